What follows belongs to an exercise in optimizing a design on an open flow for a short achievable clock period and few clock cycles; a production flow would make more cautious choices.
In this exercise RTL edits were held to simulation tests only and were not proved equivalent to the original.
Order is by start time. A run may have started before the one above it ended, and the first run may already hold edits.
Some runs may be left out. An edit can pass the tests and still lose a function that they never use.
Power is estimated from default activity; no workload was simulated.

--- flow/run.sh ---
#!/bin/bash
# synth_recipe.tcl (not shown) runs the flow's synth.tcl, then flattens the netlist and writes it again
# the make line also repeats each setting of config.mk as NAME=value (left out here)
make -C /OpenROAD-flow-scripts/flow DESIGN_CONFIG=/design/flow/config.mk WORK_HOME=/design/flow/orfs CLKGATE_MAP_FILE= SYNTH_SCRIPT=/design/flow/synth_recipe.tcl finish
--- flow/config.mk ---
export PLATFORM = sky130hd
export DESIGN_NAME = rv_core
export DESIGN_NICKNAME = rv_core
export VERILOG_FILES = /design/flow/design.v
export SDC_FILE = /design/flow/constraint.sdc
export NUM_CORES = 4
export LEC_CHECK = 0
export CAP_MARGIN = 20
export CORE_MARGIN = 2
export CORE_UTILIZATION = 40
export SLEW_MARGIN = 20
--- flow/constraint.sdc ---
create_clock -name core_clock -period 10.0 [get_ports {CLK}]
set_input_delay 2.0000 -clock core_clock [delete_from_list [all_inputs] [get_ports {CLK}]]
set_output_delay 2.0000 -clock core_clock [all_outputs]
set_load 0.01 [all_outputs]
--- flow/design.v ---
`timescale 1ns/1ps
package rv_pkg;
    typedef logic [32-1:0] word_t;    
    typedef logic [5-1:0] reg_idx_t;  
    typedef enum logic [6:0] {
        opc_lui    = 7'b0110111,
        opc_auipc  = 7'b0010111,
        opc_jal    = 7'b1101111,
        opc_jalr   = 7'b1100111,
        opc_branch = 7'b1100011,
        opc_load   = 7'b0000011,
        opc_store  = 7'b0100011,
        opc_op_imm = 7'b0010011,
        opc_op_reg = 7'b0110011
    } opcode_t;
    typedef enum logic [2:0] {
        alu_add  = 3'd0,
        alu_sll  = 3'd1,
        alu_slt  = 3'd2,
        alu_sltu = 3'd3,
        alu_xor  = 3'd4,
        alu_sr   = 3'd5,
        alu_or   = 3'd6,
        alu_and  = 3'd7
    } alu_f3_t;
    typedef enum logic [2:0] {
        mem_b  = 3'd0,
        mem_h  = 3'd1,
        mem_w  = 3'd2,
        mem_bu = 3'd4,
        mem_hu = 3'd5
    } mem_f3_t;
    typedef enum logic [2:0] {
        br_beq  = 3'd0,
        br_bne  = 3'd1,
        br_blt  = 3'd4,
        br_bge  = 3'd5,
        br_bltu = 3'd6,
        br_bgeu = 3'd7
    } br_f3_t;
    typedef struct packed {
        logic     is_lui;
        logic     is_auipc;
        logic     is_jal;
        logic     is_jalr;
        logic     is_branch;
        logic     is_load;
        logic     is_store;
        logic     is_op_imm;
        logic     is_op_reg;
        reg_idx_t rd;
        reg_idx_t rs1;
        reg_idx_t rs2;
        logic [2:0] funct3;
        logic     alt;     
        word_t    simm;    
        word_t    uimm;    
    } dec_instr_t;
endpackage
`timescale 1ns/1ps
module rv_predecode (
    input  logic  CLK,
    input  logic  arst_n,
    input  logic  halt,
    input  logic  in_reset,
    input  rv_pkg::word_t idata,
    output rv_pkg::dec_instr_t st_instr
);
    logic       frozen;     
    logic       hold_q;     
    rv_pkg::word_t      hold_buf;   
    rv_pkg::word_t      word;       
    logic [6:0] opc;
    rv_pkg::dec_instr_t dec_n;
    assign frozen = halt && !in_reset;
    assign word = hold_q ? hold_buf : idata;
    assign opc  = word[6:0];
    always_comb
    begin
        dec_n           = '0;
        dec_n.is_lui    = (opc == rv_pkg::opc_lui);     
        dec_n.is_auipc  = (opc == rv_pkg::opc_auipc);
        dec_n.is_jal    = (opc == rv_pkg::opc_jal);
        dec_n.is_jalr   = (opc == rv_pkg::opc_jalr);
        dec_n.is_branch = (opc == rv_pkg::opc_branch);
        dec_n.is_load   = (opc == rv_pkg::opc_load);
        dec_n.is_store  = (opc == rv_pkg::opc_store);
        dec_n.is_op_imm = (opc == rv_pkg::opc_op_imm);
        dec_n.is_op_reg = (opc == rv_pkg::opc_op_reg);
        dec_n.rd        = word[11:7];
        dec_n.rs1       = word[19:15];
        dec_n.rs2       = word[24:20];
        dec_n.funct3    = word[14:12];
        dec_n.alt       = word[30];            
        case (opc)
            rv_pkg::opc_store:
            begin
                dec_n.simm = {{20{word[31]}}, word[31:25], word[11:7]};  
                dec_n.uimm = {20'b0, word[31:25], word[11:7]};
            end
            rv_pkg::opc_branch:
            begin
                dec_n.simm = {{19{word[31]}}, word[31], word[7], word[30:25], word[11:8], 1'b0};
                dec_n.uimm = {19'b0, word[31], word[7], word[30:25], word[11:8], 1'b0};
            end
            rv_pkg::opc_jal:
            begin
                dec_n.simm = {{11{word[31]}}, word[31], word[19:12], word[20], word[30:21], 1'b0};
                dec_n.uimm = {11'b0, word[31], word[19:12], word[20], word[30:21], 1'b0};
            end
            rv_pkg::opc_lui, rv_pkg::opc_auipc:
            begin
                dec_n.simm = {word[31:12], 12'b0};  
                dec_n.uimm = {word[31:12], 12'b0};
            end
            default:
            begin
                dec_n.simm = {{20{word[31]}}, word[31:20]};  
                dec_n.uimm = {20'b0, word[31:20]};
            end
        endcase
    end
    always_ff @(posedge CLK or negedge arst_n)
    begin
        if (!arst_n)
        begin
            st_instr <= '0;
            hold_q   <= 1'b0;
        end
        else
        begin
            hold_q <= frozen;
            if (in_reset)
                st_instr <= '0;     
            else if (!halt)
                st_instr <= dec_n;
        end
    end
    always_ff @(posedge CLK)
    begin
        if (frozen && !hold_q)
            hold_buf <= idata;   
    end
endmodule
`timescale 1ns/1ps
module rv_regfile (
    input  logic  CLK,
    input  logic  arst_n,
    input  logic  halt,
    input  rv_pkg::dec_instr_t st_instr,
    input  logic  wb_en,
    input  rv_pkg::word_t wb_data,
    output rv_pkg::word_t rs1_data,
    output rv_pkg::word_t rs2_data,
    output logic  in_reset
);
    rv_pkg::word_t    regs [32];  
    rv_pkg::reg_idx_t rst_cnt;           
    rv_pkg::word_t    rst_val;
    assign in_reset = |rst_cnt;                                  
    assign rst_val  = (rst_cnt == 5'd2) ? 32'd4096 : '0;    
    assign rs1_data = (st_instr.rs1 == '0) ? '0 : regs[st_instr.rs1];
    assign rs2_data = (st_instr.rs2 == '0) ? '0 : regs[st_instr.rs2];
    always_ff @(posedge CLK or negedge arst_n)
    begin
        if (!arst_n)
            rst_cnt <= 5'd31;
        else if (in_reset)
            rst_cnt <= rst_cnt - 5'd1;  
    end
    always_ff @(posedge CLK)
    begin
        if (in_reset)
            regs[rst_cnt] <= rst_val;               
        else if (wb_en && !halt && st_instr.rd != '0)
            regs[st_instr.rd] <= wb_data;
    end
endmodule
`timescale 1ns/1ps
module rv_alu (
    input  rv_pkg::dec_instr_t st_instr,
    input  logic  st_valid,
    input  rv_pkg::word_t rs1_data,
    input  rv_pkg::word_t rs2_data,
    output rv_pkg::word_t alu_result,
    output logic  branch_taken
);
    rv_pkg::word_t      opb;      
    logic [4:0] shamt;
    logic       lt_s;     
    logic       lt_u;
    logic       b_eq;     
    logic       b_lt_s;
    logic       b_lt_u;
    logic       cond;
    assign opb   = st_instr.is_op_imm ? st_instr.simm : rs2_data;
    assign shamt = st_instr.is_op_imm ? st_instr.uimm[4:0] : rs2_data[4:0];  
    assign lt_s  = $signed(rs1_data) < $signed(opb);
    assign lt_u  = rs1_data < opb;      
    assign b_eq   = (rs1_data == rs2_data);
    assign b_lt_s = $signed(rs1_data) < $signed(rs2_data);
    assign b_lt_u = rs1_data < rs2_data;
    always_comb
    begin
        case (st_instr.funct3)
            rv_pkg::alu_add:
                alu_result = (st_instr.is_op_reg && st_instr.alt) ? rs1_data - opb
                                                                  : rs1_data + opb;
            rv_pkg::alu_sll:  alu_result = rs1_data << shamt;
            rv_pkg::alu_slt:  alu_result = {31'b0, lt_s};
            rv_pkg::alu_sltu: alu_result = {31'b0, lt_u};
            rv_pkg::alu_xor:  alu_result = rs1_data ^ opb;
            rv_pkg::alu_sr:
                alu_result = st_instr.alt ? $unsigned($signed(rs1_data) >>> shamt)  
                                          : rs1_data >> shamt;                   
            rv_pkg::alu_or:   alu_result = rs1_data | opb;
            rv_pkg::alu_and:  alu_result = rs1_data & opb;
            default:  alu_result = rs1_data + opb;
        endcase
    end
    always_comb
    begin
        case (st_instr.funct3)
            rv_pkg::br_beq:  cond = b_eq;
            rv_pkg::br_bne:  cond = !b_eq;
            rv_pkg::br_blt:  cond = b_lt_s;
            rv_pkg::br_bge:  cond = !b_lt_s;
            rv_pkg::br_bltu: cond = b_lt_u;
            rv_pkg::br_bgeu: cond = !b_lt_u;
            default: cond = 1'b0;   
        endcase
    end
    assign branch_taken = st_valid && st_instr.is_branch && cond;
endmodule
`timescale 1ns/1ps
module rv_lsu (
    input  rv_pkg::dec_instr_t st_instr,
    input  logic  st_valid,
    input  logic     halt,
    input  rv_pkg::word_t    rs1_data,
    input  rv_pkg::word_t    rs2_data,
    input  rv_pkg::word_t    datai,
    output rv_pkg::word_t    daddr,
    output rv_pkg::word_t    datao,
    output rv_pkg::word_t    load_data,
    output logic [3:0] be,
    output logic     wr,
    output logic     rd
);
    logic [4:0] lane_sh;    
    rv_pkg::word_t      lane_byte;  
    logic [15:0] half;      
    logic [2:0] size;       
    assign daddr     = rs1_data + st_instr.simm;  
    assign size      = st_instr.funct3;
    assign lane_sh   = {daddr[1:0], 3'b000};
    assign lane_byte = datai >> lane_sh;
    assign half      = daddr[1] ? datai[31:16] : datai[15:0];
    always_comb
    begin
        case (size)
            rv_pkg::mem_b, rv_pkg::mem_bu:
            begin
                be    = 4'b0001 << daddr[1:0];                  
                datao = {24'b0, rs2_data[7:0]} << lane_sh;      
            end
            rv_pkg::mem_h, rv_pkg::mem_hu:
            begin
                be    = daddr[1] ? 4'b1100 : 4'b0011;
                datao = daddr[1] ? {rs2_data[15:0], 16'b0} : {16'b0, rs2_data[15:0]};
            end
            default:
            begin
                be    = 4'b1111;   
                datao = rs2_data;
            end
        endcase
    end
    always_comb
    begin
        case (size)
            rv_pkg::mem_b:   load_data = {{24{lane_byte[7]}}, lane_byte[7:0]};
            rv_pkg::mem_bu:  load_data = {24'b0, lane_byte[7:0]};
            rv_pkg::mem_h:   load_data = {{16{half[15]}}, half};
            rv_pkg::mem_hu:  load_data = {16'b0, half};
            default: load_data = datai;
        endcase
    end
    assign wr = st_valid && st_instr.is_store && !halt;
    assign rd = st_valid && st_instr.is_load && !halt;
endmodule
`timescale 1ns/1ps
module rv_pc_ctrl (
    input  logic  CLK,
    input  logic  arst_n,
    input  logic  halt,
    input  logic  in_reset,
    input  logic  branch_taken,
    input  rv_pkg::word_t alu_result,
    input  rv_pkg::word_t load_data,
    input  rv_pkg::word_t daddr,
    input  rv_pkg::dec_instr_t st_instr,
    output logic  st_valid,
    output rv_pkg::word_t st_pc,
    output rv_pkg::word_t iaddr,
    output logic  wb_en,
    output rv_pkg::word_t wb_data
);
    rv_pkg::word_t nxpc;      
    rv_pkg::word_t pc_dec;    
    rv_pkg::word_t pcsimm;    
    rv_pkg::word_t jval;
    logic  jreq;
    logic  flush;     
    assign pcsimm = st_pc + st_instr.simm;
    assign jreq   = (st_valid && (st_instr.is_jal || st_instr.is_jalr)) || branch_taken;
    assign jval   = st_instr.is_jalr ? {daddr[31:1], 1'b0} : pcsimm;  
    assign iaddr = in_reset ? 32'h0000_0000 : (jreq ? jval : nxpc);
    always_ff @(posedge CLK or negedge arst_n)
    begin
        if (!arst_n)
        begin
            nxpc   <= 32'h0000_0000;
            pc_dec <= 32'h0000_0000;
            st_pc  <= 32'h0000_0000;
            flush  <= 1'b1;
        end
        else if (in_reset || !halt)
        begin
            pc_dec <= iaddr;           
            nxpc   <= iaddr + 32'd4;
            st_pc  <= pc_dec;
            flush  <= in_reset || jreq;
        end
    end
    assign st_valid = !flush;
    assign wb_en = st_valid && (st_instr.is_lui || st_instr.is_auipc || st_instr.is_jal ||
                                st_instr.is_jalr || st_instr.is_load ||
                                st_instr.is_op_imm || st_instr.is_op_reg);
    always_comb
    begin
        if (st_instr.is_auipc)
            wb_data = pcsimm;
        else if (st_instr.is_jal || st_instr.is_jalr)
            wb_data = st_pc + 32'd4;    
        else if (st_instr.is_lui)
            wb_data = st_instr.simm;
        else if (st_instr.is_load)
            wb_data = load_data;
        else
            wb_data = alu_result;
    end
endmodule
`timescale 1ns/1ps
module rv_core (
    input  logic       CLK,
    input  logic       arst_n,
    input  logic       halt,    
    input  rv_pkg::word_t      idata,   
    input  rv_pkg::word_t      datai,   
    output rv_pkg::word_t      iaddr,
    output rv_pkg::word_t      datao,
    output rv_pkg::word_t      daddr,
    output logic [3:0] be,
    output logic       wr,
    output logic       rd
);
    logic  in_reset;
    logic  branch_taken;
    logic  wb_en;
    rv_pkg::word_t wb_data;
    rv_pkg::word_t rs1_data;
    rv_pkg::word_t rs2_data;
    rv_pkg::word_t alu_result;
    rv_pkg::word_t load_data;
    rv_pkg::dec_instr_t st_instr;   
    logic       st_valid;   
    rv_pkg::word_t      st_pc;      
    rv_predecode u_predecode (
        .CLK      (CLK),
        .arst_n   (arst_n),
        .halt     (halt),
        .in_reset (in_reset),
        .idata    (idata),
        .st_instr (st_instr)
    );
    rv_regfile u_regfile (
        .CLK      (CLK),
        .arst_n   (arst_n),
        .halt     (halt),
        .st_instr (st_instr),
        .wb_en    (wb_en),
        .wb_data  (wb_data),
        .rs1_data (rs1_data),
        .rs2_data (rs2_data),
        .in_reset (in_reset)
    );
    rv_alu u_alu (
        .st_instr     (st_instr),
        .st_valid     (st_valid),
        .rs1_data     (rs1_data),
        .rs2_data     (rs2_data),
        .alu_result   (alu_result),
        .branch_taken (branch_taken)
    );
    rv_lsu u_lsu (
        .st_instr  (st_instr),
        .st_valid  (st_valid),
        .halt      (halt),
        .rs1_data  (rs1_data),
        .rs2_data  (rs2_data),
        .datai     (datai),
        .daddr     (daddr),
        .datao     (datao),
        .load_data (load_data),
        .be        (be),
        .wr        (wr),
        .rd        (rd)
    );
    rv_pc_ctrl u_pc_ctrl (
        .CLK          (CLK),
        .arst_n       (arst_n),
        .halt         (halt),
        .in_reset     (in_reset),
        .branch_taken (branch_taken),
        .alu_result   (alu_result),
        .load_data    (load_data),
        .daddr        (daddr),       
        .st_instr     (st_instr),
        .st_valid     (st_valid),
        .st_pc        (st_pc),
        .iaddr        (iaddr),
        .wb_en        (wb_en),
        .wb_data      (wb_data)
    );
endmodule
==> metrics.csv, run 1 <==
stage;metric;value;unit
run_status;status;no timing/DRC/antenna violations;
routing;First-pass DRT Iterations;6;
layout;commonest non-fill, non-tap cell in the layout;edfxtp_1;
critical_path;slowest cell on the critical path;o41a_1;
layout;fin cells;8325;
global_routing;GR Util All Layers;32.47;%
routing;Iteration-0 DRC Markers;8395;
timing;post-route minimum period;9801;ps
clock_tree;clock-pin slew on the worst setup and hold paths;60;ps
clock_tree;CTS root buf;clkbuf_16;
timing;slew margin rel.;12.12;%
timing;Fmax;0.1020;GHz
global_routing;initial antenna violation count;14;
routing;DRC viols;0;
routing;routed length per instance;36.64;um
layout;share of cells above drive strength 1;21.11;%
critical_path;Startpoint Class;flop;
hold_path;Hold Path Class;flop to flop;
layout;Layout Nets;6125;
floorplanning;Die X;429.0;um
pwr;Sequential Power Share;35.9;%
layout;final core occ;45.97;%
synth;post-synthesis cell count;5680;
floorplanning;cell row count;155;
layout;register area;35780;um^2
global_routing;largest net degree at the start of global routing;78;
timing;setup violators final;0;
pwr;Psw;0.005922;W
layout;design area;82280;um^2
synth;Unique masters post-synth;101;
layout;most frequent cells in the layout;edfxtp_1, mux4_2, nand2_1;
pwr;Leak;30.14;nW
layout;Layout fillers;15933;
place;GP Congestion;1.031;
critical_path;max incr delay on CP;620;ps
place;Port-buffer cells;168;
floorplanning;Starting Density;40.35;%
pwr;P_int;0.01040;W
synth;Post-Syn Area;72230;um^2
pwr;Tot Pwr;0.01632;W
routing;routed vias;56129;
place;Cells after DPL;8070;
pwr;Clock power frac;30.1;%
routing;Vias/cell;6.742;
pwr;maximum VDD drop;0.1575;mV
routing;Routed Antenna Nets;0;
critical_path;required time of the critical path;8000;ps
synth;synthesis-stage register bit count;1217;
synth;FFs w/ async S/R, synth;13.23;%
routing;met2 WL post-DR;139100;um
critical_path;Worst Path Max Fanout;56;
synth;Yosys Warn Count;5;
clock_tree;CTS tree;built;
floorplanning;I/O pin cnt;169;
critical_path;CP cell instances;buf_12, buf_12, buf_4, mux4_2, mux4_2, nand2b_1, a21o_1, ha_1, nand4_1, nor4_1, and4_1, nand2_1, nor4_1, xnor2_1, nor3_1, o41a_1, or2_2, buf_12, a211o_1, clkinv_1, clkdlybuf4s50_1;
routing;Routed met1 length;118000;um
clock_tree;CTS buffer count;134;
timing;setup_tns;0;ps
job;Max-Cap Viols;0;
synth;Mapped Nets;5944;
layout;Layout area overhead;13.91;%
clock_tree;Sink Count;1217;
layout;area of the multi-input gates;34500;um^2
synth;Avg Inst Size Synth;12.72;um^2
floorplanning;Die Footprint;184000;um^2
critical_path;most frequent CP cell;buf_12;
pwr;Net Sw Frac;36.28;%
timing;RSZ-0062 raised after global routing;no;
synth;Post-synth EDFFs;1056;
clock_tree;clock latency (worst-skew pair);810;ps
clock_tree;CTS H-tree lvls;4;
place;dpl cell area;77820;um^2
routing;DR top layer;met5;
routing;final wirelength;305100;um
place;hpwl dp;206500;um
global_routing;total grt overflow;0;
timing;Setup Skew;50.25;ps
routing;routed wl met3;29440;um
synth;Top FF cell, synth;edfxtp_1;
clock_tree;CTS max path bufs;3;
critical_path;crit path capture type;output port;
pwr;Comb pwr share;34.0;%
global_routing;first-pass GRT wire length;423000;um
floorplanning;die extent in y;429.0;um
timing;pins over their slew limit;0;
floorplanning;CORE AREA;179000;um^2
synth;Seq/Total Area, Yosys;49.49;%
timing;Fin. Hold Viols;0;
critical_path;kind of critical path;flop to output port;
timing;Least-Margin Pin Slew;1311;ps
pwr;pwr dens;198.4;nW/um^2
timing;Tcrit/Tclk final;98.01;%
global_routing;vias in the first global route;53960;
critical_path;critical path data arrival time;7800;ps
## final timing paths
path,from,endpoint,slack [ps],depth (start not counted)
min in group asynchronous,arst_n,u_pc_ctrl.pc_dec[23]$_DFFE_PN0N_,1150,1
max reg2reg,u_predecode.st_instr[68]$_DFFE_PN0N_,u_regfile.regs[29][30]$_DFFE_PP_,1280,26
min reg2reg,u_pc_ctrl.pc_dec[26]$_DFFE_PN0N_,u_pc_ctrl.pc_dec[26]$_DFFE_PN0N_,470,2
max in group asynchronous,arst_n,u_predecode.st_instr[70]$_DFFE_PN0N_,6750,3
max,u_predecode.st_instr[68]$_DFFE_PN0N_,iaddr[28],200,21
min,u_pc_ctrl.pc_dec[26]$_DFFE_PN0N_,u_pc_ctrl.pc_dec[26]$_DFFE_PN0N_,470,2
## layout make-up
class | count | area share (%)
diodes | 5 | 0.01521
clock buffers | 163 | 4.272
clock inverters | 77 | 0.9504
inverters | 159 | 0.7284
multi-input cells | 3900 | 41.93
flip-flops and latches | 1217 | 43.48
well taps | 2355 | 3.581
repair buffers | 449 | 5.036
## worst max-delay path: cells and delay by family, from the launching register on
family	cells	cell delay (ps)
flip-flops	1	520
AO/OA/AOI/OAI	3	1180
multiplexers	2	1080
adder cells (fa/ha/maj)	1	260
buffers and inverters	6	1810
AND/OR/NAND/NOR	8	1930
XOR/XNOR	1	160
## metal layers
layer  GRT usage [%]  vias to the layer above
li1                -                    22734
met1           43.36                    28968
met2           50.48                     3676
met3           6.148                      739
met4           16.94                       12
met5               0                        -
## power groups by stage
stage	clock [W]	combinational, W	sequential, W
finish	0.00491	0.00555	0.00586
global route	0.00516	0.00579	0.00586
detailed placement	0	0.00537	0.00596
global placement	0	0.00538	0.00595
floorplan	0	0.00322	0.00582
CTS	0.00496	0.00539	0.00585
## registers in the layout, indices dropped and copies added (netlist names)
| name | flops |
|---|---|
| u_regfile.regs | 1024 |
| u_predecode.st_instr | 60 |
| u_pc_ctrl.nxpc | 32 |
| u_pc_ctrl.st_pc | 32 |
| u_predecode.hold_buf | 32 |
| u_pc_ctrl.pc_dec | 30 |
| u_regfile.rst_cnt | 5 |
| u_pc_ctrl.flush | 1 |
| u_predecode.hold_q | 1 |
## per-stage QoR
stage	worst slack, ps	hold WS [ps]
detailed placement	743.8	458.9
CTS	41.84	474.9
global route	50.68	502.7
global placement	787.7	453.6
finish	198.7	473.4
floorplan	546.5	438.6
## cell usage after synthesis (98+ instances only)
| cell | count | share of area (%) |
|---|---|---|
| mux2i_1 | 207 | 2.9 |
| nor3_1 | 98 | 0.68 |
| a21oi_1 | 373 | 2.6 |
| inv_1 | 150 | 0.78 |
| nand2_1 | 535 | 2.8 |
| nor2_1 | 407 | 2.1 |
| dfrtp_1 | 155 | 5.4 |
| edfxtp_1 | 1056 | 44 |
| ha_1 | 193 | 3.3 |
| mux4_2 | 545 | 17 |
| o21ai_0 | 252 | 1.7 |
| clkbuf_1 | 242 | 1.3 |
## repair_timing
action	in CTS	in global routing
setup endpoints to repair	5	29
resized for setup	1	4
pin swaps	0	0
hold buffers	0	0
setup buffers	0	7
## cells by family (layout without fill, tap and decap cells)
logic type / Yosys count / after routing / synth area share, %
AOI/OAI and AO/OA: 1341 / 1341 / 12.12
xor gates and xnor gates: 127 / 127 / 1.540
buffers and inverters: 563 / 848 / 3.475
muxes: 838 / 838 / 21.26
adders and majority gates: 198 / 198 / 3.468
other: 0 / 5 / 0
DFF: 1217 / 1217 / 49.49
and+or+nand+nor: 1396 / 1396 / 8.654
Testbench counts, summed over its fixed seeds: cycles 66,696.
==> run 2, diff against run 1 <==
--- a/flow/design.v
+++ b/flow/design.v
@@ -365,72 +365,294 @@
     output logic       wr,
     output logic       rd
 );
-    logic  in_reset;
-    logic  branch_taken;
-    logic  wb_en;
-    rv_pkg::word_t wb_data;
-    rv_pkg::word_t rs1_data;
-    rv_pkg::word_t rs2_data;
-    rv_pkg::word_t alu_result;
-    rv_pkg::word_t load_data;
-    rv_pkg::dec_instr_t st_instr;   
-    logic       st_valid;   
-    rv_pkg::word_t      st_pc;      
-    rv_predecode u_predecode (
-        .CLK      (CLK),
-        .arst_n   (arst_n),
-        .halt     (halt),
-        .in_reset (in_reset),
-        .idata    (idata),
-        .st_instr (st_instr)
-    );
-    rv_regfile u_regfile (
-        .CLK      (CLK),
-        .arst_n   (arst_n),
-        .halt     (halt),
-        .st_instr (st_instr),
-        .wb_en    (wb_en),
-        .wb_data  (wb_data),
-        .rs1_data (rs1_data),
-        .rs2_data (rs2_data),
-        .in_reset (in_reset)
-    );
-    rv_alu u_alu (
-        .st_instr     (st_instr),
-        .st_valid     (st_valid),
-        .rs1_data     (rs1_data),
-        .rs2_data     (rs2_data),
-        .alu_result   (alu_result),
-        .branch_taken (branch_taken)
-    );
-    rv_lsu u_lsu (
-        .st_instr  (st_instr),
-        .st_valid  (st_valid),
-        .halt      (halt),
-        .rs1_data  (rs1_data),
-        .rs2_data  (rs2_data),
-        .datai     (datai),
-        .daddr     (daddr),
-        .datao     (datao),
-        .load_data (load_data),
-        .be        (be),
-        .wr        (wr),
-        .rd        (rd)
-    );
-    rv_pc_ctrl u_pc_ctrl (
-        .CLK          (CLK),
-        .arst_n       (arst_n),
-        .halt         (halt),
-        .in_reset     (in_reset),
-        .branch_taken (branch_taken),
-        .alu_result   (alu_result),
-        .load_data    (load_data),
-        .daddr        (daddr),       
-        .st_instr     (st_instr),
-        .st_valid     (st_valid),
-        .st_pc        (st_pc),
-        .iaddr        (iaddr),
-        .wb_en        (wb_en),
-        .wb_data      (wb_data)
-    );
+    logic [31:0] pf;       
+    logic [31:0] pd;       
+    logic [31:0] pd4;      
+    logic        vd;       
+    logic        dh_q;     
+    logic [31:0] hbuf;
+    logic        x_valid;
+    logic        x_ldst;    
+    logic        x_fm1, x_fw1, x_fm2, x_fw2;  
+    logic [31:0] x_op1, x_op2, x_imm, x_pcval, x_btgt, x_pc4;
+    logic [4:0]  x_rd;
+    logic        x_we, x_load, x_store, x_branch, x_jalr, x_pred, x_sub, x_sra;
+    logic [2:0]  x_f3;
+    logic        x_s_add, x_s_sll, x_s_slt, x_s_sltu, x_s_xor, x_s_sr, x_s_or, x_s_and,
+                 x_s_imm, x_s_pc;
+    logic        m_valid, m_we, m_load;
+    logic [4:0]  m_rd;
+    logic [31:0] m_res;
+    logic [2:0]  m_f3;
+    logic        w_we;
+    logic [4:0]  w_rd;
+    logic [31:0] w_res;
+    logic [32*32-1:32] rf;
+    logic xst;        
+    logic redirect;   
+    logic d_go;       
+    logic [31:0] x_tgt;
+    assign xst  = x_valid && x_ldst;
+    assign d_go = !halt && !xst && !redirect;
+    logic [31:0] dw;
+    logic [6:0]  opc;
+    logic        d_lui, d_auipc, d_jal, d_jalr, d_branch, d_load, d_store, d_opi, d_opr;
+    logic [4:0]  d_rs1, d_rs2, d_rd;
+    logic [2:0]  d_f3;
+    logic [31:0] imm_i, imm_s, imm_b, imm_u, imm_j;
+    logic [31:0] tgt_b, tgt_j, pc_u;
+    logic        d_use1, d_use2, d_we, d_pred;
+    logic [31:0] d_tgt;
+    logic [31:0] r1, r2, r1m, r2m;
+    assign dw  = dh_q ? hbuf : idata;
+    assign opc = dw[6:0];
+    assign d_lui    = (opc == 7'b0110111);
+    assign d_auipc  = (opc == 7'b0010111);
+    assign d_jal    = (opc == 7'b1101111);
+    assign d_jalr   = (opc == 7'b1100111);
+    assign d_branch = (opc == 7'b1100011);
+    assign d_load   = (opc == 7'b0000011);
+    assign d_store  = (opc == 7'b0100011);
+    assign d_opi    = (opc == 7'b0010011);
+    assign d_opr    = (opc == 7'b0110011);
+    assign d_rs1 = dw[19:15];
+    assign d_rs2 = dw[24:20];
+    assign d_rd  = dw[11:7];
+    assign d_f3  = dw[14:12];
+    assign imm_i = {{20{dw[31]}}, dw[31:20]};
+    assign imm_s = {{20{dw[31]}}, dw[31:25], dw[11:7]};
+    assign imm_b = {{19{dw[31]}}, dw[31], dw[7], dw[30:25], dw[11:8], 1'b0};
+    assign imm_u = {dw[31:12], 12'b0};
+    assign imm_j = {{11{dw[31]}}, dw[31], dw[19:12], dw[20], dw[30:21], 1'b0};
+    assign tgt_b = pd + imm_b;
+    assign tgt_j = pd + imm_j;
+    assign pc_u  = pd + imm_u;
+    assign d_use1 = !(d_lui || d_auipc || d_jal) && (d_rs1 != 5'd0);
+    assign d_use2 = (d_opr || d_store || d_branch) && (d_rs2 != 5'd0);
+    assign d_we   = (d_lui || d_auipc || d_jal || d_jalr || d_load || d_opi || d_opr) &&
+                    (d_rd != 5'd0);
+    assign d_pred = d_jal || (d_branch && dw[31]) || (d_jalr && d_rs1 == 5'd0);
+    assign d_tgt  = d_jal ? tgt_j : d_branch ? tgt_b : {imm_i[31:1], 1'b0};
+    always_comb
+    begin
+        r1m = '0;
+        r2m = '0;
+        for (int i = 1; i < 32; i++)
+        begin
+            r1m = r1m | (rf[i*32 +: 32] & {32{d_rs1 == i}});
+            r2m = r2m | (rf[i*32 +: 32] & {32{d_rs2 == i}});
+        end
+    end
+    assign r1 = (w_we && w_rd == d_rs1) ? w_res : r1m;
+    assign r2 = (w_we && w_rd == d_rs2) ? w_res : r2m;
+    logic [31:0] a, b, sum, shl, shr, res, addr;
+    logic        eq, lt_s, lt_u, cond, taken;
+    logic [31:0] sdata;
+    logic [3:0]  sbe;
+    assign a = x_fm1 ? m_res : x_fw1 ? w_res : x_op1;
+    assign b = x_fm2 ? m_res : x_fw2 ? w_res : x_op2;
+    assign sum  = x_sub ? a - b : a + b;
+    assign eq   = (a == b);
+    assign lt_u = (a < b);
+    assign lt_s = ($signed(a) < $signed(b));
+    assign shl  = a << b[4:0];
+    assign shr  = $unsigned($signed({x_sra && a[31], a}) >>> b[4:0]);
+    assign res = ({32{x_s_add}}  & sum) |
+                 ({32{x_s_sll}}  & shl) |
+                 ({32{x_s_slt}}  & {31'b0, lt_s}) |
+                 ({32{x_s_sltu}} & {31'b0, lt_u}) |
+                 ({32{x_s_xor}}  & (a ^ b)) |
+                 ({32{x_s_sr}}   & shr) |
+                 ({32{x_s_or}}   & (a | b)) |
+                 ({32{x_s_and}}  & (a & b)) |
+                 ({32{x_s_imm}}  & x_imm) |
+                 ({32{x_s_pc}}   & x_pcval);
+    always_comb
+    begin
+        case (x_f3)
+            3'd0:    cond = eq;
+            3'd1:    cond = !eq;
+            3'd4:    cond = lt_s;
+            3'd5:    cond = !lt_s;
+            3'd6:    cond = lt_u;
+            3'd7:    cond = !lt_u;
+            default: cond = 1'b0;
+        endcase
+    end
+    assign taken = x_branch && cond;
+    assign addr  = a + x_imm;
+    assign redirect = !halt && x_valid && !x_ldst &&
+                      ((x_branch && (cond != x_pred)) || (x_jalr && !x_pred));
+    assign x_tgt = x_jalr ? {addr[31:1], 1'b0} : (taken ? x_btgt : x_pc4);
+    always_comb
+    begin
+        case (x_f3[1:0])
+            2'd0:
+            begin
+                sbe   = 4'b0001 << addr[1:0];
+                sdata = {24'b0, b[7:0]} << {addr[1:0], 3'b000};
+            end
+            2'd1:
+            begin
+                sbe   = addr[1] ? 4'b1100 : 4'b0011;
+                sdata = addr[1] ? {b[15:0], 16'b0} : {16'b0, b[15:0]};
+            end
+            default:
+            begin
+                sbe   = 4'b1111;
+                sdata = b;
+            end
+        endcase
+    end
+    logic [31:0] lsh, ld;
+    assign lsh = datai >> {daddr[1:0], 3'b000};
+    always_comb
+    begin
+        case (m_f3)
+            3'd0:    ld = {{24{lsh[7]}}, lsh[7:0]};
+            3'd1:    ld = {{16{lsh[15]}}, lsh[15:0]};
+            3'd4:    ld = {24'b0, lsh[7:0]};
+            3'd5:    ld = {16'b0, lsh[15:0]};
+            default: ld = datai;
+        endcase
+    end
+    always_ff @(posedge CLK or negedge arst_n)
+    begin
+        if (!arst_n)
+        begin
+            pf      <= 32'h0000_0000;
+            vd      <= 1'b0;
+            dh_q    <= 1'b0;
+            x_valid <= 1'b0;
+            x_ldst  <= 1'b0;
+            m_valid <= 1'b0;
+            m_we    <= 1'b0;
+            wr      <= 1'b0;
+            rd      <= 1'b0;
+            w_we    <= 1'b0;
+        end
+        else if (!halt)
+        begin
+            if (redirect)
+            begin
+                pf   <= x_tgt;
+                vd   <= 1'b0;
+                dh_q <= 1'b0;
+            end
+            else if (xst)
+            begin
+                dh_q <= 1'b1;
+            end
+            else
+            begin
+                if (vd && d_pred)
+                begin
+                    pf <= d_tgt;
+                    vd <= 1'b0;
+                end
+                else
+                begin
+                    pf <= pf + 32'd4;
+                    vd <= 1'b1;
+                end
+                dh_q <= 1'b0;
+            end
+            if (xst)
+                x_ldst <= 1'b0;
+            else
+            begin
+                x_valid <= d_go && vd;
+                x_ldst  <= vd && x_valid && x_load && x_rd != 5'd0 &&
+                           ((d_use1 && d_rs1 == x_rd) || (d_use2 && d_rs2 == x_rd));
+            end
+            m_valid <= x_valid && !xst;
+            m_we    <= x_valid && !xst && x_we;
+            wr      <= x_valid && !xst && x_store;
+            rd      <= x_valid && !xst && x_load;
+            w_we <= m_valid && m_we;
+        end
+        else
+        begin
+            if (!dh_q)
+                dh_q <= 1'b1;
+        end
+    end
+    always_ff @(posedge CLK)
+    begin
+        if ((halt || xst) && !dh_q)
+            hbuf <= idata;
+    end
+    always_ff @(posedge CLK)
+    begin
+        if (!halt)
+        begin
+            if (!xst && !redirect)
+            begin
+                pd  <= pf;
+                pd4 <= pf + 32'd4;
+            end
+            if (xst)
+            begin
+                x_op1 <= a;
+                x_op2 <= b;
+                x_fm1 <= 1'b0;
+                x_fm2 <= 1'b0;
+                x_fw1 <= x_fm1;
+                x_fw2 <= x_fm2;
+            end
+            else
+            begin
+                x_op1    <= r1;
+                x_op2    <= d_opi ? imm_i : r2;
+                x_fm1    <= d_use1 && x_valid && x_we && x_rd == d_rs1;
+                x_fw1    <= d_use1 && m_valid && m_we && m_rd == d_rs1;
+                x_fm2    <= d_use2 && !d_opi && x_valid && x_we && x_rd == d_rs2;
+                x_fw2    <= d_use2 && !d_opi && m_valid && m_we && m_rd == d_rs2;
+                x_imm    <= d_store ? imm_s : d_lui ? imm_u : imm_i;
+                x_pcval  <= d_auipc ? pc_u : pd4;
+                x_btgt   <= tgt_b;
+                x_pc4    <= pd4;
+                x_rd     <= d_rd;
+                x_we     <= d_we;
+                x_load   <= d_load;
+                x_store  <= d_store;
+                x_branch <= d_branch;
+                x_jalr   <= d_jalr;
+                x_pred   <= d_pred;
+                x_f3     <= d_f3;
+                x_sub    <= d_opr && dw[30] && d_f3 == 3'd0;
+                x_sra    <= dw[30];
+                x_s_add  <= (d_opi || d_opr) && d_f3 == 3'd0;
+                x_s_sll  <= (d_opi || d_opr) && d_f3 == 3'd1;
+                x_s_slt  <= (d_opi || d_opr) && d_f3 == 3'd2;
+                x_s_sltu <= (d_opi || d_opr) && d_f3 == 3'd3;
+                x_s_xor  <= (d_opi || d_opr) && d_f3 == 3'd4;
+                x_s_sr   <= (d_opi || d_opr) && d_f3 == 3'd5;
+                x_s_or   <= (d_opi || d_opr) && d_f3 == 3'd6;
+                x_s_and  <= (d_opi || d_opr) && d_f3 == 3'd7;
+                x_s_imm  <= d_lui;
+                x_s_pc   <= d_auipc || d_jal || d_jalr;
+            end
+            m_rd   <= x_rd;
+            m_load <= x_load;
+            m_f3   <= x_f3;
+            m_res  <= res;
+            daddr  <= addr;
+            datao  <= sdata;
+            be     <= sbe;
+            w_rd  <= m_rd;
+            w_res <= m_load ? ld : m_res;
+        end
+    end
+    for (genvar i = 1; i < 32; i++)
+    begin : g_rf
+        always_ff @(posedge CLK or negedge arst_n)
+        begin
+            if (!arst_n)
+                rf[i*32 +: 32] <= (i == 2) ? 32'd4096 : 32'd0;
+            else if (w_we && w_rd == i)
+                rf[i*32 +: 32] <= w_res;
+        end
+    end
+    assign iaddr = pf;
 endmodule
--- a/flow/config.mk
+++ b/flow/config.mk
@@ -8,4 +8,5 @@
 export CAP_MARGIN = 20
 export CORE_MARGIN = 2
 export CORE_UTILIZATION = 40
+export SETUP_SLACK_MARGIN = 5
 export SLEW_MARGIN = 20
==> run 2 against run 1 <==
  * Clock skew rose by 30 ps
  * Cell area up 19%
  * Critical path type is now primary input to flop
  * Largest cell class is now multi-input gates
  * Largest power group unchanged
  * Flip-flop and latch count grew 277
  * Power up 11%
  * Sequential power rose by 29%
  * Still clean on timing, DRC and antenna
==> metrics.csv, run 2 <==
stage;metric;value;unit;change
critical_path;critical path data arrival time;5800;ps;-2000 ps
floorplanning;CORE AREA;209400;um^2;+17%
layout;Layout area overhead;16.55;%;
timing;pins over their slew limit;0;;unchanged
synth;count leader, synth;dfrtp_1;;
synth;Mapped Nets;7913;;+33%
timing;Tcrit/Tclk final;52.30;%;-46 points
job;Max-Cap Viols;0;;unchanged
global_routing;met2 Use GR;50.81;%;+0.33 points
global_routing;GR Util All Layers;37.50;%;+5.0 points
pwr;Leak;41.84;nW;+39%
timing;slew margin rel.;19.40;%;+7.3 points
routing;Iteration-0 DRC Markers;15661;;+87%
timing;Least-Margin Pin Slew;1209;ps;-102.0 ps
routing;Vias/cell;7.212;;+7.0%
routing;final wirelength;419700;um;+38%
critical_path;kind of critical path;primary input to flop;;
timing;RSZ-0062 raised after global routing;yes;;
timing;setup_tns;0;ps;unchanged
clock_tree;CTS max path bufs;3;;unchanged
critical_path;slowest cell on the critical path;o221ai_1;;
synth;Unique masters post-synth;104;;+3.0%
routing;Routed Antenna Nets;0;;unchanged
layout;max reg flops;992;;-3.1%
global_routing;vias in the first global route;72079;;+34%
layout;Layout Nets;7954;;+30%
synth;Seq/Total Area, Yosys;47.16;%;-2.3 points
synth;Post-synth EDFFs;461;;-56%
synth;Post-synth top cells;dfrtp_1, mux2_2, a22oi_1, clkbuf_1, edfxtp_1;;
place;dpl cell area;89320;um^2;+15%
synth;Avg Inst Size Synth;10.99;um^2;-14%
critical_path;max incr delay on CP;700;ps;+80 ps
global_routing;initial antenna violation count;31;;+17
clock_tree;CTS H-tree lvls;4;;unchanged
timing;Hold Slack;446.5;ps;-26.85 ps
timing;Setup Skew;79.94;ps;+29.69 ps
global_routing;grt peak-use layer;met2;;
synth;Post-Syn Area;84180;um^2;+17%
routing;routed vias;76996;;+37%
global_routing;met1 Use GR;49.19;%;+5.8 points
layout;design area;98110;um^2;+19%
synth;synthesis-stage register bit count;1494;;+23%
pwr;maximum VDD drop;0.1830;mV;+16%
routing;DRC viols;0;;unchanged
layout;final core occ;46.86;%;+0.90 points
timing;setup violators final;0;;unchanged
critical_path;most frequent CP cell;buf_4;;
synth;post-synth top area cell;dfrtp_1;;
timing;Fmax;0.1912;GHz;+87%
layout;most frequent cells in the layout;dfrtp_1, mux2_2, a22oi_1;;
synth;Yosys Warn Count;1;;-4
critical_path;worst r2r src;x_fm1$_SDFFCE_PP0N_;;
timing;setup slack after layout;4770;ps;+4571 ps
global_routing;met3 usage;16.61;%;+10 points
synth;FFs w/ async S/R, synth;69.14;%;+56 points
hold_path;hold path depth;1;;-1
timing;Fin. Hold Viols;0;;unchanged
clock_tree;CTS root buf;clkbuf_16;;
place;DP Worst Slack;2961;ps;+2217 ps
clock_tree;Sink Count;1494;;+23%
place;hpwl dp;255500;um;+24%
critical_path;Worst Path Max Fanout;22;;-61%
routing;routed length per instance;39.31;um;+7.3%
floorplanning;Starting Density;40.21;%;-0.15 points
timing;post-route minimum period;5230;ps;-4571 ps
hold_path;Hold Path Class;flop to flop;;
synth;post-synthesis cell count;7657;;+35%
layout;largest register by flop count;rf;;
floorplanning;die extent in y;462.7;um;+7.9%
run_status;status;no timing/DRC/antenna violations;;
global_routing;largest net degree at the start of global routing;171;;+120%
clock_tree;clock-pin slew on the worst setup and hold paths;60;ps;about the same
critical_path;Startpoint Class;primary input;;
synth;Top FF cell, synth;dfrtp_1;;
floorplanning;I/O pin cnt;169;;unchanged
clock_tree;CTS tree;built;;
floorplanning;cell row count;168;;+8.4%
critical_path;crit path capture type;flop;;
floorplanning;Die X;462.7;um;+7.9%
global_routing;total grt overflow;0;;unchanged
synth;Synth top area share;30.68;%;-13 points
global_routing;first-pass GRT wire length;572700;um;+35%
place;Port-buffer cells;168;;unchanged
clock_tree;cts hold-fix bufs;0;;unchanged
synth;Area contributors post-synth;dfrtp_1, edfxtp_1, mux2_2;;
floorplanning;Die Footprint;214100;um^2;+16%
place;GP Congestion;1.020;;-1.0%
layout;share of cells above drive strength 1;25.68;%;+4.6 points
clock_tree;clock latency (worst-skew pair);870;ps;+60 ps
pwr;pwr dens;185.0;nW/um^2;-6.7%
layout;commonest non-fill, non-tap cell in the layout;dfrtp_1;;
critical_path;CP cell instances;clkdlybuf4s50_1, inv_1, a2bb2oi_2, nor3_2, buf_4, buf_4, a22oi_1, nand3_1, or3_1, o221ai_1, o21ai_0;;
routing;First-pass DRT Iterations;15;;+9
critical_path;cell depth of the worst flop-to-flop path;16;;-38%
critical_path;Worst setup startpoint;idata[17];;
critical_path;required time of the critical path;10570;ps;+2570 ps
clock_tree;CTS buffer count;170;;+27%
hold_path;worst hold start;x_store$_DFFE_PP_;;
## run 2: final timing paths
| check | endpoint | slack [ps] |
|---|---|---|
| worst max-delay path | x_op1[18]$_DFFE_PN_ | 4770 |
| worst min-delay path | wr$_DFFE_PN0N_ | 450 |
| worst max register to register | pf[16]$_DFFE_PN0P_ | 5020 |
| worst min register to register | wr$_DFFE_PN0N_ | 450 |
| max in group asynchronous | rf[355]$_DFFE_PN0P_ | 6490 |
| min in group asynchronous | rf[589]$_DFFE_PN0P_ | 1170 |
## run 2: through the flow
| step | power [W] | std cells |
|---|---|---|
| 6_report | 0.01815 | 10676 |
| 4_1_cts | 0.01785 | 10586 |
| 5_1_grt | 0.01859 | 10650 |
| 3_3_place_gp | 0.01106 | 10197 |
| 2_1_floorplan | 0.009450 | 7657 |
| 3_5_place_dp | 0.01109 | 10201 |
## run 2: critical path: cells and delay by family
family,cells,cell delay (ps)
buffers and inverters,4,1470
AO/OA/AOI/OAI,4,1770
AND/OR/NAND/NOR,3,510
## run 2: repair_timing
item | 4_1_cts | 5_1_grt
setup buffers | 60 | 58
gates cloned | 8 | 3
pin swaps | 9 | 22
gates resized for setup | 160 | 184
setup endpoints to repair | 305 | 197
## run 2: area by class of cell
type | instances | area, um^2
repair buffers | 551 | 5246
well taps | 2805 | 3510
inverters | 167 | 691.9
multi-input cells | 5309 | 42890
flip-flops and latches | 1494 | 39700
fillers | 19108 | 111200
clock inverters | 75 | 1061
repair inverters | 5 | 41.29
diodes | 28 | 70.07
clock buffers | 242 | 4898
## run 2: cell families after synthesis
group	share of synthesized area [%]
compound gates	19.31
simple gates	8.242
buf+inv	4.044
mux	16.66
xor+xnor	1.727
flops	47.16
fa+ha+maj	2.863
## run 2: power breakdown
group / switching [W] / total (W) / internal [W]
combinational: 0.00248 / 0.00388 / 0.00140
clock: 0.00279 / 0.00670 / 0.00390
sequential: 0.000601 / 0.00758 / 0.00697
total: 0.00587 / 0.0182 / 0.0123
## run 2: routing by layer
metal,part of all wire (%),routed length [um]
met1,38,157500
met2,39,164000
met3,16,65270
met4,7.7,32430
met5,0.12,516
Testbench counts for the RTL of run 2, summed over its fixed seeds: cycles 69,304.
==> run 3, diff against run 2 <==
--- a/flow/design.v
+++ b/flow/design.v
@@ -371,39 +371,46 @@
     logic        vd;       
     logic        dh_q;     
     logic [31:0] hbuf;
+    logic        d_bhit;   
+    logic [31:0] d_btgt;
+    localparam int NB = 16;
+    logic [NB-1:0]    bt_v;
+    logic [NB*10-1:0] bt_tag;    
+    logic [NB*32-1:0] bt_tgt;
+    logic [3:0]       bt_rr;     
+    logic [NB-1:0]    hv;        
+    logic             u_valid, u_taken;    
+    logic [9:0]       u_tag;
+    logic [31:0]      u_tgt;
     logic        x_valid;
     logic        x_ldst;    
-    logic        x_fm1, x_fw1, x_fm2, x_fw2;  
-    logic [31:0] x_op1, x_op2, x_imm, x_pcval, x_btgt, x_pc4;
+    logic        x_ld1, x_ld2;    
+    logic [31:0] x_op1, x_op2;
+    logic [31:0] x_imm, x_uimm, x_pd, x_pc4, x_btgt, x_pnext;
     logic [4:0]  x_rd;
-    logic        x_we, x_load, x_store, x_branch, x_jalr, x_pred, x_sub, x_sra;
+    logic        x_we, x_load, x_store, x_branch, x_jal, x_jalr, x_sub, x_sra;
     logic [2:0]  x_f3;
+    logic        x_beq, x_bne, x_blt, x_bge, x_bltu, x_bgeu;
     logic        x_s_add, x_s_sll, x_s_slt, x_s_sltu, x_s_xor, x_s_sr, x_s_or, x_s_and,
-                 x_s_imm, x_s_pc;
+                 x_s_imm, x_s_auipc, x_s_link;
     logic        m_valid, m_we, m_load;
     logic [4:0]  m_rd;
     logic [31:0] m_res;
     logic [2:0]  m_f3;
-    logic        w_we;
-    logic [4:0]  w_rd;
-    logic [31:0] w_res;
     logic [32*32-1:32] rf;
     logic xst;        
     logic redirect;   
-    logic d_go;       
-    logic [31:0] x_tgt;
-    assign xst  = x_valid && x_ldst;
-    assign d_go = !halt && !xst && !redirect;
+    assign xst = x_valid && x_ldst;
     logic [31:0] dw;
     logic [6:0]  opc;
     logic        d_lui, d_auipc, d_jal, d_jalr, d_branch, d_load, d_store, d_opi, d_opr;
     logic [4:0]  d_rs1, d_rs2, d_rd;
     logic [2:0]  d_f3;
     logic [31:0] imm_i, imm_s, imm_b, imm_u, imm_j;
-    logic [31:0] tgt_b, tgt_j, pc_u;
-    logic        d_use1, d_use2, d_we, d_pred;
-    logic [31:0] d_tgt;
-    logic [31:0] r1, r2, r1m, r2m;
+    logic        d_use1, d_use2, d_we;
+    logic [31:0] d_pnext;
+    logic [31:0] lo1, hi1, lo2, hi2;
+    logic        fm1, fw1, fm2, fw2;
     assign dw  = dh_q ? hbuf : idata;
     assign opc = dw[6:0];
     assign d_lui    = (opc == 7'b0110111);
@@ -424,66 +431,106 @@
     assign imm_b = {{19{dw[31]}}, dw[31], dw[7], dw[30:25], dw[11:8], 1'b0};
     assign imm_u = {dw[31:12], 12'b0};
     assign imm_j = {{11{dw[31]}}, dw[31], dw[19:12], dw[20], dw[30:21], 1'b0};
-    assign tgt_b = pd + imm_b;
-    assign tgt_j = pd + imm_j;
-    assign pc_u  = pd + imm_u;
     assign d_use1 = !(d_lui || d_auipc || d_jal) && (d_rs1 != 5'd0);
     assign d_use2 = (d_opr || d_store || d_branch) && (d_rs2 != 5'd0);
     assign d_we   = (d_lui || d_auipc || d_jal || d_jalr || d_load || d_opi || d_opr) &&
                     (d_rd != 5'd0);
-    assign d_pred = d_jal || (d_branch && dw[31]) || (d_jalr && d_rs1 == 5'd0);
-    assign d_tgt  = d_jal ? tgt_j : d_branch ? tgt_b : {imm_i[31:1], 1'b0};
+    assign d_pnext = d_bhit ? d_btgt : pd4;
+    logic          fhit;
+    logic [31:0]   ftgt;
     always_comb
     begin
-        r1m = '0;
-        r2m = '0;
-        for (int i = 1; i < 32; i++)
+        ftgt = '0;
+        for (int i = 0; i < NB; i++)
+            ftgt = ftgt | (bt_tgt[i*32 +: 32] & {32{hv[i]}});
+    end
+    assign fhit = |hv;
+    always_comb
+    begin
+        lo1 = '0;
+        hi1 = '0;
+        lo2 = '0;
+        hi2 = '0;
+        for (int i = 1; i < 16; i++)
         begin
-            r1m = r1m | (rf[i*32 +: 32] & {32{d_rs1 == i}});
-            r2m = r2m | (rf[i*32 +: 32] & {32{d_rs2 == i}});
+            lo1 = lo1 | (rf[i*32 +: 32] & {32{d_rs1[3:0] == i}});
+            lo2 = lo2 | (rf[i*32 +: 32] & {32{d_rs2[3:0] == i}});
+        end
+        for (int i = 16; i < 32; i++)
+        begin
+            hi1 = hi1 | (rf[i*32 +: 32] & {32{d_rs1[3:0] == i - 16}});
+            hi2 = hi2 | (rf[i*32 +: 32] & {32{d_rs2[3:0] == i - 16}});
         end
     end
-    assign r1 = (w_we && w_rd == d_rs1) ? w_res : r1m;
-    assign r2 = (w_we && w_rd == d_rs2) ? w_res : r2m;
+    assign fm1 = d_use1 && x_valid && x_we && x_rd == d_rs1;
+    assign fw1 = d_use1 && m_valid && m_we && m_rd == d_rs1;
+    assign fm2 = d_use2 && !d_opi && x_valid && x_we && x_rd == d_rs2;
+    assign fw2 = d_use2 && !d_opi && m_valid && m_we && m_rd == d_rs2;
     logic [31:0] a, b, sum, shl, shr, res, addr;
-    logic        eq, lt_s, lt_u, cond, taken;
+    logic        eq, lt_s, lt_u, cond;
     logic [31:0] sdata;
     logic [3:0]  sbe;
-    assign a = x_fm1 ? m_res : x_fw1 ? w_res : x_op1;
-    assign b = x_fm2 ? m_res : x_fw2 ? w_res : x_op2;
+    assign a = x_op1;
+    assign b = x_op2;
     assign sum  = x_sub ? a - b : a + b;
     assign eq   = (a == b);
     assign lt_u = (a < b);
     assign lt_s = ($signed(a) < $signed(b));
     assign shl  = a << b[4:0];
     assign shr  = $unsigned($signed({x_sra && a[31], a}) >>> b[4:0]);
-    assign res = ({32{x_s_add}}  & sum) |
-                 ({32{x_s_sll}}  & shl) |
-                 ({32{x_s_slt}}  & {31'b0, lt_s}) |
-                 ({32{x_s_sltu}} & {31'b0, lt_u}) |
-                 ({32{x_s_xor}}  & (a ^ b)) |
-                 ({32{x_s_sr}}   & shr) |
-                 ({32{x_s_or}}   & (a | b)) |
-                 ({32{x_s_and}}  & (a & b)) |
-                 ({32{x_s_imm}}  & x_imm) |
-                 ({32{x_s_pc}}   & x_pcval);
+    assign res = ({32{x_s_add}}   & sum) |
+                 ({32{x_s_sll}}   & shl) |
+                 ({32{x_s_slt}}   & {31'b0, lt_s}) |
+                 ({32{x_s_sltu}}  & {31'b0, lt_u}) |
+                 ({32{x_s_xor}}   & (a ^ b)) |
+                 ({32{x_s_sr}}    & shr) |
+                 ({32{x_s_or}}    & (a | b)) |
+                 ({32{x_s_and}}   & (a & b)) |
+                 ({32{x_s_imm}}   & x_imm) |
+                 ({32{x_s_auipc}} & x_uimm) |
+                 ({32{x_s_link}}  & x_pc4);
+    assign cond = (x_beq && eq) || (x_bne && !eq) || (x_blt && lt_s) || (x_bge && !lt_s) ||
+                  (x_bltu && lt_u) || (x_bgeu && !lt_u);
+    assign addr = a + x_imm;
+    logic        xv, mt, mn, mj;
+    logic [31:0] jt, pf_norm, pf_t, pf_n4, pf_j, pf_c1, pf_c0, pf_n;
+    assign xv = x_valid && !x_ldst;
+    assign jt = {addr[31:1], 1'b0};
+    assign mt = (x_btgt == x_pnext);
+    assign mn = (x_pc4 == x_pnext);
+    assign mj = (jt == x_pnext);
+    assign pf_norm = xst ? pf : fhit ? ftgt : pf4;
+    assign pf_t    = mt ? pf_norm : x_btgt;
+    assign pf_n4   = mn ? pf_norm : x_pc4;
+    assign pf_j    = mj ? pf_norm : jt;
+    assign pf_c1   = !xv ? pf_norm : x_jalr ? pf_j : (x_jal || x_branch) ? pf_t : pf_n4;
+    assign pf_c0   = !xv ? pf_norm : x_jalr ? pf_j : x_jal ? pf_t : pf_n4;
+    assign pf_n    = cond ? pf_c1 : pf_c0;
+    assign redirect = xv && (x_jalr ? !mj : (x_jal || (x_branch && cond)) ? !mt : !mn);
+    logic [31:0]   pf4;
+    logic [NB-1:0] h_seq, h_tgt, h_bt, h_p4, h_kill, hv_n;
+    assign pf4 = pf + 32'd4;
+    always_comb
+        for (int i = 0; i < NB; i++)
+        begin
+            h_seq[i] = bt_v[i] && bt_tag[i*10 +: 10] == pf4[11:2];
+            h_tgt[i] = bt_v[i] && bt_tag[i*10 +: 10] == ftgt[11:2];
+            h_bt[i]  = bt_v[i] && bt_tag[i*10 +: 10] == x_btgt[11:2];
+            h_p4[i]  = bt_v[i] && bt_tag[i*10 +: 10] == x_pc4[11:2];
+            h_kill[i] = u_valid && ((|uh) ? (uh[i] && !u_taken) : (u_taken && bt_rr == i));
+        end
     always_comb
     begin
-        case (x_f3)
-            3'd0:    cond = eq;
-            3'd1:    cond = !eq;
-            3'd4:    cond = lt_s;
-            3'd5:    cond = !lt_s;
-            3'd6:    cond = lt_u;
-            3'd7:    cond = !lt_u;
-            default: cond = 1'b0;
-        endcase
+        if (redirect)
+            hv_n = x_jalr ? '0 : (x_jal || (x_branch && cond)) ? h_bt : h_p4;
+        else if (xst)
+            hv_n = hv;
+        else if (fhit)
+            hv_n = h_tgt;
+        else
+            hv_n = h_seq;
+        hv_n = hv_n & ~h_kill;
     end
-    assign taken = x_branch && cond;
-    assign addr  = a + x_imm;
-    assign redirect = !halt && x_valid && !x_ldst &&
-                      ((x_branch && (cond != x_pred)) || (x_jalr && !x_pred));
-    assign x_tgt = x_jalr ? {addr[31:1], 1'b0} : (taken ? x_btgt : x_pc4);
     always_comb
     begin
         case (x_f3[1:0])
@@ -504,7 +551,11 @@
             end
         endcase
     end
-    logic [31:0] lsh, ld;
+    logic [NB-1:0] uh;
+    always_comb
+        for (int i = 0; i < NB; i++)
+            uh[i] = bt_v[i] && bt_tag[i*10 +: 10] == u_tag;
+    logic [31:0] lsh, ld, wres_n;
     assign lsh = datai >> {daddr[1:0], 3'b000};
     always_comb
     begin
@@ -516,6 +567,7 @@
             default: ld = datai;
         endcase
     end
+    assign wres_n = m_load ? ld : m_res;
     always_ff @(posedge CLK or negedge arst_n)
     begin
         if (!arst_n)
@@ -529,39 +581,47 @@
             m_we    <= 1'b0;
             wr      <= 1'b0;
             rd      <= 1'b0;
-            w_we    <= 1'b0;
+            bt_v    <= '0;
+            bt_rr   <= '0;
+            hv      <= '0;
+            u_valid <= 1'b0;
         end
         else if (!halt)
         begin
+            pf <= pf_n;
+            hv <= hv_n;
+            u_valid <= xv && (x_branch || x_jal || x_jalr);
+            if (u_valid)
+            begin
+                if (|uh)
+                begin
+                    for (int i = 0; i < NB; i++)
+                        if (uh[i])
+                            bt_v[i] <= u_taken;
+                end
+                else if (u_taken)
+                begin
+                    bt_v[bt_rr] <= 1'b1;
+                    bt_rr       <= bt_rr + 4'd1;
+                end
+            end
             if (redirect)
             begin
-                pf   <= x_tgt;
                 vd   <= 1'b0;
                 dh_q <= 1'b0;
             end
             else if (xst)
-            begin
                 dh_q <= 1'b1;
-            end
             else
             begin
-                if (vd && d_pred)
-                begin
-                    pf <= d_tgt;
-                    vd <= 1'b0;
-                end
-                else
-                begin
-                    pf <= pf + 32'd4;
-                    vd <= 1'b1;
-                end
+                vd   <= 1'b1;
                 dh_q <= 1'b0;
             end
             if (xst)
                 x_ldst <= 1'b0;
             else
             begin
-                x_valid <= d_go && vd;
+                x_valid <= vd && !redirect;
                 x_ldst  <= vd && x_valid && x_load && x_rd != 5'd0 &&
                            ((d_use1 && d_rs1 == x_rd) || (d_use2 && d_rs2 == x_rd));
             end
@@ -569,7 +629,6 @@
             m_we    <= x_valid && !xst && x_we;
             wr      <= x_valid && !xst && x_store;
             rd      <= x_valid && !xst && x_load;
-            w_we <= m_valid && m_we;
         end
         else
         begin
@@ -586,31 +645,49 @@
     begin
         if (!halt)
         begin
-            if (!xst && !redirect)
+            if (!xst)
+            begin
+                pd     <= pf;
+                pd4    <= pf + 32'd4;
+                d_bhit <= fhit;
+                d_btgt <= ftgt;
+            end
+            u_taken <= x_jal || x_jalr || cond;
+            u_tag   <= x_pd[11:2];
+            u_tgt   <= x_jalr ? jt : x_btgt;
+            if (u_valid && !(|uh) && u_taken)
             begin
-                pd  <= pf;
-                pd4 <= pf + 32'd4;
+                for (int i = 0; i < NB; i++)
+                    if (bt_rr == i)
+                    begin
+                        bt_tag[i*10 +: 10] <= u_tag;
+                        bt_tgt[i*32 +: 32] <= u_tgt;
+                    end
             end
+            for (int i = 0; i < NB; i++)
+                if (u_valid && uh[i] && u_taken)
+                    bt_tgt[i*32 +: 32] <= u_tgt;
             if (xst)
             begin
-                x_op1 <= a;
-                x_op2 <= b;
-                x_fm1 <= 1'b0;
-                x_fm2 <= 1'b0;
-                x_fw1 <= x_fm1;
-                x_fw2 <= x_fm2;
+                if (x_ld1)
+                    x_op1 <= wres_n;
+                if (x_ld2)
+                    x_op2 <= wres_n;
+                x_ld1 <= 1'b0;
+                x_ld2 <= 1'b0;
             end
             else
             begin
-                x_op1    <= r1;
-                x_op2    <= d_opi ? imm_i : r2;
-                x_fm1    <= d_use1 && x_valid && x_we && x_rd == d_rs1;
-                x_fw1    <= d_use1 && m_valid && m_we && m_rd == d_rs1;
-                x_fm2    <= d_use2 && !d_opi && x_valid && x_we && x_rd == d_rs2;
-                x_fw2    <= d_use2 && !d_opi && m_valid && m_we && m_rd == d_rs2;
+                x_op1    <= fm1 ? res : fw1 ? wres_n : d_rs1[4] ? hi1 : lo1;
+                x_ld1    <= fm1 && x_load;
+                x_op2    <= fm2 ? res : fw2 ? wres_n : d_opi ? imm_i : d_rs2[4] ? hi2 : lo2;
+                x_ld2    <= fm2 && x_load;
+                x_pnext  <= d_pnext;
+                x_pd     <= pd;
+                x_jal    <= d_jal;
                 x_imm    <= d_store ? imm_s : d_lui ? imm_u : imm_i;
-                x_pcval  <= d_auipc ? pc_u : pd4;
-                x_btgt   <= tgt_b;
+                x_uimm   <= pd + imm_u;
+                x_btgt   <= d_jal ? pd + imm_j : pd + imm_b;
                 x_pc4    <= pd4;
                 x_rd     <= d_rd;
                 x_we     <= d_we;
@@ -618,8 +695,13 @@
                 x_store  <= d_store;
                 x_branch <= d_branch;
                 x_jalr   <= d_jalr;
-                x_pred   <= d_pred;
                 x_f3     <= d_f3;
+                x_beq    <= d_f3 == 3'd0;
+                x_bne    <= d_f3 == 3'd1;
+                x_blt    <= d_f3 == 3'd4;
+                x_bge    <= d_f3 == 3'd5;
+                x_bltu   <= d_f3 == 3'd6;
+                x_bgeu   <= d_f3 == 3'd7;
                 x_sub    <= d_opr && dw[30] && d_f3 == 3'd0;
                 x_sra    <= dw[30];
                 x_s_add  <= (d_opi || d_opr) && d_f3 == 3'd0;
@@ -631,7 +713,8 @@
                 x_s_or   <= (d_opi || d_opr) && d_f3 == 3'd6;
                 x_s_and  <= (d_opi || d_opr) && d_f3 == 3'd7;
                 x_s_imm  <= d_lui;
-                x_s_pc   <= d_auipc || d_jal || d_jalr;
+                x_s_auipc <= d_auipc;
+                x_s_link <= d_jal || d_jalr;
             end
             m_rd   <= x_rd;
             m_load <= x_load;
@@ -640,8 +723,6 @@
             daddr  <= addr;
             datao  <= sdata;
             be     <= sbe;
-            w_rd  <= m_rd;
-            w_res <= m_load ? ld : m_res;
         end
     end
     for (genvar i = 1; i < 32; i++)
@@ -650,8 +731,8 @@
         begin
             if (!arst_n)
                 rf[i*32 +: 32] <= (i == 2) ? 32'd4096 : 32'd0;
-            else if (w_we && w_rd == i)
-                rf[i*32 +: 32] <= w_res;
+            else if (!halt && m_valid && m_we && m_rd == i)
+                rf[i*32 +: 32] <= wres_n;
         end
     end
     assign iaddr = pf;
--- a/flow/config.mk
+++ b/flow/config.mk
@@ -7,6 +7,6 @@
 export LEC_CHECK = 0
 export CAP_MARGIN = 20
 export CORE_MARGIN = 2
-export CORE_UTILIZATION = 40
+export CORE_UTILIZATION = 30
 export SETUP_SLACK_MARGIN = 5
 export SLEW_MARGIN = 20
==> run 3 against run 2 <==
  * Largest cell class is now registers
  * Clock skew grew 6.2 ps
  * Critical endpoint is now x_op1[27]$_DFFE_PP_
  * Combinational power grew 52%
  * Sequential share of layout area grew 4.7 points
==> metrics.csv, run 3 <==
stage;metric;value;unit;change
routing;Routed Antenna Nets;0;;unchanged
floorplanning;Die X;631.3;um;+36%
layout;max reg flops;992;;unchanged
routing;First-pass DRT Iterations;11;;-4
routing;Vias/cell;6.222;;-14%
clock_tree;clock-pin slew on the worst setup and hold paths;60;ps;about the same
synth;Post-Syn Area;118100;um^2;+40%
timing;Tcrit/Tclk final;51.39;%;-0.92 points
layout;commonest non-fill, non-tap cell in the layout;nand2_1;;
pwr;Tot Pwr;0.02747;W;+51%
floorplanning;I/O pin cnt;169;;unchanged
synth;Mapped Nets;11729;;+48%
layout;share of cells above drive strength 1;13.08;%;-13 points
synth;Post-synth EDFFs;1207;;+160%
critical_path;slowest cell on the critical path;nor2_2;;
timing;Fin. Hold Viols;0;;unchanged
routing;DRC viols;0;;unchanged
layout;Regs by FF count;rf: 992 flops, bt_tgt: 512 flops, bt_tag: 160 flops;;
critical_path;CP cell instances;clkdlybuf4s50_1, mux2i_2, buf_4, inv_2, nand2_2, nor2_2, a22oi_1, nand2_1, a2111oi_1, nor4_1, a211o_1;;
pwr;maximum VDD drop;0.1579;mV;-14%
timing;setup_tns;0;ps;unchanged
global_routing;largest net degree at the start of global routing;166;;-2.9%
floorplanning;CORE AREA;392200;um^2;+87%
synth;post-synthesis cell count;11475;;+50%
place;GP Congestion;1.010;;-1.0%
layout;Layout area overhead;18.17;%;
global_routing;GR Util All Layers;27.07;%;-10 points
pwr;Leak;52.39;nW;+25%
clock_tree;clock latency (worst-skew pair);960;ps;+90 ps
clock_tree;CTS tree;built;;
hold_path;Hold Path Class;flop to flop;;
clock_tree;CTS root buf;clkbuf_16;;
routing;routed length per instance;33.19;um;-16%
run_status;status;no timing/DRC/antenna violations;;
synth;FFs w/ async S/R, synth;46.97;%;-22 points
critical_path;CP Buf/Inv Count;3;;-1
clock_tree;CTS buffer count;266;;+56%
global_routing;vias in the first global route;99192;;+38%
pwr;pwr dens;196.9;nW/um^2;+6.4%
layout;largest register by flop count;rf;;
routing;final wirelength;563600;um;+34%
global_routing;first-pass GRT wire length;776900;um;+36%
critical_path;Worst path top cell family by delay;simple AND/OR/NAND/NOR gates;;
synth;count leader, synth;nand2_1;;
synth;Post-synth top cells;nand2_1, o21ai_0, edfxtp_1, dfrtp_1, clkbuf_1;;
clock_tree;cts hold-fix bufs;0;;unchanged
floorplanning;Die Footprint;398500;um^2;+86%
synth;Top FF cell, synth;edfxtp_1;;
timing;Least-Margin Pin Slew;1279;ps;+70.15 ps
job;Max-Cap Viols;0;;unchanged
layout;Layout fillers;38748;;+100%
timing;post-route minimum period;5139;ps;-91.69 ps
floorplanning;cell row count;230;;+37%
synth;Unique masters post-synth;103;;-0.96%
floorplanning;Starting Density;30.10;%;-10 points
synth;Synth top area share;30.70;%;about the same
critical_path;Startpoint Class;primary input;;
critical_path;critical path data arrival time;5900;ps;+100 ps
synth;Seq/Total Area, Yosys;53.36;%;+6.2 points
timing;Fmax;0.1946;GHz;+1.8%
critical_path;Worst Path Max Fanout;10;;-55%
place;hpwl dp;343700;um;+35%
layout;most frequent cells in the layout;nand2_1, o21ai_0, edfxtp_1;;
routing;routed vias;105631;;+37%
clock_tree;Sink Count;2276;;+52%
critical_path;max incr delay on CP;970;ps;+270 ps
routing;Iteration-0 DRC Markers;18791;;+20%
critical_path;required time of the critical path;10770;ps;+200 ps
synth;Area contributors post-synth;edfxtp_1, dfrtp_1, o21ai_0;;
global_routing;total grt overflow;0;;unchanged
timing;slew margin rel.;14.43;%;-5.0 points
synth;post-synth top area cell;edfxtp_1;;
timing;pins over their slew limit;0;;unchanged
synth;Avg Inst Size Synth;10.29;um^2;-6.4%
timing;RSZ-0062 raised after global routing;yes;;
clock_tree;CTS max path bufs;4;;+1
timing;setup violators final;0;;unchanged
critical_path;kind of critical path;primary input to flop;;
critical_path;crit path capture type;flop;;
floorplanning;die extent in y;631.3;um;+36%
place;Port-buffer cells;168;;unchanged
synth;Yosys Warn Count;1;;unchanged
clock_tree;CTS H-tree lvls;5;;+1
timing;Setup Skew;86.13;ps;+6.184 ps
layout;Layout Nets;11796;;+48%
global_routing;initial antenna violation count;40;;+29%
synth;synthesis-stage register bit count;2276;;+52%
==> run 3: changes by cell type in the layout (fill, tap and decap cells not counted), sizes merged, moves of 200 or more <==
cell | before | now
buf | 378 | 578
edfxtp | 461 | 1207
mux2 | 1026 | 74
nand2 | 401 | 1483
o21ai | 258 | 1366
xnor2 | 111 | 488
==> run 3: logic make-up (layout without fill, tap and decap cells) <==
kind of cell / count (synthesis) / count (layout) / synth area share (%)
flip-flops: 2276 / 2276 / 53.36
multiplexers: 252 / 252 / 2.353
buffers and inverters: 1250 / 1516 / 4.046
AO/OA/AOI/OAI: 3828 / 3828 / 21.59
other: 0 / 13 / 0
AND/OR/NAND/NOR: 2953 / 2957 / 11.19
adder cells (fa/ha/maj): 187 / 187 / 2.014
XOR/XNOR: 729 / 729 / 5.445
==> run 3: final cells by class <==
type	instances	area (um^2)	share of cell area, %
antenna	13	32.53	0.02332
sequential	2276	63020	45.18
clock buffer	364	7435	5.330
tap	5220	6531	4.682
timing repair buffer	753	7084	5.078
clock inverter	107	1388	0.9947
multi-input combinational	7953	52860	37.89
inverter	292	1147	0.8225
==> run 3: path summary, 6_finish.rpt <==
kind,start,endpoint,slack (ps),cells past startpoint
max,idata[17],x_op1[27]$_DFFE_PP_,4860,11
min,pd4[27]$_DFFE_PP_,x_pc4[27]$_DFFE_PP_,440,0
max reg2reg,x_op2[0]$_DFFE_PP_,x_op1[1]$_DFFE_PP_,4860,14
min reg2reg,pd4[27]$_DFFE_PP_,x_pc4[27]$_DFFE_PP_,440,0
max in group asynchronous,arst_n,rf[447]$_DFFE_PN0P_,6630,3
min in group asynchronous,arst_n,rf[683]$_DFFE_PN0P_,1050,1
==> run 3: stage by stage <==
stage | std cells | instance area (um^2) | setup WS, ps | utilization (%) | hold WS, ps
detailed placement | 16228 | 126400 | 2787 | 32.22 | 429.7
CTS | 16877 | 137700 | 4952 | 35.11 | 441.9
global route | 16966 | 139500 | 4849 | 35.56 | 446.2
finish | 16978 | 139500 | 4861 | 35.56 | 442.7
floorplan | 11475 | 118200 | 1297 | - | 400.3
global placement | 16227 | 126300 | 2893 | 32.21 | 425.8
==> run 3: metal layers <==
metal  routed length [um]  track usage, %
met1               199000           33.03
met2               236800           40.02
met3                76210           8.730
met4                51460           19.85
met5                  117               0
==> run 3: where the power goes <==
part           total, W  internal, W  switching, W
clock network    0.0101      0.00591       0.00417
logic           0.00589      0.00193       0.00396
registers        0.0115       0.0106      0.000862
total            0.0275       0.0185       0.00899
==> run 3: timing repair <==
| action | CTS | global route |
|---|---|---|
| pin swaps | 63 | 78 |
| endpoints found under the hold margin | 0 | 0 |
| setup endpoints to repair | 748 | 361 |
| setup buffers | 172 | 75 |
| gates resized for setup | 260 | 215 |
| gates cloned | 6 | 7 |
Testbench counts for the RTL of run 3, summed over its fixed seeds: cycles 60,892.
==> run 4, diff against run 3 <==
--- a/flow/design.v
+++ b/flow/design.v
@@ -386,7 +386,10 @@
     logic        x_ldst;    
     logic        x_ld1, x_ld2;    
     logic [31:0] x_op1, x_op2;
-    logic [31:0] x_imm, x_uimm, x_pd, x_pc4, x_btgt, x_pnext;
+    logic [31:0] x_imm, x_bimm, x_pd, x_pc4, x_pnext;
+    logic [31:0] x_pdiff;         
+    logic [31:0] x_q0, x_q1;      
+    logic        x_mn;            
     logic [4:0]  x_rd;
     logic        x_we, x_load, x_store, x_branch, x_jal, x_jalr, x_sub, x_sra;
     logic [2:0]  x_f3;
@@ -466,13 +469,15 @@
     assign fw1 = d_use1 && m_valid && m_we && m_rd == d_rs1;
     assign fm2 = d_use2 && !d_opi && x_valid && x_we && x_rd == d_rs2;
     assign fw2 = d_use2 && !d_opi && m_valid && m_we && m_rd == d_rs2;
-    logic [31:0] a, b, sum, shl, shr, res, addr;
+    logic [31:0] a, b, sum, shl, shr, res, addr, x_btgt, x_uimm;
     logic        eq, lt_s, lt_u, cond;
     logic [31:0] sdata;
     logic [3:0]  sbe;
     assign a = x_op1;
     assign b = x_op2;
     assign sum  = x_sub ? a - b : a + b;
+    assign x_btgt = x_pd + x_bimm;    
+    assign x_uimm = x_pd + x_imm;     
     assign eq   = (a == b);
     assign lt_u = (a < b);
     assign lt_s = ($signed(a) < $signed(b));
@@ -496,9 +501,9 @@
     logic [31:0] jt, pf_norm, pf_t, pf_n4, pf_j, pf_c1, pf_c0, pf_n;
     assign xv = x_valid && !x_ldst;
     assign jt = {addr[31:1], 1'b0};
-    assign mt = (x_btgt == x_pnext);
-    assign mn = (x_pc4 == x_pnext);
-    assign mj = (jt == x_pnext);
+    assign mt = (x_bimm == x_pdiff);
+    assign mn = x_mn;
+    assign mj = !x_pnext[0] && (x_op1 == x_q0 || x_op1 == x_q1);
     assign pf_norm = xst ? pf : fhit ? ftgt : pf4;
     assign pf_t    = mt ? pf_norm : x_btgt;
     assign pf_n4   = mn ? pf_norm : x_pc4;
@@ -506,7 +511,10 @@
     assign pf_c1   = !xv ? pf_norm : x_jalr ? pf_j : (x_jal || x_branch) ? pf_t : pf_n4;
     assign pf_c0   = !xv ? pf_norm : x_jalr ? pf_j : x_jal ? pf_t : pf_n4;
     assign pf_n    = cond ? pf_c1 : pf_c0;
-    assign redirect = xv && (x_jalr ? !mj : (x_jal || (x_branch && cond)) ? !mt : !mn);
+    logic r1, r0;
+    assign r1 = xv && (x_jalr ? !mj : (x_jal || x_branch) ? !mt : !mn);
+    assign r0 = xv && (x_jalr ? !mj : x_jal ? !mt : !mn);
+    assign redirect = cond ? r1 : r0;
     logic [31:0]   pf4;
     logic [NB-1:0] h_seq, h_tgt, h_bt, h_p4, h_kill, hv_n;
     assign pf4 = pf + 32'd4;
@@ -519,18 +527,11 @@
             h_p4[i]  = bt_v[i] && bt_tag[i*10 +: 10] == x_pc4[11:2];
             h_kill[i] = u_valid && ((|uh) ? (uh[i] && !u_taken) : (u_taken && bt_rr == i));
         end
-    always_comb
-    begin
-        if (redirect)
-            hv_n = x_jalr ? '0 : (x_jal || (x_branch && cond)) ? h_bt : h_p4;
-        else if (xst)
-            hv_n = hv;
-        else if (fhit)
-            hv_n = h_tgt;
-        else
-            hv_n = h_seq;
-        hv_n = hv_n & ~h_kill;
-    end
+    logic [NB-1:0] hv_norm, hv1, hv0;
+    assign hv_norm = xst ? hv : fhit ? h_tgt : h_seq;
+    assign hv1  = (r1 ? (x_jalr ? '0 : (x_jal || x_branch) ? h_bt : h_p4) : hv_norm) & ~h_kill;
+    assign hv0  = (r0 ? (x_jalr ? '0 : x_jal ? h_bt : h_p4) : hv_norm) & ~h_kill;
+    assign hv_n = cond ? hv1 : hv0;
     always_comb
     begin
         case (x_f3[1:0])
@@ -667,6 +668,26 @@
             for (int i = 0; i < NB; i++)
                 if (u_valid && uh[i] && u_taken)
                     bt_tgt[i*32 +: 32] <= u_tgt;
+        end
+    end
+    always_ff @(posedge CLK or negedge arst_n)
+    begin
+        if (!arst_n)
+        begin
+            x_op1 <= '0;  x_op2 <= '0;  x_ld1 <= 1'b0;  x_ld2 <= 1'b0;
+            x_pnext <= '0;  x_pd <= '0;  x_pdiff <= '0;  x_q0 <= '0;  x_q1 <= '0;  x_mn <= 1'b0;  x_jal <= 1'b0;  x_imm <= '0;  x_bimm <= '0;
+            x_pc4 <= '0;  x_rd <= '0;  x_we <= 1'b0;  x_load <= 1'b0;  x_store <= 1'b0;
+            x_branch <= 1'b0;  x_jalr <= 1'b0;  x_f3 <= '0;
+            x_beq <= 1'b0;  x_bne <= 1'b0;  x_blt <= 1'b0;  x_bge <= 1'b0;
+            x_bltu <= 1'b0;  x_bgeu <= 1'b0;  x_sub <= 1'b0;  x_sra <= 1'b0;
+            x_s_add <= 1'b0;  x_s_sll <= 1'b0;  x_s_slt <= 1'b0;  x_s_sltu <= 1'b0;
+            x_s_xor <= 1'b0;  x_s_sr <= 1'b0;  x_s_or <= 1'b0;  x_s_and <= 1'b0;
+            x_s_imm <= 1'b0;  x_s_auipc <= 1'b0;  x_s_link <= 1'b0;
+            m_rd <= '0;  m_load <= 1'b0;  m_f3 <= '0;  m_res <= '0;
+            daddr <= '0;  datao <= '0;  be <= '0;
+        end
+        else if (!halt)
+        begin
             if (xst)
             begin
                 if (x_ld1)
@@ -683,11 +704,14 @@
                 x_op2    <= fm2 ? res : fw2 ? wres_n : d_opi ? imm_i : d_rs2[4] ? hi2 : lo2;
                 x_ld2    <= fm2 && x_load;
                 x_pnext  <= d_pnext;
+                x_pdiff  <= d_pnext - pd;
+                x_mn     <= (d_pnext == pd4);
+                x_q0     <= {d_pnext[31:1], 1'b0} - imm_i;
+                x_q1     <= {d_pnext[31:1], 1'b1} - imm_i;
                 x_pd     <= pd;
                 x_jal    <= d_jal;
-                x_imm    <= d_store ? imm_s : d_lui ? imm_u : imm_i;
-                x_uimm   <= pd + imm_u;
-                x_btgt   <= d_jal ? pd + imm_j : pd + imm_b;
+                x_imm    <= d_store ? imm_s : (d_lui || d_auipc) ? imm_u : imm_i;
+                x_bimm   <= d_jal ? imm_j : imm_b;
                 x_pc4    <= pd4;
                 x_rd     <= d_rd;
                 x_we     <= d_we;
==> flow/flow/run.sh (new file) <==
#!/bin/bash
# The standard layout, with timing repair aimed 7 ns below the clock period
# (repair_timing -setup_margin 7); the tools' full output goes to standard.log
export SETUP_SLACK_MARGIN=7
bash standard.sh > standard.log 2>&1
==> flow/standard.sh (new file) <==
#!/bin/bash
# synth_recipe.tcl (not shown) runs the flow's synth.tcl, then flattens the netlist and writes it again
# the make line also repeats each setting of config.mk as NAME=value (left out here)
make -C /OpenROAD-flow-scripts/flow DESIGN_CONFIG=/design/flow/config.mk WORK_HOME=/design/flow/orfs CLKGATE_MAP_FILE= SYNTH_SCRIPT=/design/flow/synth_recipe.tcl "${@:-finish}"
--- a/flow/config.mk
+++ b/flow/config.mk
@@ -8,5 +8,4 @@
 export CAP_MARGIN = 20
 export CORE_MARGIN = 2
 export CORE_UTILIZATION = 30
-export SETUP_SLACK_MARGIN = 5
 export SLEW_MARGIN = 20
removed: flow/run.sh
==> run 4 against run 3 <==
  * The flow now stops in 5_1_grt
  * Synthesized area rose by 9.1%
  * Synthesized cell count rose by 16%
==> metrics.csv, run 4 <==
stage;metric;value;unit;change
run_status;status;aborted with a tool error;;
run_status;Exit stage;5_1_grt;;
run_status;Stop Error;[ERROR GRT-0232] Routing congestion too high. Check the congestion heatmap in the GUI.;;
synth;synthesis-stage register bit count;2329;;+2.3%
clock_tree;CTS H-tree lvls;4;;-1
synth;Post-synth top cells;nand2_1, o21ai_0, dfrtp_1, clkbuf_1, edfxtp_1;;
synth;post-synthesis cell count;13263;;+16%
synth;FFs w/ async S/R, synth;63.85;%;+17 points
synth;Unique masters post-synth;121;;+17%
floorplanning;Starting Density;30.14;%;+0.040 points
synth;Synth top area share;28.88;%;-1.8 points
synth;post-synth top area cell;dfrtp_1;;
synth;Top FF cell, synth;dfrtp_1;;
synth;Area contributors post-synth;dfrtp_1, edfxtp_1, o21ai_0;;
global_routing;GR Util All Layers;39.12;%;
place;Port-buffer cells;168;;unchanged
synth;Post-Syn Area;128800;um^2;+9.1%
synth;count leader, synth;nand2_1;;
floorplanning;cell row count;240;;+4.3%
clock_tree;cts hold-fix bufs;0;;unchanged
global_routing;total grt overflow;1;;
clock_tree;Sink Count;2329;;+2.3%
floorplanning;Die X;659.2;um;+4.4%
clock_tree;CTS buffer count;246;;-7.5%
global_routing;largest net degree at the start of global routing;133;;
clock_tree;CTS root buf;clkbuf_16;;
place;Cells after DPL;18298;;+13%
floorplanning;die extent in y;659.2;um;+4.4%
place;hpwl dp;407900;um;+19%
clock_tree;CTS max path bufs;4;;unchanged
synth;Avg Inst Size Synth;9.709;um^2;-5.6%
place;GP Congestion;1.050;;+4.0%
synth;Seq/Total Area, Yosys;48.53;%;-4.8 points
synth;Mapped Nets;13594;;+16%
synth;Yosys Warn Count;1;;unchanged
floorplanning;I/O pin cnt;169;;unchanged
synth;Post-synth EDFFs;842;;-30%
==> run 4: changes by cell type after synthesis, moves of 85 or more <==
cell and change:
nand4_1 +106, dfrtp_1 +418, a21oi_1 +101, nand2_1 +401, buf_2 +95, clkbuf_1 +85
edfxtp_1 -365, o21ai_0 +296, xnor2_1 +271
==> run 4: logic make-up after synthesis <==
group / synth area share (%)
compound gates: 22.53
simple gates: 12.61
flops: 48.53
buf+inv: 4.357
xor+xnor: 6.586
mux: 2.772
fa+ha+maj: 2.612
==> run 4: metal layers <==
layer	GRT overflow	global-route usage, %
met1	1	41.86
met2	0	48.75
met3	0	28.63
met4	0	32.24
met5	0	21.99
==> run 4: worst max path at each step <==
stage	startpoint	endpoint	slack [ps]	cells after the start
after floorplan	idata[3]	x_op2[3]$_DFFE_PN0P_	5490	12
after global placement	idata[1]	x_op2[5]$_DFFE_PN0P_	3240	11
after detailed placement	idata[0]	x_op2[10]$_DFFE_PN0P_	3620	11
after CTS	x_op1[0]$_DFFE_PN0P_	pf[25]$_DFFE_PN0N_	5790	18
==> run 4: power by group through the flow <==
stage          combinational (W)  sequential, W  clock [W]
2_1_floorplan            0.00350         0.0110          0
3_3_place_gp             0.00579         0.0114          0
3_5_place_dp             0.00582         0.0114          0
4_1_cts                  0.00746         0.0111    0.00995
==> run 4: what timing repair did <==
item,in CTS
setup endpoints to repair,3087
gates cloned,185
setup buffers,811
pin swaps,459
resized for setup,2700
==> run 4: stage by stage <==
step | util [%] | cell area [um^2] | setup slack [ps] | power (W)
after floorplan | - | 134900 | 5494 | 0.01452
after global placement | 32.49 | 138800 | 3241 | 0.01715
after CTS | 39.28 | 167900 | 5793 | 0.02856
after detailed placement | 32.51 | 138900 | 3619 | 0.01719
Testbench counts for the RTL of run 4, summed over its fixed seeds: cycles 60,892.
==> run 5, diff against run 4 <==
--- a/flow/design.v
+++ b/flow/design.v
@@ -379,6 +379,7 @@
     logic [NB*32-1:0] bt_tgt;
     logic [3:0]       bt_rr;     
     logic [NB-1:0]    hv;        
+    logic             rdr;       
     logic             u_valid, u_taken;    
     logic [9:0]       u_tag;
     logic [31:0]      u_tgt;
@@ -393,7 +394,6 @@
     logic [4:0]  x_rd;
     logic        x_we, x_load, x_store, x_branch, x_jal, x_jalr, x_sub, x_sra;
     logic [2:0]  x_f3;
-    logic        x_beq, x_bne, x_blt, x_bge, x_bltu, x_bgeu;
     logic        x_s_add, x_s_sll, x_s_slt, x_s_sltu, x_s_xor, x_s_sr, x_s_or, x_s_and,
                  x_s_imm, x_s_auipc, x_s_link;
     logic        m_valid, m_we, m_load;
@@ -447,7 +447,7 @@
         for (int i = 0; i < NB; i++)
             ftgt = ftgt | (bt_tgt[i*32 +: 32] & {32{hv[i]}});
     end
-    assign fhit = |hv;
+    assign fhit = !rdr && (|hv);
     always_comb
     begin
         lo1 = '0;
@@ -494,8 +494,7 @@
                  ({32{x_s_imm}}   & x_imm) |
                  ({32{x_s_auipc}} & x_uimm) |
                  ({32{x_s_link}}  & x_pc4);
-    assign cond = (x_beq && eq) || (x_bne && !eq) || (x_blt && lt_s) || (x_bge && !lt_s) ||
-                  (x_bltu && lt_u) || (x_bgeu && !lt_u);
+    assign cond = (x_f3[2] ? (x_f3[1] ? lt_u : lt_s) : eq) ^ x_f3[0];
     assign addr = a + x_imm;
     logic        xv, mt, mn, mj;
     logic [31:0] jt, pf_norm, pf_t, pf_n4, pf_j, pf_c1, pf_c0, pf_n;
@@ -516,22 +515,16 @@
     assign r0 = xv && (x_jalr ? !mj : x_jal ? !mt : !mn);
     assign redirect = cond ? r1 : r0;
     logic [31:0]   pf4;
-    logic [NB-1:0] h_seq, h_tgt, h_bt, h_p4, h_kill, hv_n;
+    logic [NB-1:0] h_seq, h_tgt, h_kill, hv_n;
     assign pf4 = pf + 32'd4;
     always_comb
         for (int i = 0; i < NB; i++)
         begin
             h_seq[i] = bt_v[i] && bt_tag[i*10 +: 10] == pf4[11:2];
             h_tgt[i] = bt_v[i] && bt_tag[i*10 +: 10] == ftgt[11:2];
-            h_bt[i]  = bt_v[i] && bt_tag[i*10 +: 10] == x_btgt[11:2];
-            h_p4[i]  = bt_v[i] && bt_tag[i*10 +: 10] == x_pc4[11:2];
             h_kill[i] = u_valid && ((|uh) ? (uh[i] && !u_taken) : (u_taken && bt_rr == i));
         end
-    logic [NB-1:0] hv_norm, hv1, hv0;
-    assign hv_norm = xst ? hv : fhit ? h_tgt : h_seq;
-    assign hv1  = (r1 ? (x_jalr ? '0 : (x_jal || x_branch) ? h_bt : h_p4) : hv_norm) & ~h_kill;
-    assign hv0  = (r0 ? (x_jalr ? '0 : x_jal ? h_bt : h_p4) : hv_norm) & ~h_kill;
-    assign hv_n = cond ? hv1 : hv0;
+    assign hv_n = (xst ? hv : fhit ? h_tgt : h_seq) & ~h_kill;
     always_comb
     begin
         case (x_f3[1:0])
@@ -585,12 +578,14 @@
             bt_v    <= '0;
             bt_rr   <= '0;
             hv      <= '0;
+            rdr     <= 1'b0;
             u_valid <= 1'b0;
         end
         else if (!halt)
         begin
-            pf <= pf_n;
-            hv <= hv_n;
+            pf  <= pf_n;
+            hv  <= hv_n;
+            rdr <= redirect;
             u_valid <= xv && (x_branch || x_jal || x_jalr);
             if (u_valid)
             begin
@@ -678,8 +673,7 @@
             x_pnext <= '0;  x_pd <= '0;  x_pdiff <= '0;  x_q0 <= '0;  x_q1 <= '0;  x_mn <= 1'b0;  x_jal <= 1'b0;  x_imm <= '0;  x_bimm <= '0;
             x_pc4 <= '0;  x_rd <= '0;  x_we <= 1'b0;  x_load <= 1'b0;  x_store <= 1'b0;
             x_branch <= 1'b0;  x_jalr <= 1'b0;  x_f3 <= '0;
-            x_beq <= 1'b0;  x_bne <= 1'b0;  x_blt <= 1'b0;  x_bge <= 1'b0;
-            x_bltu <= 1'b0;  x_bgeu <= 1'b0;  x_sub <= 1'b0;  x_sra <= 1'b0;
+            x_sub <= 1'b0;  x_sra <= 1'b0;
             x_s_add <= 1'b0;  x_s_sll <= 1'b0;  x_s_slt <= 1'b0;  x_s_sltu <= 1'b0;
             x_s_xor <= 1'b0;  x_s_sr <= 1'b0;  x_s_or <= 1'b0;  x_s_and <= 1'b0;
             x_s_imm <= 1'b0;  x_s_auipc <= 1'b0;  x_s_link <= 1'b0;
@@ -720,12 +714,6 @@
                 x_branch <= d_branch;
                 x_jalr   <= d_jalr;
                 x_f3     <= d_f3;
-                x_beq    <= d_f3 == 3'd0;
-                x_bne    <= d_f3 == 3'd1;
-                x_blt    <= d_f3 == 3'd4;
-                x_bge    <= d_f3 == 3'd5;
-                x_bltu   <= d_f3 == 3'd6;
-                x_bgeu   <= d_f3 == 3'd7;
                 x_sub    <= d_opr && dw[30] && d_f3 == 3'd0;
                 x_sra    <= dw[30];
                 x_s_add  <= (d_opi || d_opr) && d_f3 == 3'd0;
==> run 5 against run 4 <==
  * The run again fails in 5_1_grt
  * Synthesized cell count shrank 7.1%
  * Synthesized area decreased by 5.1%
==> metrics.csv, run 5 <==
stage;metric;value;unit;change
synth;Synth top area share;30.31;%;+1.4 points
floorplanning;cell row count;234;;-2.5%
global_routing;largest net degree at the start of global routing;236;;
synth;FFs w/ async S/R, synth;63.77;%;-0.078 points
place;hpwl dp;379000;um;-7.1%
run_status;status;aborted with a tool error;;
clock_tree;Sink Count;2324;;-0.21%
synth;Top FF cell, synth;dfrtp_1;;
run_status;Stop Error;[ERROR GRT-0232] Routing congestion too high. Check the congestion heatmap in the GUI.;;
synth;synthesis-stage register bit count;2324;;-0.21%
place;GP Congestion;1.023;;-2.6%
synth;Area contributors post-synth;dfrtp_1, edfxtp_1, o21ai_0;;
floorplanning;Die X;642.4;um;-2.5%
floorplanning;Starting Density;30.11;%;about the same
synth;count leader, synth;nand2_1;;
synth;Seq/Total Area, Yosys;51.01;%;+2.5 points
place;Port-buffer cells;168;;unchanged
clock_tree;CTS max path bufs;4;;unchanged
synth;post-synthesis cell count;12321;;-7.1%
clock_tree;CTS buffer count;264;;+7.3%
global_routing;total grt overflow;1;;
place;Cells after DPL;17224;;-5.9%
clock_tree;CTS root buf;clkbuf_16;;
synth;post-synth top area cell;dfrtp_1;;
clock_tree;cts hold-fix bufs;0;;unchanged
synth;Yosys Warn Count;1;;unchanged
synth;Unique masters post-synth;106;;-12%
floorplanning;I/O pin cnt;169;;unchanged
run_status;Exit stage;5_1_grt;;
clock_tree;CTS H-tree lvls;5;;+1
synth;Post-synth EDFFs;842;;unchanged
synth;Mapped Nets;12652;;-6.9%
global_routing;GR Util All Layers;41.56;%;
synth;Avg Inst Size Synth;9.923;um^2;+2.2%
floorplanning;die extent in y;642.4;um;-2.5%
synth;Post-synth top cells;nand2_1, o21ai_0, dfrtp_1, edfxtp_1, a22oi_1;;
synth;Post-Syn Area;122300;um^2;-5.1%
[run 5: power by group through the flow]
stage | Sequential [W] | Clock [W] | Combinational [W]
detailed placement | 0.0119 | 0 | 0.00684
CTS | 0.0117 | 0.0101 | 0.00956
global placement | 0.0119 | 0 | 0.00681
floorplan | 0.0114 | 0 | 0.00417
[run 5: timing repair]
item,CTS
gates cloned,319
gates resized for setup,3329
setup buffers,1164
pin swaps,671
endpoints found under the setup margin,3026
[run 5: stage by stage]
stage          hold slack, ps  area, um^2  worst slack (ps)  utilization, %
4_1_cts                 482.4      170800              6072           42.07
3_5_place_dp            461.9      132200              3226           32.55
3_3_place_gp            460.6      132100              3243           32.53
2_1_floorplan           446.9      127800              5576               -
[run 5: logic make-up after synthesis]
family / count (synthesis) / synth area share, %
buffers and inverters: 1256 / 4.150
xor gates and xnor gates: 648 / 4.654
AOI/OAI and AO/OA: 4304 / 22.84
DFF: 2324 / 51.01
adders and majority gates: 264 / 2.751
muxes: 237 / 2.582
and+or+nand+nor: 3288 / 12.01
[run 5: how the worst min path moves through the flow]
stage                          start                    end  slack [ps]  cells after the start
2_1_floorplan    m_valid$_DFFE_PN0N_    m_valid$_DFFE_PN0N_         450                      2
4_1_cts           rf[76]$_DFFE_PN1P_     rf[76]$_DFFE_PN1P_         480                      2
3_5_place_dp   daddr[12]$_DFFE_PN0N_  daddr[12]$_DFFE_PN0N_         460                      2
3_3_place_gp   daddr[15]$_DFFE_PN0N_  daddr[15]$_DFFE_PN0N_         460                      2
[run 5: routing by layer]
metal	GRT overflow	track usage, %
met5	0	21.23
met4	0	37.41
met3	0	30.15
met2	0	52.60
met1	1	42.95
Testbench counts for the RTL of run 5, summed over its fixed seeds: cycles 60,946.
==> run 6, diff against run 5 <==
==> flow/run.sh (new file) <==
#!/bin/bash
# synth_recipe.tcl (not shown) runs the flow's synth.tcl, then flattens the netlist and writes it again
# the make line also repeats each setting of config.mk as NAME=value (left out here)
make -C /OpenROAD-flow-scripts/flow DESIGN_CONFIG=/design/flow/config.mk WORK_HOME=/design/flow/orfs CLKGATE_MAP_FILE= SYNTH_SCRIPT=/design/flow/synth_recipe.tcl finish
--- a/flow/config.mk
+++ b/flow/config.mk
@@ -8,4 +8,5 @@
 export CAP_MARGIN = 20
 export CORE_MARGIN = 2
 export CORE_UTILIZATION = 30
+export SETUP_SLACK_MARGIN = 5
 export SLEW_MARGIN = 20
removed: flow/flow/run.sh
removed: flow/standard.sh
==> run 6 against run 5 <==
  * The run now finishes clean
  * Synthesized area stayed put
  * Synthesized cell count unchanged
==> metrics.csv, run 6 <==
stage;metric;value;unit;change
global_routing;vias in the first global route;102442;;
clock_tree;clock latency (worst-skew pair);1010;ps;
hold_path;Hold Path Sink;daddr[16]$_DFFE_PN0N_;;
clock_tree;clock-pin slew on the worst setup and hold paths;60;ps;
global_routing;total grt overflow;0;;
floorplanning;Die Footprint;412700;um^2;
floorplanning;CORE AREA;406100;um^2;
critical_path;crit path capture type;flop;;
place;Port-buffer cells;168;;unchanged
synth;FFs w/ async S/R, synth;63.77;%;unchanged
timing;Fin. Hold Viols;0;;
hold_path;Hold Path Class;flop to flop;;
timing;slew margin rel.;12.67;%;
layout;largest register by flop count;rf;;
synth;Compound-Gate Fraction of Synth Area;22.84;%;unchanged
synth;post-synthesis cell count;12321;;unchanged
synth;Area contributors post-synth;dfrtp_1, edfxtp_1, o21ai_0;;
synth;Avg Inst Size Synth;9.923;um^2;unchanged
timing;setup violators final;0;;
synth;mux cell area share after synthesis;2.582;%;unchanged
clock_tree;Sink Count;2324;;unchanged
critical_path;Startpoint Class;primary input;;
critical_path;Worst R2R Setup Slack;4990;ps;
routing;routed length per instance;32.82;um;
clock_tree;CTS buffer count;240;;-9.1%
routing;First-pass DRT Iterations;13;;
hold_path;hold path depth;2;;
clock_tree;CTS root buf;clkbuf_16;;
floorplanning;cell row count;234;;unchanged
pwr;Leak;53.25;nW;
critical_path;critical path data arrival time;5990;ps;
routing;DRC viols;0;;
routing;final wirelength;583600;um;
synth;Yosys Warn Count;1;;unchanged
critical_path;worst r2r src;x_op2[30]$_DFFE_PN0P_;;
routing;Iteration-0 DRC Markers;17057;;
pwr;pwr dens;201.8;nW/um^2;
layout;Layout fillers;41186;;
pwr;maximum VDD drop;0.1668;mV;
synth;post-synthesis simple-gate area fraction;12.01;%;unchanged
place;DP Worst Slack;3239;ps;+12.97 ps
routing;Vias/cell;6.142;;
timing;Fmax;0.1970;GHz;
global_routing;initial antenna violation count;54;;
timing;Least-Margin Pin Slew;1274;ps;
synth;post-synth top area cell;dfrtp_1;;
critical_path;required time of the critical path;10910;ps;
place;dpl cell area;130400;um^2;-1.3%
job;Max-Cap Viols;0;;
timing;setup_tns;0;ps;
place;hpwl dp;381300;um;+0.62%
hold_path;worst hold start;daddr[16]$_DFFE_PN0N_;;
layout;commonest non-fill, non-tap cell in the layout;nand2_1;;
synth;Unique masters post-synth;106;;unchanged
timing;pins over their slew limit;0;;
layout;Regs by FF count;rf: 992 flops, bt_tgt: 512 flops, bt_tag: 160 flops;;
floorplanning;die extent in y;642.4;um;unchanged
synth;Post-Syn Area;122300;um^2;unchanged
layout;max reg flops;992;;
synth;Synth top area share;30.31;%;unchanged
timing;Tcrit/Tclk final;50.76;%;
synth;Top FF cell, synth;dfrtp_1;;
synth;count leader, synth;nand2_1;;
critical_path;r2r endpoint;pf[8]$_DFFE_PN0N_;;
synth;adder and majority gate portion of the synthesized area;2.751;%;unchanged
timing;RSZ-0062 raised after global routing;yes;;
clock_tree;CTS max path bufs;4;;unchanged
routing;routed vias;109214;;
synth;Seq/Total Area, Yosys;51.01;%;unchanged
critical_path;Worst Path Max Fanout;48;;
layout;share of cells above drive strength 1;9.436;%;
synth;Post-synth top cells;nand2_1, o21ai_0, dfrtp_1, edfxtp_1, a22oi_1;;
clock_tree;CTS H-tree lvls;4;;-1
timing;Setup Skew;109.8;ps;
critical_path;kind of critical path;primary input to flop;;
critical_path;cell depth of the worst flop-to-flop path;14;;
layout;design area;139600;um^2;
global_routing;first-pass GRT wire length;810600;um;
global_routing;largest net degree at the start of global routing;168;;
timing;post-route minimum period;5076;ps;
floorplanning;I/O pin cnt;169;;unchanged
clock_tree;CTS tree;built;;
layout;most frequent cells in the layout;nand2_1, o21ai_0, dfrtp_1;;
routing;Routed Antenna Nets;0;;
timing;Hold Slack;472.6;ps;
timing;setup slack after layout;4924;ps;
synth;xor/xnor share of the synthesized area;4.654;%;unchanged
synth;main combinational cell family by area after synthesis;compound AO/OA/AOI/OAI gates;;
run_status;status;no timing/DRC/antenna violations;;
synth;Mapped Nets;12652;;unchanged
layout;Layout Nets;12439;;
place;GP Congestion;1.043;;+2.0%
clock_tree;cts hold-fix bufs;0;;unchanged
synth;synthesis-stage register bit count;2324;;unchanged
floorplanning;Starting Density;30.11;%;unchanged
layout;Layout area overhead;14.15;%;
global_routing;GR Util All Layers;27.18;%;
synth;Post-synth EDFFs;842;;unchanged
floorplanning;Die X;642.4;um;unchanged
[run 6: cell counts after synthesis]
Identical to the previous run, type by type.
[run 6: worst max-delay path, stage by stage]
cell and delay (ps):
clkdlybuf4s50_1 670, nand2_1 150, o21a_1 200, buf_4 200
nor2_4 520, buf_8 490, a22oi_1 190, nand4_1 140
nor2_1 70, a21oi_1 600, nor2_1 90, a21oi_1 230
mux2i_1 110, o21ai_0 150
[run 6: routing by layer]
layer / vias up / routed length, um / share of wire (%) / global-route usage, %
met2: 7832 / 250500 / 43 / 41.07
met1: 53932 / 215800 / 37 / 33.92
li1: 45342 / - / - / -
met4: 48 / 46950 / 8.0 / 17.66
met5: - / 406 / 0.070 / 0.1272
met3: 2060 / 70050 / 12 / 7.725
[run 6: how the worst max path moves through the flow]
stage,startpoint,end,slack [ps]
floorplan,idata[24],x_q0[31]$_DFFE_PN0P_,5070
global placement,idata[17],x_op1[17]$_DFFE_PN0P_,2760
detailed placement,idata[23],x_op2[16]$_DFFE_PN0P_,3240
CTS,x_op1[0]$_DFFE_PN0P_,pf[29]$_DFFE_PN0N_,4980
global route,idata[20],x_op2[13]$_DFFE_PN0P_,4970
finish,idata[16],x_op1[30]$_DFFE_PN0P_,4920
[run 6: area by class of cell]
cell class | instances | area, um^2 | area share [%]
Antenna cell | 40 | 100.1 | 0.07172
Timing Repair Buffer | 543 | 4888 | 3.503
Inverter | 255 | 992.2 | 0.7109
Tap cell | 5428 | 6792 | 4.866
Sequential cell | 2324 | 62400 | 44.71
Clock inverter | 133 | 1623 | 1.163
Multi-Input combinational cell | 8744 | 56180 | 40.25
Clock buffer | 315 | 6590 | 4.722
[run 6: cells by family (layout without fill, tap and decap cells)]
family	Yosys count	in the layout
AOI/OAI and AO/OA	4304	4304
xor gates and xnor gates	648	648
adders and majority gates	264	264
buffers and inverters	1256	1246
DFF	2324	2324
muxes	237	238
other	0	40
and+or+nand+nor	3288	3290
[run 6: stage by stage]
stage	total power, W	std cells	utilization, %
after floorplan	0.01521	12321	-
after global placement	0.01839	17256	32.10
after detailed placement	0.01843	17258	32.12
after CTS	0.02792	17728	34.22
after global routing	0.02894	17764	34.36
final	0.02817	17782	34.37
[run 6: power by group]
part | switching (W) | internal (W) | leakage (nW)
combinational | 0.00463 | 0.00228 | 21.6
clock | 0.00415 | 0.00543 | 4.00
sequential | 0.000987 | 0.0107 | 27.6
[run 6: what timing repair did]
| item | CTS | global route |
|---|---|---|
| pin swaps | 8 | 8 |
| endpoints found under the setup margin | 147 | 266 |
| gates resized for setup | 40 | 81 |
| cloned | 1 | 2 |
| setup buffers | 21 | 9 |

afterwards: timing with drivers on the ports:
The results above use ideal ports. As a check the final layouts listed here were re-extracted and re-timed, cells and wires unchanged. Step 1 sets driving cells, clkbuf_16 on the clock port and buf_2 on the other inputs (assumed; they add their load-dependent delay and slew). Step 2 moves the port delays by t, midway between the first and last clock arrival at a register: inputs arrive t later, outputs are due t later. That takes back most of the time a late clock gives input paths. a / b / c = ideal ports / drivers / drivers and shift; a / b = the first two.
run | shift t [ns] | setup slack, ns | worst setup path after step 2 | pins driven straight from the clock port
run 1 | 0.860 | 0.199 / 0.120 / 0.980 | register to output | 1
run 2 | 0.924 | 4.770 / 4.631 / 3.706 | input to register | 1
run 3 | 1.039 | 4.861 / 4.863 / 3.923 | input to register | 1
run 6 | 1.065 | 4.924 / 4.954 / 3.889 | input to register | 1
After both steps every run listed still meets setup and hold. The setup slack of run 2, which loses most, moves by -0.139 ns with the drivers and by -1.064 ns with both steps.
